From an optimization exercise on the open Yosys and OpenROAD flow, aimed at small area; shortcuts taken in it are not production practice.
Function was checked by simulation only, so behaviour that the tests miss may differ from the original.
Runs are listed by start time; runs that overlapped did not see each other's results, and the first one shown may already differ from the original design.
Not every run is shown, and edits may drop behaviour that the tests do not exercise.
Power figures rest on the tool's default switching activity, not on a simulated workload.

==> run.sh <==
#!/bin/bash
# synth_recipe.tcl (not shown) runs the flow's synth.tcl, then flattens the netlist and writes it again
# the make line also repeats each setting of config.mk as NAME=value (left out here)
make -C /OpenROAD-flow-scripts/flow DESIGN_CONFIG=/design/flow/config.mk WORK_HOME=/design/flow/orfs CLKGATE_MAP_FILE= SYNTH_SCRIPT=/design/flow/synth_recipe.tcl finish
==> config.mk <==
export PLATFORM = sky130hd
export DESIGN_NAME = regfile_scoreboard
export DESIGN_NICKNAME = regfile_scoreboard
export VERILOG_FILES = /design/flow/design.v
export SDC_FILE = /design/flow/constraint.sdc
export NUM_CORES = 4
export LEC_CHECK = 0
export CAP_MARGIN = 20
export CORE_MARGIN = 2
export CORE_UTILIZATION = 40
export PLACE_DENSITY = 0.6
export SLEW_MARGIN = 20
==> constraint.sdc <==
create_clock -name core_clock -period 7.5 [get_ports {clk}]
set_input_delay 1.5000 -clock core_clock [delete_from_list [all_inputs] [get_ports {clk}]]
set_output_delay 1.5000 -clock core_clock [all_outputs]
set_load 0.01 [all_outputs]
==> design.v <==
package regfile_scoreboard_pkg;
  localparam int DATA_W_DEF = 32;
  localparam int ADDR_W_DEF = 5;
  localparam int ZERO_IDX = 0;
endpackage
module rf_scoreboard
#(
  parameter int ADDR_W   = regfile_scoreboard_pkg::ADDR_W_DEF,
  parameter int ZERO_REG = 1
) (
  input  logic              clk,
  input  logic              rst_n,
  input  logic              iss_en,
  input  logic [ADDR_W-1:0] iss_addr,
  input  logic              wr_en,
  input  logic [ADDR_W-1:0] wr_addr,
  input  logic [ADDR_W-1:0] rd_addr1,
  input  logic [ADDR_W-1:0] rd_addr2,
  output logic              busy1,
  output logic              busy2,
  output logic [ADDR_W:0]   pend_cnt
);
  localparam int DEPTH = 2 ** ADDR_W;
  logic [DEPTH-1:0] pend;
  logic [DEPTH-1:0] pend_nxt;
  logic [ADDR_W:0]  cnt_nxt;
  always_comb begin
    pend_nxt = pend;
    if (wr_en)  pend_nxt[wr_addr]  = 1'b0;
    if (iss_en) pend_nxt[iss_addr] = 1'b1;
    if (ZERO_REG != 0) pend_nxt[regfile_scoreboard_pkg::ZERO_IDX] = 1'b0;
  end
  always_comb begin
    cnt_nxt = '0;
    for (int i = 0; i < DEPTH; i++) begin
      cnt_nxt = cnt_nxt + {{ADDR_W{1'b0}}, pend_nxt[i]};
    end
  end
  always_ff @(posedge clk) begin
    if (!rst_n) begin
      pend     <= '0;
      pend_cnt <= '0;
    end else begin
      pend     <= pend_nxt;
      pend_cnt <= cnt_nxt;
    end
  end
  assign busy1 = pend[rd_addr1] & ~(wr_en & (wr_addr == rd_addr1));
  assign busy2 = pend[rd_addr2] & ~(wr_en & (wr_addr == rd_addr2));
endmodule
module regfile_scoreboard
#(
  parameter int DATA_W   = regfile_scoreboard_pkg::DATA_W_DEF,
  parameter int ADDR_W   = regfile_scoreboard_pkg::ADDR_W_DEF,
  parameter int ZERO_REG = 1
) (
  input  logic              clk,
  input  logic              rst_n,
  input  logic [ADDR_W-1:0] rd_addr1,
  input  logic [ADDR_W-1:0] rd_addr2,
  output logic [DATA_W-1:0] rd_data1,
  output logic [DATA_W-1:0] rd_data2,
  input  logic              wr_en,
  input  logic [ADDR_W-1:0] wr_addr,
  input  logic [DATA_W-1:0] wr_data,
  input  logic              iss_en,
  input  logic [ADDR_W-1:0] iss_addr,
  output logic              busy1,
  output logic              busy2,
  output logic              stall,
  output logic [ADDR_W:0]   pend_cnt
);
  localparam int DEPTH = 2 ** ADDR_W;
  localparam logic [ADDR_W-1:0] ZERO_ADDR = ADDR_W'(regfile_scoreboard_pkg::ZERO_IDX);
  logic [DATA_W-1:0] mem [DEPTH];
  logic              wr_ok;
  assign wr_ok = wr_en && !((ZERO_REG != 0) && (wr_addr == ZERO_ADDR));
  always_ff @(posedge clk) begin
    if (!rst_n) begin
      for (int i = 0; i < DEPTH; i++) mem[i] <= '0;
    end else if (wr_ok) begin
      mem[wr_addr] <= wr_data;
    end
  end
  always_comb begin
    rd_data1 = mem[rd_addr1];
    if (wr_en && (wr_addr == rd_addr1))                    rd_data1 = wr_data;
    if ((ZERO_REG != 0) && (rd_addr1 == ZERO_ADDR))        rd_data1 = '0;
  end
  always_comb begin
    rd_data2 = mem[rd_addr2];
    if (wr_en && (wr_addr == rd_addr2))                    rd_data2 = wr_data;
    if ((ZERO_REG != 0) && (rd_addr2 == ZERO_ADDR))        rd_data2 = '0;
  end
  rf_scoreboard #(
    .ADDR_W   (ADDR_W),
    .ZERO_REG (ZERO_REG)
  ) u_sb (
    .clk      (clk),
    .rst_n    (rst_n),
    .iss_en   (iss_en),
    .iss_addr (iss_addr),
    .wr_en    (wr_en),
    .wr_addr  (wr_addr),
    .rd_addr1 (rd_addr1),
    .rd_addr2 (rd_addr2),
    .busy1    (busy1),
    .busy2    (busy2),
    .pend_cnt (pend_cnt)
  );
  assign stall = busy1 | busy2;
endmodule
==> metrics.yaml, run 1 <==
clocking:
  h-tree-depth: 3
  clkLatencyLatePin_ns: 0.74
  cts_hold_buffers: 0
  clock_sinks: 1061
  cts_inserted_buffers: 114
  clk_pin_slew_ns: 0.06
  tritoncts: "built"
  cts-resized-gates: 0
  post_cts_buffers: 0
  cts-root-buf: "clkbuf_16"
  clk_path_buf_depth: 3
sta:
  period_minus_slack_ns: 7.23
  finClkSkew_ns: 0.00218
  finalSetupViolCount: 0
  rsz0062_at_grt: "false"
  slew_violations: 0
  fmax_mhz: 138
  whs_ns: 0.562
  slew_headroom_pct: 4.56
  period_share_pct: 96.3
  hold_viol: 0
  worst_slew_pin_slew_ns: 1.42
drt:
  wirelength_mm: 235
  drc: 0
  drt_first_pass_iters: 7
  vias: 41921
  ant_nets: 0
  wl_per_cell_um: 36.7
  via_per_inst: 6.54
  dr.first_iter.drc_count: 6425
synthesis:
  syn_inst: 4268
  synth.distinct_cells: 70
  synth_edf_count: 1024
  ys_warn_count: 2
  async_reset_ff_share_pct: 0
  avgSynthCellArea_um2: 13.8
  netlist_area_um2: 58900
  yosysSeqAreaShare_pct: 53.5
  ys.flop_type: "edfxtp_1"
  ys_ff_latch: 1061
placed_design:
  io_buffers: 128
  hpwl_mm: 149
  place_congestion: 0.930
  placed_cells: 6182
die:
  core-area_um2: 146000
  num_rows: 140
  ioPinCount: 129
  start_util_pct: 40.4
  die_x_um: 388
  dieArea_um2: 150000
  die_y_um: 388
final_layout:
  final_cells: 6413
  nets: 4480
  syn2layout_area_growth_pct: 14.6
  post-route-util_pct: 46.3
  drive_above_1_share_pct: 24.3
global_routing:
  grt_antenna_before_repair: 30
  grt_pass1_vias: 41021
  grt_usage_pct: 30.9
  overflow: 0
  grt_pass1_wl_mm: 326
  grt_max_degree: 69
setup_path:
  cp-start-kind: "input port"
  cp.required_ns: 8.13
  path_max_fanout: 3
  critPathKind: "in2reg"
  cp.arrival_ns: 7.86
  endpoint_kind: "flip-flop"
power_and_ir_drop:
  vdd_drop_max_v: 0.000189
  powerDensity_nw_per_um2: 219
  total_leakage_power_uw: 0.0234
min_path:
  hp-class: "reg2reg"
flow_run:
  cap_violations: 0
outcome:
  status: "timing/DRC/antenna clean"
-- worst paths after layout --
| path | startpoint | to | slack, ns | cells after the start |
|---|---|---|---|---|
| hold reg to reg | u_sb.pend[20] | u_sb.pend[20] | 0.56 | 2 |
| hold / removal | u_sb.pend[20] | u_sb.pend[20] | 0.56 | 2 |
| setup reg to reg | u_sb.pend[2] | u_sb.pend_cnt[4] | 2.15 | 21 |
| setup / recovery | wr_addr[0] | u_sb.pend_cnt[4] | 0.27 | 25 |
-- cells by family (layout without fill, tap and decap cells) --
logic type	count (synthesis)	in the layout	share of synthesized area [%]
flops	1061	1061	53.5
fa+ha+maj	41	41	1.16
compound gates	468	468	5.61
buf+inv	495	702	3.99
other cells	0	21	0
simple gates	1501	1501	14.9
xor+xnor	19	19	0.283
mux	683	683	20.6
-- cells in the final DEF (no fill, tap or decap), types with 49 or more instances in the layout --
master           Yosys  layout
inv_1               50      49
clkbuf_16            0     115
o21ai_0             94      60
mux2i_1            188     188
and2_1             986     984
nor3_1             143     141
nor2_1             119      81
mux4_2             416     416
nand2_1             64      59
mux2_2              78      78
clkdlybuf4s50_1      0     110
buf_4               33     284
o22ai_1             75      75
edfxtp_1          1024    1024
-- registers in the layout (all words and copies together) (netlist names) --
signal and count:
mem 1024, u_sb.pend 31, u_sb.pend_cnt 6
-- layer usage --
layer | GRT usage (%) | up-vias | share of wire [%]
met5 | 0.957 | - | 0.12
met3 | 9.58 | 702 | 14
met4 | 14.5 | 16 | 5.3
met2 | 45.4 | 3235 | 44
li1 | - | 16546 | -
met1 | 41.5 | 21422 | 37
-- where the power goes --
part	internal (uW)	total, uW	switching (uW)
logic	881	2210	1330
registers	6810	6970	159
clock network	3100	5600	2500
-- synthesized netlist by cell type, drive strengths merged (13+ instances only) --
cell type / count / share of area, %
nor2: 119 / 0.76
mux2i: 188 / 3.2
buf: 149 / 1.8
a221o: 37 / 0.63
nor3: 143 / 1.2
a22oi: 48 / 0.61
a221oi: 44 / 0.65
a211oi: 25 / 0.32
inv: 50 / 0.32
o22ai: 75 / 0.80
mux4: 416 / 16
and2: 986 / 10
nand2: 64 / 0.41
dfxtp: 37 / 1.3
fa: 23 / 0.78
edfxtp: 1024 / 52
a21oi: 37 / 0.31
ha: 18 / 0.38
nor4: 33 / 0.35
o21ai: 108 / 0.92
mux2: 79 / 1.5
nand2b: 13 / 0.14
nor2b: 43 / 0.46
nand3: 30 / 0.25
clkbuf: 293 / 1.9
and3: 27 / 0.29
a22o: 21 / 0.31
-- through the flow --
stage               setup TNS [ns]  cell area, um^2  total power, uW  worst slack [ns]
finish                           0            67500            14800             0.274
floorplan                        0            58900             8230            0.0128
global route                     0            67500            15100           0.00193
global placement             -1.76            63800             9210            -0.543
CTS                              0            67400            14700             0.247
detailed placement           -1.88            63800             9230            -0.543
-- final cells by class --
type / count / area (um^2)
tap: 1917 / 2400
antenna: 21 / 52.6
clock buffer: 135 / 2950
sequential: 1061 / 31500
clock inverter: 73 / 609
fill: 12729 / 78400
multi-input combinational: 2712 / 25800
timing repair buffer: 441 / 4020
inverter: 53 / 199
-- worst max-delay path: stages --
cell	delay, ns
clkdlybuf4s50_1	0.50
inv_1	0.07
ha_2	0.19
and2_1	0.16
ha_4	0.28
nand2_2	0.08
buf_4	0.14
nor2_1	0.23
nand3_1	0.12
a32oi_1	0.29
fa_1	0.52
fa_1	0.50
fa_1	0.54
inv_1	0.05
fa_1	0.49
fa_1	0.51
inv_1	0.05
fa_1	0.47
inv_1	0.04
ha_2	0.19
fa_2	0.38
a21o_1	0.19
a21oi_2	0.14
xnor2_1	0.06
and2_1	0.14
==> inputs of run 2 (changes only) <==
==> design.v (replaced) <==
package regfile_scoreboard_pkg;
  localparam int DATA_W_DEF = 32;
  localparam int ADDR_W_DEF = 5;
  localparam int ZERO_IDX = 0;
endpackage
module rf_ao222 (
  input  logic s0, d0,
  input  logic s1, d1,
  input  logic s2, d2,
  output logic y_n
);
  assign y_n = ~((s0 & d0) | (s1 & d1) | (s2 & d2));
endmodule
module regfile_scoreboard
#(
  parameter int DATA_W   = regfile_scoreboard_pkg::DATA_W_DEF,
  parameter int ADDR_W   = regfile_scoreboard_pkg::ADDR_W_DEF,
  parameter int ZERO_REG = 1
) (
  input  logic              clk,
  input  logic              rst_n,
  input  logic [ADDR_W-1:0] rd_addr1,
  input  logic [ADDR_W-1:0] rd_addr2,
  output logic [DATA_W-1:0] rd_data1,
  output logic [DATA_W-1:0] rd_data2,
  input  logic              wr_en,
  input  logic [ADDR_W-1:0] wr_addr,
  input  logic [DATA_W-1:0] wr_data,
  input  logic              iss_en,
  input  logic [ADDR_W-1:0] iss_addr,
  output logic              busy1,
  output logic              busy2,
  output logic              stall,
  output logic [ADDR_W:0]   pend_cnt
);
  localparam int DEPTH = 2 ** ADDR_W;
  localparam int LO    = (ZERO_REG != 0) ? regfile_scoreboard_pkg::ZERO_IDX + 1 : 0;
  localparam int NT    = DEPTH - LO + 1;
  localparam int NG    = (NT + 2) / 3;
  localparam int CW    = (ZERO_REG != 0) ? ADDR_W : ADDR_W + 1;
  logic [DEPTH-1:0]  wdec, rdec1, rdec2, idec;
  logic [DATA_W-1:0] mem [DEPTH];
  logic [DEPTH-1:0]  vld;
  logic [DEPTH-1:0]  pend;
  logic [CW-1:0]     cnt;
  always_comb begin
    for (int i = 0; i < DEPTH; i++) begin
      wdec[i]  = (i >= LO) && wr_en  && (wr_addr  == ADDR_W'(i));
      idec[i]  = (i >= LO) && iss_en && (iss_addr == ADDR_W'(i));
      rdec1[i] = (i >= LO) && (rd_addr1 == ADDR_W'(i));
      rdec2[i] = (i >= LO) && (rd_addr2 == ADDR_W'(i));
    end
  end
  always_ff @(posedge clk) begin
    for (int i = LO; i < DEPTH; i++)
      if (wdec[i]) mem[i] <= wr_data;
  end
  logic inc, dec;
  assign inc = |(idec & ~pend);
  assign dec = |(wdec & pend & ~idec);
  always_ff @(posedge clk) begin
    if (!rst_n) begin
      vld  <= '0;
      pend <= '0;
      cnt  <= '0;
    end else begin
      vld  <= vld | wdec;
      pend <= (pend & ~wdec) | idec;
      cnt  <= cnt + CW'(inc) - CW'(dec);
    end
  end
  assign pend_cnt = (ADDR_W + 1)'(cnt);
  logic [DEPTH-1:0] sel1, sel2;
  logic             byp1, byp2;
  assign sel1 = rdec1 & vld & ~wdec;
  assign sel2 = rdec2 & vld & ~wdec;
  assign byp1 = |(rdec1 & wdec);
  assign byp2 = |(rdec2 & wdec);
  logic [3*NG-1:0]   ts1, ts2;
  logic [DATA_W-1:0] td [3*NG];
  always_comb begin
    ts1 = '0;
    ts2 = '0;
    for (int t = 0; t < 3*NG; t++) td[t] = '0;
    for (int i = LO; i < DEPTH; i++) begin
      ts1[i-LO] = sel1[i];
      ts2[i-LO] = sel2[i];
      td[i-LO]  = mem[i];
    end
    ts1[NT-1] = byp1;
    ts2[NT-1] = byp2;
    td[NT-1]  = wr_data;
  end
  for (genvar b = 0; b < DATA_W; b++) begin : g_bit
    logic [NG-1:0] n1, n2;   
    for (genvar g = 0; g < NG; g++) begin : g_grp
      rf_ao222 u_p1 (
        .s0 (ts1[3*g]),   .d0 (td[3*g][b]),
        .s1 (ts1[3*g+1]), .d1 (td[3*g+1][b]),
        .s2 (ts1[3*g+2]), .d2 (td[3*g+2][b]),
        .y_n(n1[g])
      );
      rf_ao222 u_p2 (
        .s0 (ts2[3*g]),   .d0 (td[3*g][b]),
        .s1 (ts2[3*g+1]), .d1 (td[3*g+1][b]),
        .s2 (ts2[3*g+2]), .d2 (td[3*g+2][b]),
        .y_n(n2[g])
      );
    end
    assign rd_data1[b] = ~&n1;
    assign rd_data2[b] = ~&n2;
  end
  assign busy1 = |(rdec1 & pend & ~wdec);
  assign busy2 = |(rdec2 & pend & ~wdec);
  assign stall = busy1 | busy2;
endmodule
--- a/config.mk
+++ b/config.mk
@@ -12 +12,2 @@
 export SLEW_MARGIN = 20
+export SYNTH_HIERARCHICAL = 1
==> run 2 against run 1 <==
  * Worst setup slack worse by 0.13 ns
  * Clock skew up 0.0062 ns
  * Register-to-register slack improved by 2.2 ns
  * Wire length fell by 22%
  * Largest cell class unchanged
  * Via count down 16%
  * Synthesized cell count is 37% lower
==> metrics.yaml, run 2 <==
outcome:
  status: "timing/DRC/antenna clean"
clocking:
  cts-root-buf: "clkbuf_16"
  cts-resized-gates: 0  # unchanged
  clock_sinks: 1059  # -0.19%
  cts_inserted_buffers: 107  # -6.1%
  h-tree-depth: 3  # unchanged
  clkLatencyLatePin_ns: 0.69  # -0.05 ns
  cts_hold_buffers: 0  # unchanged
  clk_path_buf_depth: 3  # unchanged
  tritoncts: "built"
  clk_pin_slew_ns: 0.06  # about the same
  post_cts_buffers: 0  # unchanged
power_and_ir_drop:
  power_uw: 12800  # -14%
  internal-power_uw: 9980  # -7.6%
  switchingPower_uw: 2810  # -30%
  vdd_drop_max_v: 0.000200  # +5.4%
  seqPwrFrac_pct: 51.5  # +4.3 points
  powerDensity_nw_per_um2: 244  # +11%
  power_frac_clock_pct: 43.5  # +5.6 points
  swShare_pct: 22.0  # -5.0 points
  p_comb_share_pct: 5.1  # -9.8 points
  total_leakage_power_uw: 0.0163  # -30%
setup_path:
  crit_start: "wr_addr[2]"
  cp.required_ns: 6.00  # -2.13 ns
  endpoint_kind: "output pin"
  cp-start-kind: "input port"
  cp.arrival_ns: 5.86  # -2.00 ns
  path_max_fanout: 13  # +10
  critPathKind: "in2out"
  reg2reg_from: "pend[2]"
synthesis:
  syn_inst: 2686  # -37%
  synth_common_cells: "edfxtp_1, a222oi_1, nand4_1"
  synth.distinct_cells: 78  # +11%
  ys_warn_count: 11  # +9
  synth_top_cell_by_area: "edfxtp_1"
  netlist_area_um2: 43400  # -26%
  yosys-top-cells-area: "edfxtp_1, a222oi_1, dfxtp_1"
  ys_ff_latch: 1059  # -0.19%
  ys.flop_type: "edfxtp_1"
  synth_top_area_share_pct: 68.7  # +16 points
  avgSynthCellArea_um2: 16.2  # +17%
  async_reset_ff_share_pct: 0  # unchanged
  synth.most_common_cell: "edfxtp_1"
  yosysSeqAreaShare_pct: 71.7  # +18 points
  synth_edf_count: 992  # -3.1%
final_layout:
  drive_above_1_share_pct: 14.5  # -9.8 points
  reg.largest.list: "mem: 992 flops, pend: 31 flops, vld: 31 flops"
  largest_reg_flops: 992  # -3.1%
  syn2layout_area_growth_pct: 20.8
  top_register: "mem"
  mostFrequentLayoutCell: "edfxtp_1"
  layout_common_cells: "edfxtp_1, a222oi_1, nand4_1"
  nets: 3261  # -27%
  final_cells: 4696  # -27%
sta:
  period_minus_slack_ns: 7.36  # +0.131 ns
  tns_ns: 0  # unchanged
  worst_slack_ns: 0.143  # -0.131 ns
  period_share_pct: 98.1  # +1.7 points
  worst_slew_pin_slew_ns: 1.26  # -0.158 ns
  rsz0062_at_grt: "false"
  slew_violations: 0  # unchanged
  fmax_mhz: 136  # -1.8%
  finalSetupViolCount: 0  # unchanged
  hold_viol: 0  # unchanged
  slew_headroom_pct: 15.7  # +11 points
  finClkSkew_ns: 0.00839  # +0.00621 ns
placed_design:
  preCtsSetupSlack_ns: 0.306  # +0.849 ns
  place_congestion: 0.997  # +7.2%
  placed_cells: 4493  # -27%
  io_buffers: 127  # -0.78%
  hpwl_mm: 108  # -27%
global_routing:
  grt_max_degree: 63  # -8.7%
  grt_antenna_before_repair: 5  # -83%
  grt_pass1_wl_mm: 254  # -22%
  grt_pass1_vias: 34800  # -15%
  overflow: 0  # unchanged
  grt_usage_pct: 32.0  # +1.2 points
drt:
  via_per_inst: 7.54  # +15%
  wirelength_mm: 184  # -22%
  drt_first_pass_iters: 13  # +6
  dr.first_iter.drc_count: 8206  # +28%
  drc: 0  # unchanged
  wl_per_cell_um: 39.1  # +6.6%
  vias: 35410  # -16%
  ant_nets: 0  # unchanged
die:
  die_x_um: 333  # -14%
  ioPinCount: 129  # unchanged
  core-area_um2: 107000  # -26%
  start_util_pct: 40.4  # +0.048 points
  num_rows: 120  # -14%
  die_y_um: 333  # -14%
  dieArea_um2: 111000  # -26%
min_path:
  worstHoldStart: "vld[11]"
  hp-class: "reg2reg"
flow_run:
  cap_violations: 0  # unchanged
[run 2: cell count changes after synthesis, sizes merged, moves of 187 or more]
cell	before	now
and2	986	9
mux4	416	0
clkbuf	293	34
a222oi	0	704
nand4	2	204
mux2i	188	1
[run 2: power groups by stage]
| stage | logic, uW | registers, uW | clock network (uW) |
|---|---|---|---|
| floorplan | 263 | 6700 | 0 |
| global placement | 617 | 6700 | 0 |
| detailed placement | 632 | 6710 | 0 |
| CTS | 634 | 6580 | 5580 |
| global route | 679 | 6590 | 5810 |
| finish | 647 | 6580 | 5550 |
[run 2: final cells by class]
class                           instances  area [um^2]
Clock buffer                          123         2760
Timing Repair Buffer                  327         3060
Sequential cell                      1059        31100
Tap cell                             1403         1760
Inverter                               39          146
Clock inverter                         77          881
Multi-Input combinational cell       1665        12700
Fill cell                            8990        54900
Antenna cell                            3         7.51
[run 2: metal layers]
layer | wire, um | vias to the layer above | track usage, %
met5 | 281 | - | 0.695
met2 | 80500 | 3359 | 48.8
met3 | 28600 | 690 | 11.5
met4 | 10400 | 8 | 15.8
met1 | 63900 | 17593 | 40.4
li1 | - | 13760 | -
[run 2: final timing paths]
check                  to  slack [ns]  cells after the start
max          rd_data1[24]        0.14                     10
min               vld[11]        0.47                      1
max reg2reg        cnt[4]        4.32                     12
min reg2reg       vld[11]        0.47                      1
[run 2: logic make-up (layout without fill, tap and decap cells)]
group | after synthesis | after routing | share of synthesized area, %
multiplexers | 1 | 1 | 0.0231
AND/OR/NAND/NOR | 632 | 632 | 7.76
flip-flops | 1059 | 1059 | 71.7
XOR/XNOR | 8 | 8 | 0.161
buffers and inverters | 90 | 566 | 0.891
adder cells (fa/ha/maj) | 6 | 6 | 0.190
other | 1 | 132 | 0.00864
AO/OA/AOI/OAI | 889 | 889 | 19.2
[run 2: metrics by stage]
stage | utilization (%) | area [um^2] | hold WS (ns)
5_1_grt | 48.8 | 52400 | 0.484
4_1_cts | 48.9 | 52400 | 0.467
2_1_floorplan | - | 43900 | 0.434
6_report | 48.8 | 52400 | 0.468
3_3_place_gp | 45.5 | 48800 | 0.446
3_5_place_dp | 45.5 | 48800 | 0.453
[run 2: per-module statistics from Yosys, one instance, submodules excluded]
module / cells / area [um^2] / flip-flops and latches / copies in the design
regfile_scoreboard: 1982 / 36300 / 1059 / 1
rf_ao222: 1 / 10.0 / 0 / 704
[run 2: worst max-delay path: stages]
cell and delay [ns]:
clkdlybuf4s50_1 0.60, nand4bb_1 0.61, o21ai_0 0.71, nor3_2 0.26, buf_4 0.27, a222oi_1 0.39
nand4_1 0.45, nor2_1 0.39, nand4_1 0.15, clkdlybuf4s50_1 0.51
==> inputs of run 3 (changes only) <==
--- a/config.mk
+++ b/config.mk
@@ -10,2 +10,3 @@
 export CORE_UTILIZATION = 40
+export CTS_BUF_LIST = sky130_fd_sc_hd__clkbuf_4
 export PLACE_DENSITY = 0.6
==> run 3 against run 2 <==
  * Combinational power hardly changed
  * Global-route usage grew 0.37 points
  * Wire length increased by 0.97%
  * Synthesized area stayed put
  * Clock power decreased by 11%
  * Via count grew 3.1%
  * Hold slack barely moved
  * Power is 4.8% lower
  * Largest power group unchanged
==> metrics.yaml, run 3 <==
outcome:
  status: "timing/DRC/antenna clean"
sta:
  rsz0062_at_grt: "false"
  fmax_mhz: 137  # +0.54%
  finalSetupViolCount: 0  # unchanged
  slew_violations: 0  # unchanged
  slew_headroom_pct: 12.3  # -3.4 points
  tns_ns: 0  # unchanged
  period_minus_slack_ns: 7.32  # -0.0393 ns
  worst_slew_pin_slew_ns: 1.31  # +0.0510 ns
  period_share_pct: 97.6  # -0.52 points
  hold_viol: 0  # unchanged
  finClkSkew_ns: 0.0462  # +0.0379 ns
synthesis:
  avgSynthCellArea_um2: 16.2  # unchanged
  synth.most_common_cell: "edfxtp_1"
  synth_common_cells: "edfxtp_1, a222oi_1, nand4_1"
  netlist_area_um2: 43400  # unchanged
  syn_inst: 2686  # unchanged
  synth_top_area_share_pct: 68.7  # unchanged
  synth.distinct_cells: 78  # unchanged
  ys_ff_latch: 1059  # unchanged
  synth_edf_count: 992  # unchanged
  yosysSeqAreaShare_pct: 71.7  # unchanged
  synth_top_cell_by_area: "edfxtp_1"
  ys_warn_count: 11  # unchanged
  ys.flop_type: "edfxtp_1"
  yosys-top-cells-area: "edfxtp_1, a222oi_1, dfxtp_1"
  async_reset_ff_share_pct: 0  # unchanged
global_routing:
  grt_pass1_wl_mm: 257  # +1.2%
  grt_usage_pct: 32.4  # +0.37 points
  grt_antenna_before_repair: 12  # +7
  top_usage_layer: "met2"
  met2_usage_pct: 49.4  # +0.53 points
  use_met1_pct: 40.1  # -0.25 points
  use_met3_pct: 11.8  # +0.36 points
  grt_max_degree: 63  # unchanged
  grt_pass1_vias: 36300  # +4.3%
  overflow: 0  # unchanged
clocking:
  h-tree-depth: 5  # +2
  clock_sinks: 1059  # unchanged
  cts-resized-gates: 0  # unchanged
  clkLatencyLatePin_ns: 1.18  # +0.49 ns
  clk_path_buf_depth: 4  # +1
  cts_inserted_buffers: 286  # +170%
  post_cts_buffers: 0  # unchanged
  cts_hold_buffers: 0  # unchanged
  clk_pin_slew_ns: 0.06  # about the same
  tritoncts: "built"
  cts-root-buf: "clkbuf_4"
final_layout:
  top_register: "mem"
  largest_reg_flops: 992  # unchanged
  syn2layout_area_growth_pct: 20.3
  mostFrequentLayoutCell: "edfxtp_1"
  reg.largest.list: "mem: 992 flops, pend: 31 flops, vld: 31 flops"
  layout_common_cells: "edfxtp_1, a222oi_1, clkbuf_4"
  nets: 3441  # +5.5%
  drive_above_1_share_pct: 20.9  # +6.5 points
drt:
  dr.first_iter.drc_count: 8453  # +3.0%
  ant_nets: 0  # unchanged
  via_per_inst: 7.35  # -2.5%
  wl_per_cell_um: 37.4  # -4.5%
  drt_first_pass_iters: 14  # +1
  drc: 0  # unchanged
  vias: 36511  # +3.1%
  wirelength_mm: 185  # +0.97%
flow_run:
  cap_violations: 0  # unchanged
min_path:
  hp-class: "reg2reg"
  min_path_cells: 1  # unchanged
die:
  ioPinCount: 129  # unchanged
  die_y_um: 333  # unchanged
  start_util_pct: 40.4  # unchanged
  dieArea_um2: 111000  # unchanged
  die_x_um: 333  # unchanged
  num_rows: 120  # unchanged
  core-area_um2: 107000  # unchanged
power_and_ir_drop:
  power_uw: 12200  # -4.8%
  total_leakage_power_uw: 0.0166  # +1.8%
  vdd_drop_max_v: 0.000125  # -38%
  powerDensity_nw_per_um2: 233  # -4.3%
setup_path:
  cp.arrival_ns: 5.82  # -0.04 ns
  cp.required_ns: 6.00  # about the same
  endpoint_kind: "output pin"
  critPathKind: "in2out"
  path_max_fanout: 32  # +19
  ff2ff_path_depth: 12  # unchanged
  cp-start-kind: "input port"
placed_design:
  io_buffers: 127  # unchanged
  place_congestion: 0.997  # unchanged
  hpwl_mm: 108  # unchanged
-- run 3: final cells by class --
class                   count  area (um^2)
well taps                1403         1760
fillers                  9155        55200
multi-input cells        1665        12700
inverters                  39          146
repair buffers            328         3070
flip-flops and latches   1059        31100
clock buffers             405         3040
clock inverters            54          317
diodes                     12         30.0
-- run 3: modules after synthesis, one instance, submodules excluded --
module | cells inside | area (um^2)
rf_ao222 | 1 | 10.0
regfile_scoreboard | 1982 | 36300
-- run 3: worst paths after layout --
kind                                   from           end  slack (ns)
worst min-delay path                vld[23]       vld[23]        0.47
worst min register to register      vld[23]       vld[23]        0.47
worst max register to register      pend[2]        cnt[4]        4.44
worst max-delay path            rd_addr1[0]  rd_data1[28]        0.18
-- run 3: power breakdown --
part / internal (uW) / switching (uW)
clock network: 2600 / 2340
logic: 234 / 415
registers: 6540 / 41.5
-- run 3: kinds of logic (layout without fill, tap and decap cells) --
logic type / count (synthesis) / after routing / synth area share (%)
other: 1 / 141 / 0.00864
xor gates and xnor gates: 8 / 8 / 0.161
and+or+nand+nor: 632 / 632 / 7.76
DFF: 1059 / 1059 / 71.7
muxes: 1 / 1 / 0.0231
buffers and inverters: 90 / 826 / 0.891
adders and majority gates: 6 / 6 / 0.190
AOI/OAI and AO/OA: 889 / 889 / 19.2
-- run 3: worst max-delay path, cell delays in order --
cell and delay (ns):
clkdlybuf4s50_1 0.76, or3_1 0.61, o22ai_1 0.19, a211oi_1 0.26, a21oi_1 0.05, or4b_2 0.68, buf_12 0.23, a222oi_1 0.29
nand4_1 0.15, nor2_1 0.19, nand4_1 0.27, clkdlybuf4s50_1 0.59
-- run 3: per-layer routing --
layer  vias to the layer above  part of all wire, %
li1                      14282                    -
met1                     17956                   34
met2                      3562                   44
met3                       703                   16
met4                         8                  5.4
met5                         -                0.035
-- run 3: metrics by stage --
stage / std cells / util (%) / worst slack (ns) / hold WS, ns / instance area (um^2)
after floorplan: 2814 / - / 0.951 / 0.434 / 43900
after global placement: 4492 / 45.5 / 0.294 / 0.446 / 48800
after detailed placement: 4493 / 45.5 / 0.306 / 0.453 / 48800
after CTS: 4952 / 48.6 / 0.298 / 0.467 / 52200
after global routing: 4959 / 48.6 / 0.101 / 0.484 / 52200
final: 4965 / 48.6 / 0.182 / 0.467 / 52200
==> inputs of run 4 (changes only) <==
--- a/design.v
+++ b/design.v
@@ -12,2 +12,9 @@
   assign y_n = ~((s0 & d0) | (s1 & d1) | (s2 & d2));
+endmodule
+module rf_ao22 (
+  input  logic s0, d0,
+  input  logic s1, d1,
+  output logic y_n
+);
+  assign y_n = ~((s0 & d0) | (s1 & d1));
 endmodule
@@ -78,8 +85,5 @@
   assign byp2 = |(rdec2 & wdec);
-  logic [3*NG-1:0]   ts1, ts2;
-  logic [DATA_W-1:0] td [3*NG];
+  logic [NT-1:0]     ts1, ts2;
+  logic [DATA_W-1:0] td [NT];
   always_comb begin
-    ts1 = '0;
-    ts2 = '0;
-    for (int t = 0; t < 3*NG; t++) td[t] = '0;
     for (int i = LO; i < DEPTH; i++) begin
@@ -96,14 +100,30 @@
     for (genvar g = 0; g < NG; g++) begin : g_grp
-      rf_ao222 u_p1 (
-        .s0 (ts1[3*g]),   .d0 (td[3*g][b]),
-        .s1 (ts1[3*g+1]), .d1 (td[3*g+1][b]),
-        .s2 (ts1[3*g+2]), .d2 (td[3*g+2][b]),
-        .y_n(n1[g])
-      );
-      rf_ao222 u_p2 (
-        .s0 (ts2[3*g]),   .d0 (td[3*g][b]),
-        .s1 (ts2[3*g+1]), .d1 (td[3*g+1][b]),
-        .s2 (ts2[3*g+2]), .d2 (td[3*g+2][b]),
-        .y_n(n2[g])
-      );
+      if (3*g + 2 < NT) begin : g_3
+        rf_ao222 u_p1 (
+          .s0 (ts1[3*g]),   .d0 (td[3*g][b]),
+          .s1 (ts1[3*g+1]), .d1 (td[3*g+1][b]),
+          .s2 (ts1[3*g+2]), .d2 (td[3*g+2][b]),
+          .y_n(n1[g])
+        );
+        rf_ao222 u_p2 (
+          .s0 (ts2[3*g]),   .d0 (td[3*g][b]),
+          .s1 (ts2[3*g+1]), .d1 (td[3*g+1][b]),
+          .s2 (ts2[3*g+2]), .d2 (td[3*g+2][b]),
+          .y_n(n2[g])
+        );
+      end else if (3*g + 1 < NT) begin : g_2
+        rf_ao22 u_p1 (
+          .s0 (ts1[3*g]),   .d0 (td[3*g][b]),
+          .s1 (ts1[3*g+1]), .d1 (td[3*g+1][b]),
+          .y_n(n1[g])
+        );
+        rf_ao22 u_p2 (
+          .s0 (ts2[3*g]),   .d0 (td[3*g][b]),
+          .s1 (ts2[3*g+1]), .d1 (td[3*g+1][b]),
+          .y_n(n2[g])
+        );
+      end else begin : g_1
+        assign n1[g] = ~(ts1[3*g] & td[3*g][b]);
+        assign n2[g] = ~(ts2[3*g] & td[3*g][b]);
+      end
     end
==> flow/run.sh (new file) <==
#!/bin/bash
# Own layout flow: the standard ORFS flow (standard.sh) with three changes,
# passed to ORFS through its own environment variables:
#   - clock tree: no dummy loads, clkbuf_16 only, sink clusters of up to 30
#     flip-flops within 80 um (fewer, fuller leaf buffers)
#   - port buffers: every input and output port still gets a buffer, but the
#     plain buf_1 instead of a clkdlybuf4s50_1 delay cell
#   - power recovery after global routing (downsizes cells with slack)
# The make output goes to flow_make.log in the work folder; each ORFS step
# writes its full log under orfs/logs/.
set -euo pipefail
export CTS_ARGS="-sink_clustering_enable -repair_clock_nets -dont_use_dummy_load -buf_list sky130_fd_sc_hd__clkbuf_16 -sink_clustering_size 30 -sink_clustering_max_diameter 80"
export BUFFER_PORTS_ARGS="-buffer_cell sky130_fd_sc_hd__buf_1"
export RECOVER_POWER=100
bash standard.sh > flow_make.log 2>&1
==> standard.sh (new file) <==
#!/bin/bash
# synth_recipe.tcl (not shown) runs the flow's synth.tcl, then flattens the netlist and writes it again
# the make line also repeats each setting of config.mk as NAME=value (left out here)
make -C /OpenROAD-flow-scripts/flow DESIGN_CONFIG=/design/flow/config.mk WORK_HOME=/design/flow/orfs CLKGATE_MAP_FILE= SYNTH_SCRIPT=/design/flow/synth_recipe.tcl "${@:-finish}"
--- a/config.mk
+++ b/config.mk
@@ -10,3 +10,2 @@
 export CORE_UTILIZATION = 40
-export CTS_BUF_LIST = sky130_fd_sc_hd__clkbuf_4
 export PLACE_DENSITY = 0.6
removed: run.sh
==> run 4 against run 3 <==
  * The layout now fails its checks (max-capacitance violations, max-slew violations)
  * Flip-flop and latch count stayed put
  * Clock skew is 0.0032 ns lower
  * Synthesized area is 0.37% higher
  * Wire length is 1.6% lower
  * First-iteration DRC count is 0.18% higher
  * Sequential share of layout area is 5.6 points higher
  * Fmax is 3.0% higher
  * Critical path type is now in2reg
  * Highest routed layer unchanged
==> metrics.yaml, run 4 <==
outcome:
  status: "finished with violations"
  violations: "max-capacitance violations, max-slew violations"
final_layout:
  top_register: "mem"
  mostFrequentLayoutCell: "edfxtp_1"
  layout_common_cells: "edfxtp_1, a222oi_1, nand4_1"
  drive_above_1_share_pct: 7.46  # -13 points
  reg.largest.list: "mem: 992 flops, pend: 31 flops, vld: 31 flops"
  syn2layout_area_growth_pct: 9.56
  largest_reg_flops: 992  # unchanged
  nets: 3025  # -12%
  post-route-util_pct: 44.0  # -4.6 points
sta:
  period_share_pct: 94.8  # -2.8 points
  slew_violations: 1309  # +1309
  fmax_mhz: 141  # +3.0%
  finalSetupViolCount: 0  # unchanged
  worst_slew_pin_slew_ns: 3.90  # +2.59 ns
  finClkSkew_ns: 0.0431  # -0.00317 ns
  rsz0062_at_grt: "false"
  period_minus_slack_ns: 7.11  # -0.210 ns
  hold_viol: 0  # unchanged
  tns_ns: 0  # unchanged
  slew_headroom_pct: -160  # -170 points
clocking:
  h-tree-depth: 2  # -3
  clk_path_buf_depth: 3  # -1
  clock_sinks: 1059  # unchanged
  cts-resized-gates: 0  # unchanged
  tritoncts: "built"
  cts-root-buf: "clkbuf_16"
  clk_pin_slew_ns: 0.10  # +0.04 ns
  cts_hold_buffers: 0  # unchanged
  post_cts_buffers: 0  # unchanged
  cts_inserted_buffers: 47  # -84%
  clkLatencyLatePin_ns: 0.66  # -0.52 ns
drt:
  via_per_inst: 7.83  # +6.5%
  ant_nets: 0  # unchanged
  dr.first_iter.drc_count: 8468  # +0.18%
  wl_per_cell_um: 41.7  # +12%
  drt_first_pass_iters: 13  # -1
  drc: 0  # unchanged
  wirelength_mm: 183  # -1.6%
  vias: 34282  # -6.1%
power_and_ir_drop:
  powerDensity_nw_per_um2: 209  # -10%
  seqPwrFrac_pct: 66.0  # +12 points
  power_frac_clock_pct: 28.9  # -12 points
  internal-power_uw: 7800  # -17%
  swShare_pct: 21.8  # -1.2 points
  switchingPower_uw: 2180  # -22%
  power_uw: 9970  # -18%
  p_comb_share_pct: 5.1  # -0.2 points
  total_leakage_power_uw: 0.0139  # -16%
  vdd_drop_max_v: 0.000160  # +28%
synthesis:
  synth_compound_area_share_pct: 19.5  # +0.30 points
  yosysSeqAreaShare_pct: 71.5  # -0.26 points
  ys_ff_latch: 1059  # unchanged
  synth.distinct_cells: 79  # +1.3%
  yosys-top-cells-area: "edfxtp_1, a222oi_1, dfxtp_1"
  synth_common_cells: "edfxtp_1, a222oi_1, nand4_1"
  synth_adder_area_share_pct: 0.190  # -0.00070 points
  netlist_area_um2: 43500  # +0.37%
  avgSynthCellArea_um2: 16.2  # +0.37%
  ys_warn_count: 11  # unchanged
  async_reset_ff_share_pct: 0  # unchanged
  synth_top_area_share_pct: 68.4  # -0.25 points
  synth_comb_area_leader: "compound AO/OA/AOI/OAI gates"
  synth_simple_gate_area_share_pct: 7.73  # -0.029 points
  synth_top_cell_by_area: "edfxtp_1"
  synth.most_common_cell: "edfxtp_1"
  synth_edf_count: 992  # unchanged
  synth-xor-area-share_pct: 0.161  # -0.00059 points
  syn_inst: 2686  # unchanged
  ys.flop_type: "edfxtp_1"
  synthMuxAreaShare_pct: 0.0230  # -0.000085 points
die:
  die_y_um: 334  # +0.18%
  die_x_um: 334  # +0.18%
  start_util_pct: 40.2  # -0.24 points
  num_rows: 121  # +0.83%
  ioPinCount: 129  # unchanged
  core-area_um2: 108000  # +0.97%
  dieArea_um2: 112000  # +0.37%
setup_path:
  ff2ff_path_depth: 13  # +1
  path_max_fanout: 34  # +6.3%
  reg2reg_to: "cnt[4]"
  crit_chain: "clkbuf_1 > nor2b_1 > nand2_1 > clkinv_1 > clkbuf_1 > nand3_1 > nand4_1 > nor4_1 > nand3_1 > ha_1 > inv_1 > ha_1 > fa_1 > a21o_1 > a21oi_1 > xnor2_1 > and2_1"
  cp_num_cells: 17  # +5
  r2r_slack_ns: 4.55  # +0.11 ns
  cp.arrival_ns: 7.68  # +1.86 ns
  crit_family: "buffers and inverters"
  crit_start: "wr_addr[1]"
  max_stage_delay_ns: 2.74  # +1.98 ns
  cp.required_ns: 8.07  # +2.07 ns
  critPathCapture: "cnt[4]"
  cp-start-kind: "input port"
  crit_buf_inv: 4  # +1
  reg2reg_from: "pend[20]"
  critPathSlowestCell: "clkbuf_1"
  endpoint_kind: "flip-flop"
  critPathKind: "in2reg"
flow_run:
  cap_violations: 39  # +39
global_routing:
  grt_pass1_wl_mm: 251  # -2.1%
  overflow: 0  # unchanged
  grt_antenna_before_repair: 8  # -4
  grt_pass1_vias: 33665  # -7.3%
  grt_usage_pct: 31.7  # -0.67 points
  grt_max_degree: 63  # unchanged
placed_design:
  place_congestion: 0.953  # -4.4%
  hpwl_mm: 102  # -5.4%
  io_buffers: 127  # unchanged
min_path:
  hp-class: "reg2reg"
==> run 4: how the worst min path moves through the flow <==
stage | cells after the start | slack (ns) | start | to
after floorplan | 1 | 0.43 | vld[18] | vld[18]
after global placement | 1 | 0.44 | vld[31] | vld[31]
after detailed placement | 1 | 0.45 | vld[2] | vld[2]
after CTS | 1 | 0.46 | vld[2] | vld[2]
after global routing | 1 | 0.47 | vld[2] | vld[2]
final | 1 | 0.47 | vld[29] | vld[29]
==> run 4: cell families after synthesis <==
| kind of cell | after synthesis |
|---|---|
| AOI/OAI and AO/OA | 889 |
| xor gates and xnor gates | 8 |
| adders and majority gates | 6 |
| buffers and inverters | 90 |
| DFF | 1059 |
| muxes | 1 |
| other | 1 |
| and+or+nand+nor | 632 |
==> run 4: worst register-to-register path, cell delays in order, from the launching register on <==
cell and delay (ns):
dfxtp_1 0.54, o22ai_1 0.18, nor3_1 0.20, nand2_1 0.08, o311a_1 0.13, nor4_1 0.31, ha_1 0.17, inv_1 0.04
ha_1 0.20, fa_1 0.40, a21o_1 0.19, a21oi_1 0.18, xnor2_1 0.09, and2_1 0.15
==> run 4: power by group through the flow <==
stage / clock network, uW / registers, uW / logic, uW
after global placement: 0 / 6700 / 509
after detailed placement: 0 / 6700 / 521
after CTS: 2910 / 6570 / 523
after floorplan: 0 / 6700 / 246
final: 2890 / 6580 / 507
after global routing: 3090 / 6590 / 538
==> run 4: per-layer routing <==
layer	global-route usage (%)	routed length, um	vias up
li1	-	-	13167
met1	39.5	61900	17069
met2	49.0	80300	3355
met3	11.0	29100	683
met4	16.1	11100	8
met5	0.174	93	-
==> run 4: cell type report <==
type	count	area [um^2]
fillers	9586	60700
flip-flops and latches	1059	31100
multi-input cells	1537	12100
well taps	1414	1770
repair buffers	279	1420
clock buffers	47	1180
inverters	39	146
diodes	4	10.0
==> run 4: metrics by stage <==
step | hold slack, ns | setup WS [ns] | instance area (um^2) | instances
2_1_floorplan | 0.434 | 0.145 | 43500 | 2686
3_3_place_gp | 0.443 | 0.737 | 47100 | 4328
3_5_place_dp | 0.453 | 0.700 | 47100 | 4328
4_1_cts | 0.463 | 0.708 | 48200 | 4375
5_1_grt | 0.475 | 0.262 | 47700 | 4377
6_report | 0.469 | 0.393 | 47700 | 4379
==> run 4: modules after synthesis (local to each module, per instance) <==
module,cells,copies in the design
rf_ao22,1,64
rf_ao222,1,640
regfile_scoreboard,1982,1
==> inputs of run 5 (changes only) <==
--- a/design.v
+++ b/design.v
@@ -19,2 +19,11 @@
   assign y_n = ~((s0 & d0) | (s1 & d1));
+endmodule
+module rf_hold (
+  input  logic we,
+  input  logic we_n,
+  input  logic d,
+  input  logic q,
+  output logic y
+);
+  assign y = (we & d) | (we_n & q);
 endmodule
@@ -60,9 +69,32 @@
   end
+  logic [DEPTH-1:0]  wdec_n;
+  logic [DATA_W-1:0] mem_d [DEPTH];
+  assign wdec_n = ~wdec;
+  for (genvar i = LO; i < DEPTH; i++) begin : g_reg
+    for (genvar b = 0; b < DATA_W; b++) begin : g_bit
+      rf_hold u_hold (
+        .we   (wdec[i]),
+        .we_n (wdec_n[i]),
+        .d    (wr_data[b]),
+        .q    (mem[i][b]),
+        .y    (mem_d[i][b])
+      );
+    end
+  end
   always_ff @(posedge clk) begin
     for (int i = LO; i < DEPTH; i++)
-      if (wdec[i]) mem[i] <= wr_data;
+      mem[i] <= mem_d[i];
   end
+  logic wr_hit1, wr_hit2, iss_hit_wr;    
+  logic p_rd1, p_rd2, p_wr, p_iss;       
+  assign wr_hit1    = wr_en && (wr_addr == rd_addr1);
+  assign wr_hit2    = wr_en && (wr_addr == rd_addr2);
+  assign iss_hit_wr = iss_en && (iss_addr == wr_addr);
+  assign p_rd1 = |(rdec1 & pend);
+  assign p_rd2 = |(rdec2 & pend);
+  assign p_wr  = |(wdec & pend);
+  assign p_iss = |(idec & pend);
   logic inc, dec;
-  assign inc = |(idec & ~pend);
-  assign dec = |(wdec & pend & ~idec);
+  assign inc = (|idec) & ~p_iss;
+  assign dec = p_wr & ~iss_hit_wr;
   always_ff @(posedge clk) begin
@@ -83,4 +115,4 @@
   assign sel2 = rdec2 & vld & ~wdec;
-  assign byp1 = |(rdec1 & wdec);
-  assign byp2 = |(rdec2 & wdec);
+  assign byp1 = wr_hit1 && (|rdec1);
+  assign byp2 = wr_hit2 && (|rdec2);
   logic [NT-1:0]     ts1, ts2;
@@ -132,4 +164,4 @@
   end
-  assign busy1 = |(rdec1 & pend & ~wdec);
-  assign busy2 = |(rdec2 & pend & ~wdec);
+  assign busy1 = p_rd1 & ~wr_hit1;
+  assign busy2 = p_rd2 & ~wr_hit2;
   assign stall = busy1 | busy2;
--- a/flow/run.sh
+++ b/flow/run.sh
@@ -1,3 +1,3 @@
 #!/bin/bash
-# Own layout flow: the standard ORFS flow (standard.sh) with three changes,
+# Own layout flow: the standard ORFS flow (standard.sh) with two changes,
 # passed to ORFS through its own environment variables:
@@ -7,3 +7,2 @@
 #     plain buf_1 instead of a clkdlybuf4s50_1 delay cell
-#   - power recovery after global routing (downsizes cells with slack)
 # The make output goes to flow_make.log in the work folder; each ORFS step
@@ -13,3 +12,2 @@
 export BUFFER_PORTS_ARGS="-buffer_cell sky130_fd_sc_hd__buf_1"
-export RECOVER_POWER=100
 bash standard.sh > flow_make.log 2>&1
--- a/config.mk
+++ b/config.mk
@@ -11,2 +11,3 @@
 export PLACE_DENSITY = 0.6
+export SETUP_SLACK_MARGIN = 0.5
 export SLEW_MARGIN = 20
==> run 5 against run 4 <==
  * The run now finishes clean
  * Critical path type is now in2out
  * Largest cell class is now multi-input combinational cells
  * Largest power group unchanged
  * Critical endpoint is now rd_data1[23]
  * Register-to-register slack worse by 0.16 ns
  * Die area down 3.4%
  * Synthesized area down 3.4%
==> metrics.yaml, run 5 <==
global_routing:
  grt_pass1_vias: 39478  # +17%
  grt_usage_pct: 37.8  # +6.1 points
  grt_antenna_before_repair: 15  # +7
  grt_max_degree: 68  # +7.9%
  grt_pass1_wl_mm: 297  # +18%
  overflow: 0  # unchanged
sta:
  finClkSkew_ns: 0.0488  # +0.00573 ns
  fmax_mhz: 144  # +2.0%
  slew_violations: 0  # -100%
  hold_viol: 0  # unchanged
  slew_headroom_pct: 26.2  # +190 points
  finalSetupViolCount: 0  # unchanged
  period_share_pct: 92.9  # -1.9 points
  period_minus_slack_ns: 6.97  # -0.140 ns
  worst_slew_pin_slew_ns: 1.11  # -2.79 ns
  rsz0062_at_grt: "false"
  tns_ns: 0  # unchanged
  worst_slack_ns: 0.533  # +0.140 ns
  whs_ns: 0.473  # +0.00441 ns
setup_path:
  max_stage_delay_ns: 0.69  # -2.05 ns
  cp.required_ns: 6.00  # -2.07 ns
  endpoint_kind: "output pin"
  crit_start: "wr_en"
  critPathKind: "in2out"
  critPathSlowestCell: "nor2_1"
  crit_family: "simple AND/OR/NAND/NOR gates"
  crit_buf_inv: 4  # unchanged
  reg2reg_from: "pend[29]"
  cp.arrival_ns: 5.47  # -2.21 ns
  cp-start-kind: "input port"
  crit_chain: "buf_1 > nand4bb_1 > nor2_4 > clkinv_1 > nand2_1 > nor4_4 > buf_4 > a222oi_1 > nand4_1 > nor2_1 > nand4_1 > buf_1"
  path_max_fanout: 32  # -5.9%
final_layout:
  reg.largest.list: "mem: 992 flops, pend: 31 flops, vld: 31 flops"
  syn2layout_area_growth_pct: 12.8
  top_register: "mem"
  layout_common_cells: "dfxtp_1, a22o_1, a222oi_1"
  fill_cells: 9630  # +0.46%
  drive_above_1_share_pct: 11.4  # +3.9 points
  nets: 3969  # +31%
  largest_reg_flops: 992  # unchanged
  post-route-util_pct: 45.6  # +1.6 points
  mostFrequentLayoutCell: "dfxtp_1"
min_path:
  hp-class: "reg2reg"
  worstHoldStart: "vld[1]"
drt:
  vias: 43039  # +26%
  dr.first_iter.drc_count: 11443  # +35%
  drt_first_pass_iters: 14  # +1
  wl_per_cell_um: 40.3  # -3.3%
  drc: 0  # unchanged
  wirelength_mm: 213  # +17%
  ant_nets: 0  # unchanged
  via_per_inst: 8.14  # +3.9%
clocking:
  cts_inserted_buffers: 47  # unchanged
  clkLatencyLatePin_ns: 0.67  # about the same
  clock_sinks: 1059  # unchanged
  h-tree-depth: 2  # unchanged
  post_cts_buffers: 0  # unchanged
  cts_hold_buffers: 0  # unchanged
  tritoncts: "built"
  cts-root-buf: "clkbuf_16"
  cts-resized-gates: 0  # unchanged
  clk_path_buf_depth: 3  # unchanged
  clk_pin_slew_ns: 0.08  # -0.02 ns
placed_design:
  io_buffers: 127  # unchanged
  preCtsSetupSlack_ns: 0.862  # +0.161 ns
  hpwl_mm: 122  # +19%
  place_congestion: 0.973  # +2.1%
die:
  ioPinCount: 129  # unchanged
  die_y_um: 328  # -1.7%
  start_util_pct: 40.5  # +0.28 points
  dieArea_um2: 108000  # -3.4%
  core-area_um2: 104000  # -4.1%
  num_rows: 118  # -2.5%
  die_x_um: 328  # -1.7%
synthesis:
  ys_ff_latch: 1059  # unchanged
  netlist_area_um2: 42000  # -3.4%
  yosys-top-cells-area: "dfxtp_1, a22o_1, a222oi_1"
  ys.flop_type: "dfxtp_1"
  avgSynthCellArea_um2: 11.7  # -28%
  synth.most_common_cell: "dfxtp_1"
  synth.distinct_cells: 62  # -22%
  syn_inst: 3600  # +34%
  synth_top_cell_by_area: "dfxtp_1"
  yosysSeqAreaShare_pct: 50.4  # -21 points
  synth_edf_count: 0  # -100%
  synth_common_cells: "dfxtp_1, a22o_1, a222oi_1"
  async_reset_ff_share_pct: 0  # unchanged
  ys_warn_count: 12  # +1
  synth_top_area_share_pct: 50.4  # -18 points
power_and_ir_drop:
  total_leakage_power_uw: 0.0178  # +28%
  powerDensity_nw_per_um2: 250  # +20%
  vdd_drop_max_v: 0.000187  # +17%
  power_uw: 11900  # +19%
flow_run:
  cap_violations: 0  # -100%
outcome:
  status: "timing/DRC/antenna clean"
run 5: cell types whose count changed after synthesis, moves of 23 or more:
cell      before   now
a21boi_0      30     0
dfxtp_1       67  1059
nand3_1       47    15
edfxtp_1     992     0
o22ai_1       32     5
a22oi_1        3    46
nor3_1        74    51
a22o_1         0   995
nand2_1      132    61
run 5: final timing paths:
check	to	slack, ns	cells past startpoint
worst max-delay path	rd_data1[23]	0.53	12
worst min-delay path	vld[1]	0.47	1
worst max register to register	cnt[4]	4.39	16
worst min register to register	vld[1]	0.47	1
run 5: per-module statistics from Yosys, one instance, submodules excluded:
| module | cells | times used | flops+latches | cell area (um^2) |
|---|---|---|---|---|
| rf_ao222 | 1 | 640 | 0 | 10.0 |
| rf_ao22 | 1 | 64 | 0 | 12.5 |
| regfile_scoreboard | 1904 | 1 | 1059 | 26200 |
| rf_hold | 1 | 992 | 0 | 8.76 |
run 5: cell type report:
cell class	instances	area (um^2)	area share (%)
timing repair buffer	310	1930	4.07
sequential	1059	21200	44.7
clock buffer	47	1180	2.48
tap	1380	1730	3.64
antenna	4	10.0	0.0211
inverter	45	169	0.356
multi-input combinational	2444	21200	44.7
run 5: metrics by stage:
step | instances | area [um^2]
2_1_floorplan | 3600 | 42200
3_3_place_gp | 5238 | 46200
3_5_place_dp | 5238 | 46200
4_1_cts | 5285 | 47400
5_1_grt | 5286 | 47400
6_report | 5289 | 47400
run 5: logic make-up (layout without fill, tap and decap cells):
group           count (synthesis)  count (layout)  share of synthesized area (%)
compound gates               1835            1835                           40.2
xor+xnor                       19              19                          0.396
fa+ha+maj                       6               6                          0.196
buf+inv                        97             402                          0.911
flops                        1059            1059                           50.4
mux                            18              18                          0.476
other cells                     1               5                        0.00892
simple gates                  565             565                           7.40
run 5: where the power goes:
group	leakage, uW	internal [uW]	total (uW)	switching (uW)
registers	0.00880	6680	7550	863
clock network	0.000579	1130	3000	1870
logic	0.00838	765	1330	564
total	0.0178	8580	11900	3300
run 5: per-layer routing:
metal  track usage [%]  up-vias  wire length, um
met3              15.6      897            35600
met4              22.2        9            15600
met5             0.266        -              227
li1                  -    16935                -
met2              52.2     4154            84000
met1              49.0    21044            77700
==> inputs of run 6 (changes only) <==
--- a/design.v
+++ b/design.v
@@ -19,11 +19,2 @@
   assign y_n = ~((s0 & d0) | (s1 & d1));
-endmodule
-module rf_hold (
-  input  logic we,
-  input  logic we_n,
-  input  logic d,
-  input  logic q,
-  output logic y
-);
-  assign y = (we & d) | (we_n & q);
 endmodule
@@ -69,19 +60,5 @@
   end
-  logic [DEPTH-1:0]  wdec_n;
-  logic [DATA_W-1:0] mem_d [DEPTH];
-  assign wdec_n = ~wdec;
-  for (genvar i = LO; i < DEPTH; i++) begin : g_reg
-    for (genvar b = 0; b < DATA_W; b++) begin : g_bit
-      rf_hold u_hold (
-        .we   (wdec[i]),
-        .we_n (wdec_n[i]),
-        .d    (wr_data[b]),
-        .q    (mem[i][b]),
-        .y    (mem_d[i][b])
-      );
-    end
-  end
   always_ff @(posedge clk) begin
     for (int i = LO; i < DEPTH; i++)
-      mem[i] <= mem_d[i];
+      if (wdec[i]) mem[i] <= wr_data;
   end
==> run 6 against run 5 <==
  * Critical endpoint is now rd_data2[29]
  * Fmax increased by 8.3%
  * Critical path type unchanged
  * Sequential share of layout area up 20 points
  * Largest cell class is now sequential cells
  * Global-route usage shrank 8.2 points
==> metrics.yaml, run 6 <==
placed_design:
  io_buffers: 127  # unchanged
  placed_cells: 4249  # -19%
  place_congestion: 0.930  # -4.4%
  hpwl_mm: 97.6  # -20%
  placed_area_um2: 46900  # +1.5%
final_layout:
  syn2layout_area_growth_pct: 10.9
  seqCellArea_um2: 31100  # +47%
  nets: 2957  # -25%
  final_cells: 4300  # -19%
  post-route-util_pct: 44.8  # -0.80 points
  top_register: "mem"
  multiInputGateArea_um2: 12200  # -43%
  largest_reg_flops: 992  # unchanged
  drive_above_1_share_pct: 13.1  # +1.7 points
  layout_common_cells: "edfxtp_1, a222oi_1, nand4_1"
  fill_cells: 9322  # -3.2%
  mostFrequentLayoutCell: "edfxtp_1"
  final_area_um2: 48100  # +1.5%
  reg.largest.list: "mem: 992 flops, pend: 31 flops, vld: 31 flops"
sta:
  worst_slew_pin_slew_ns: 1.17  # +0.0631 ns
  rsz0062_at_grt: "false"
  period_share_pct: 85.8  # -7.1 points
  slew_headroom_pct: 21.6  # -4.6 points
  finalSetupViolCount: 0  # unchanged
  finClkSkew_ns: 0.0314  # -0.0174 ns
  period_minus_slack_ns: 6.43  # -0.534 ns
  fmax_mhz: 155  # +8.3%
  tns_ns: 0  # unchanged
  hold_viol: 0  # unchanged
  slew_violations: 0  # unchanged
synthesis:
  ys_ff_latch: 1059  # unchanged
  avgSynthCellArea_um2: 16.6  # +42%
  ys.flop_type: "edfxtp_1"
  async_reset_ff_share_pct: 0  # unchanged
  synth.distinct_cells: 73  # +18%
  yosys-top-cells-area: "edfxtp_1, a222oi_1, dfxtp_1"
  yosysSeqAreaShare_pct: 71.8  # +21 points
  synth.most_common_cell: "edfxtp_1"
  synth_edf_count: 992  # +992
  synth_top_area_share_pct: 68.7  # +18 points
  synth_common_cells: "edfxtp_1, a222oi_1, nand4_1"
  ys_warn_count: 11  # -1
  syn_inst: 2609  # -28%
  netlist_area_um2: 43400  # +3.2%
  synth_top_cell_by_area: "edfxtp_1"
min_path:
  hp-class: "reg2reg"
  worstHoldStart: "vld[23]"
drt:
  vias: 33383  # -22%
  ant_nets: 0  # unchanged
  dr.first_iter.drc_count: 8111  # -29%
  drc: 0  # unchanged
  wl_per_cell_um: 39.6  # -1.8%
  via_per_inst: 7.76  # -4.6%
  wirelength_mm: 170  # -20%
  drt_first_pass_iters: 13  # -1
global_routing:
  overflow: 0  # unchanged
  grt_pass1_vias: 33097  # -16%
  grt_usage_pct: 29.6  # -8.2 points
  grt_antenna_before_repair: 3  # -12
  grt_pass1_wl_mm: 237  # -20%
  grt_max_degree: 68  # unchanged
die:
  dieArea_um2: 111000  # +3.1%
  core-area_um2: 107000  # +3.3%
  ioPinCount: 129  # unchanged
  die_y_um: 333  # +1.6%
  num_rows: 120  # +1.7%
  start_util_pct: 40.4  # -0.047 points
  die_x_um: 333  # +1.6%
power_and_ir_drop:
  vdd_drop_max_v: 0.000174  # -7.1%
  powerDensity_nw_per_um2: 204  # -18%
  total_leakage_power_uw: 0.0142  # -20%
clocking:
  cts-root-buf: "clkbuf_16"
  clock_sinks: 1059  # unchanged
  clk_path_buf_depth: 3  # unchanged
  cts_inserted_buffers: 47  # unchanged
  cts_hold_buffers: 0  # unchanged
  h-tree-depth: 2  # unchanged
  cts-resized-gates: 0  # unchanged
  clk_pin_slew_ns: 0.07  # about the same
  tritoncts: "built"
  post_cts_buffers: 0  # unchanged
  clkLatencyLatePin_ns: 0.65  # -0.02 ns
setup_path:
  crit_start: "wr_addr[1]"
  crit_chain: "buf_1 > nor2b_1 > and3_1 > nand2_1 > nand2_1 > nor3_2 > buf_4 > a222oi_1 > nand4_1 > nor2_1 > nand4_1 > buf_1"
  endpoint_kind: "output pin"
  reg2reg_from: "pend[1]"
  cp.arrival_ns: 4.93  # -0.54 ns
  critPathKind: "in2out"
  crit_family: "simple AND/OR/NAND/NOR gates"
  cp-start-kind: "input port"
  critPathSlowestCell: "nor3_2"
  crit_buf_inv: 3  # -1
  path_max_fanout: 15  # -53%
  cp.required_ns: 6.00  # about the same
  max_stage_delay_ns: 0.95  # +0.26 ns
outcome:
  status: "timing/DRC/antenna clean"
flow_run:
  cap_violations: 0  # unchanged
run 6: cell types whose count changed after synthesis, moves of 20 or more:
| cell | previous run | this run |
|---|---|---|
| a22o_1 | 995 | 1 |
| dfxtp_1 | 1059 | 67 |
| edfxtp_1 | 0 | 992 |
| nor2_1 | 106 | 85 |
| nor3_1 | 51 | 71 |
run 6: Yosys stat by module, one instance, submodules excluded:
module | copies in the design | flip-flops and latches
regfile_scoreboard | 1 | 1059
rf_ao22 | 64 | 0
rf_ao222 | 640 | 0
run 6: cells by family after synthesis:
| family | count (synthesis) | synth area share [%] |
|---|---|---|
| and+or+nand+nor | 565 | 7.12 |
| muxes | 25 | 0.611 |
| DFF | 1059 | 71.8 |
| xor gates and xnor gates | 19 | 0.384 |
| buffers and inverters | 93 | 0.943 |
| adders and majority gates | 6 | 0.190 |
| other | 1 | 0.00864 |
| AOI/OAI and AO/OA | 841 | 19.0 |
run 6: final timing paths:
kind	cells past startpoint	slack [ns]	to
setup / recovery	12	1.07	rd_data2[29]
hold / removal	1	0.47	vld[23]
setup reg to reg	15	4.25	cnt[4]
hold reg to reg	1	0.47	vld[23]
run 6: power by group:
group | internal, uW | total (uW) | switching (uW)
Combinational | 96.5 | 380 | 283
Clock | 1120 | 2880 | 1760
Sequential | 6530 | 6570 | 44.4
Total | 7750 | 9830 | 2090
run 6: per-stage QoR:
step / power, uW / setup WS, ns / hold slack (ns)
6_report: 9830 / 1.07 / 0.469
4_1_cts: 9850 / 1.29 / 0.469
5_1_grt: 10100 / 1.02 / 0.491
2_1_floorplan: 6850 / 1.26 / 0.441
3_5_place_dp: 7080 / 1.30 / 0.453
3_3_place_gp: 7060 / 1.33 / 0.446
run 6: routing by layer:
metal	up-vias	share of wire, %	GRT usage (%)
li1	12852	-	-
met1	16698	35	37.5
met2	3192	45	45.5
met3	633	15	9.55
met4	8	5.4	14.9
met5	-	0.13	1.43
run 6: cell type report:
cell class,instances,area share [%]
flip-flops and latches,1059,64.7
multi-input cells,1457,25.3
well taps,1403,3.65
repair buffers,286,3.53
clock buffers,47,2.44
inverters,44,0.348
diodes,4,0.0208
==> inputs of run 7 (changes only) <==
--- a/design.v
+++ b/design.v
@@ -19,2 +19,11 @@
   assign y_n = ~((s0 & d0) | (s1 & d1));
+endmodule
+module rf_hold (
+  input  logic we,
+  input  logic we_n,
+  input  logic d,
+  input  logic q,
+  output logic y
+);
+  assign y = (we & d) | (we_n & q);
 endmodule
@@ -60,5 +69,19 @@
   end
+  logic [DEPTH-1:0]  wdec_n;
+  logic [DATA_W-1:0] mem_d [DEPTH];
+  assign wdec_n = ~wdec;
+  for (genvar i = LO; i < DEPTH; i++) begin : g_reg
+    for (genvar b = 0; b < DATA_W; b++) begin : g_bit
+      rf_hold u_hold (
+        .we   (wdec[i]),
+        .we_n (wdec_n[i]),
+        .d    (wr_data[b]),
+        .q    (mem[i][b]),
+        .y    (mem_d[i][b])
+      );
+    end
+  end
   always_ff @(posedge clk) begin
     for (int i = LO; i < DEPTH; i++)
-      if (wdec[i]) mem[i] <= wr_data;
+      mem[i] <= mem_d[i];
   end
==> flow/run.sh (replaced) <==
#!/bin/bash
# Own layout flow: the standard ORFS flow (standard.sh) with two changes,
# passed to ORFS through its own environment variables:
#   - clock tree: no dummy loads, clkbuf_16 only, sink clusters of up to 25
#     flip-flops within 70 um (fewer, fuller leaf buffers)
#   - port buffers: every input and output port still gets a buffer, but the
#     plain buf_1 instead of a clkdlybuf4s50_1 delay cell
# The make output goes to flow_make.log in the work folder; each ORFS step
# writes its full log under orfs/logs/.
set -euo pipefail
export CTS_ARGS="-sink_clustering_enable -repair_clock_nets -dont_use_dummy_load -buf_list sky130_fd_sc_hd__clkbuf_16 -sink_clustering_size 25 -sink_clustering_max_diameter 70"
export BUFFER_PORTS_ARGS="-buffer_cell sky130_fd_sc_hd__buf_1"
bash standard.sh > flow_make.log 2>&1
--- a/config.mk
+++ b/config.mk
@@ -10,3 +10,3 @@
 export CORE_UTILIZATION = 40
-export PLACE_DENSITY = 0.6
+export PLACE_DENSITY = 0.75
 export SETUP_SLACK_MARGIN = 0.5
==> run 7 against run 6 <==
  * Final area decreased by 1.1%
  * Hold slack improved by 0.0050 ns
  * Cell count increased by 23%
  * Sequential power increased by 15%
  * Clock power increased by 8.3%
==> metrics.yaml, run 7 <==
power_and_ir_drop:
  total_leakage_power_uw: 0.0178  # +26%
  powerDensity_nw_per_um2: 252  # +23%
  vdd_drop_max_v: 0.000217  # +25%
final_layout:
  reg.largest.list: "mem: 992 flops, pend: 31 flops, vld: 31 flops"
  top_register: "mem"
  mostFrequentLayoutCell: "dfxtp_1"
  fill_cells: 9563  # +2.6%
  layout_common_cells: "dfxtp_1, a22o_1, a222oi_1"
  nets: 3971  # +34%
  largest_reg_flops: 992  # unchanged
  drive_above_1_share_pct: 11.1  # -2.1 points
  syn2layout_area_growth_pct: 13.1
synthesis:
  synth_top_cell_by_area: "dfxtp_1"
  synth_adder_area_share_pct: 0.196  # +0.0060 points
  avgSynthCellArea_um2: 11.7  # -30%
  synth_top_area_share_pct: 50.4  # -18 points
  synth_edf_count: 0  # -100%
  synth.distinct_cells: 62  # -15%
  synthMuxAreaShare_pct: 0.476  # -0.14 points
  synth-xor-area-share_pct: 0.396  # +0.012 points
  synth_simple_gate_area_share_pct: 7.40  # +0.28 points
  ys_ff_latch: 1059  # unchanged
  async_reset_ff_share_pct: 0  # unchanged
  synth_compound_area_share_pct: 40.2  # +21 points
  synth.most_common_cell: "dfxtp_1"
  yosys-top-cells-area: "dfxtp_1, a22o_1, a222oi_1"
  ys.flop_type: "dfxtp_1"
  synth_comb_area_leader: "compound AO/OA/AOI/OAI gates"
  yosysSeqAreaShare_pct: 50.4  # -21 points
  netlist_area_um2: 42000  # -3.1%
  synth_common_cells: "dfxtp_1, a22o_1, a222oi_1"
  ys_warn_count: 12  # +1
  syn_inst: 3600  # +38%
drt:
  wl_per_cell_um: 37.5  # -5.3%
  via_per_inst: 8.18  # +5.4%
  drt_first_pass_iters: 17  # +4
  ant_nets: 0  # unchanged
  wirelength_mm: 199  # +17%
  dr.first_iter.drc_count: 11219  # +38%
  drc: 0  # unchanged
  vias: 43362  # +30%
sta:
  whs_ns: 0.474  # +0.00500 ns
  fmax_mhz: 142  # -8.9%
  finalSetupViolCount: 0  # unchanged
  period_minus_slack_ns: 7.06  # +0.631 ns
  hold_viol: 0  # unchanged
  period_share_pct: 94.2  # +8.4 points
  finClkSkew_ns: 0.0472  # +0.0158 ns
  slew_violations: 0  # unchanged
  rsz0062_at_grt: "false"
  tns_ns: 0  # unchanged
  worst_slew_pin_slew_ns: 1.11  # -0.0608 ns
  slew_headroom_pct: 25.7  # +4.1 points
placed_design:
  io_buffers: 127  # unchanged
  hpwl_mm: 110  # +13%
  place_congestion: 0.961  # +3.3%
clocking:
  cts_hold_buffers: 0  # unchanged
  clock_sinks: 1059  # unchanged
  clk_path_buf_depth: 3  # unchanged
  clk_pin_slew_ns: 0.07  # about the same
  cts-root-buf: "clkbuf_16"
  cts_inserted_buffers: 54  # +15%
  clkLatencyLatePin_ns: 0.65  # about the same
  h-tree-depth: 2  # unchanged
  tritoncts: "built"
die:
  ioPinCount: 129  # unchanged
  num_rows: 118  # -1.7%
  dieArea_um2: 108000  # -3.0%
  core-area_um2: 104000  # -3.2%
  start_util_pct: 40.5  # +0.047 points
  die_y_um: 328  # -1.5%
  die_x_um: 328  # -1.5%
setup_path:
  cp.required_ns: 6.00  # about the same
  critPathKind: "in2out"
  endpoint_kind: "output pin"
  r2r_slack_ns: 4.39  # +0.14 ns
  path_max_fanout: 27  # +12
  cp-start-kind: "input port"
  cp.arrival_ns: 5.56  # +0.63 ns
min_path:
  hp-class: "reg2reg"
global_routing:
  grt_usage_pct: 34.9  # +5.3 points
  grt_pass1_vias: 40542  # +22%
  grt_pass1_wl_mm: 281  # +19%
  overflow: 0  # unchanged
  grt_max_degree: 68  # unchanged
  grt_antenna_before_repair: 27  # +24
flow_run:
  cap_violations: 0  # unchanged
outcome:
  status: "timing/DRC/antenna clean"
==> run 7: cell types whose count changed in the layout (fill, tap and decap cells not counted), sizes merged, moves of 8 or more <==
cell and delta:
clkbuf +30, nor2b -8, nor3 -20, nor4 +18, nor2 +21, a22o +994
edfxtp -992, nand3 -10, dfxtp +992, a22oi +8, nand2 -19
==> run 7: final timing paths <==
path | from | to | cells after the start
max | rd_addr1[1] | rd_data1[29] | 9
min | vld[19] | vld[19] | 1
max reg2reg | pend[19] | cnt[4] | 15
min reg2reg | vld[19] | vld[19] | 1
==> run 7: metrics by stage <==
stage | instance area, um^2 | cells | total power, uW | worst slack [ns] | utilization, %
after floorplan | 42200 | 3600 | 8350 | 0.558 | -
after global placement | 46100 | 5231 | 8780 | 0.842 | 44.4
after detailed placement | 46200 | 5231 | 8880 | 0.703 | 44.4
after CTS | 47500 | 5285 | 11900 | 0.701 | 45.7
after global routing | 47600 | 5293 | 12400 | 0.525 | 45.8
final | 47600 | 5298 | 12000 | 0.436 | 45.8
==> run 7: logic make-up (layout without fill, tap and decap cells) <==
group | Yosys count | after routing
xor+xnor | 19 | 19
mux | 18 | 18
fa+ha+maj | 6 | 6
simple gates | 565 | 565
buf+inv | 97 | 404
compound gates | 1835 | 1835
other cells | 1 | 12
flops | 1059 | 1059
==> run 7: worst max-delay path, stage by stage <==
cell and delay, ns:
buf_1 0.75, nand3b_1 0.65, nor4_4 0.70, buf_4 0.54, a222oi_1 0.18, nand4_1 0.63
nor2_1 0.18, nand4_1 0.22, buf_1 0.19
==> run 7: layout make-up <==
cell class	instances	area (um^2)	area share [%]
Tap cell	1380	1730	3.63
Clock buffer	54	1350	2.84
Multi-Input combinational cell	2444	21200	44.6
Timing Repair Buffer	305	1870	3.93
Antenna cell	11	27.5	0.0579
Sequential cell	1059	21200	44.6
Inverter	45	174	0.366
==> run 7: what timing repair did <==
action | CTS | global route
setup endpoints to repair | 0 | 47
resized for setup | 0 | 8
setup buffers | 0 | 2
==> run 7: metal layers <==
metal,GRT usage [%],part of all wire (%),vias to the layer above
li1,-,-,16951
met1,43.2,34,20679
met2,47.5,39,4558
met3,15.0,18,1142
met4,26.1,9.3,32
met5,1.64,0.16,-
==> run 7: power by group <==
group          switching, uW  leakage, uW  total [uW]  internal [uW]
Combinational            550      0.00833        1320            765
Clock                   1840     0.000666        3120           1280
Sequential               859      0.00880        7540           6690
Total                   3250       0.0178       12000           8730
==> run 7: modules after synthesis, one instance, submodules excluded <==
module | times used | area (um^2)
regfile_scoreboard | 1 | 26200
rf_ao222 | 640 | 10.0
rf_hold | 992 | 8.76
rf_ao22 | 64 | 12.5
==> inputs of run 8 (changes only) <==
--- a/flow/run.sh
+++ b/flow/run.sh
@@ -6,3 +6,3 @@
 #   - port buffers: every input and output port still gets a buffer, but the
-#     plain buf_1 instead of a clkdlybuf4s50_1 delay cell
+#     plain buf_2 instead of a clkdlybuf4s50_1 delay cell
 # The make output goes to flow_make.log in the work folder; each ORFS step
@@ -11,3 +11,3 @@
 export CTS_ARGS="-sink_clustering_enable -repair_clock_nets -dont_use_dummy_load -buf_list sky130_fd_sc_hd__clkbuf_16 -sink_clustering_size 25 -sink_clustering_max_diameter 70"
-export BUFFER_PORTS_ARGS="-buffer_cell sky130_fd_sc_hd__buf_1"
+export BUFFER_PORTS_ARGS="-buffer_cell sky130_fd_sc_hd__buf_2"
 bash standard.sh > flow_make.log 2>&1
==> run 8 against run 7 <==
  * Critical path depth up 3
  * Combinational power about the same
  * Worst setup slack better by 0.17 ns
  * Fmax rose by 2.5%
  * Clock skew decreased by 0.023 ns
  * Sequential power about the same
  * Power up 0.17%
  * Synthesized area unchanged
  * Hold slack worse by 0.0037 ns
  * Utilization decreased by 0.057 points
  * Largest power group unchanged
  * Highest routed layer unchanged
==> metrics.yaml, run 8 <==
final_layout:
  nets: 3949  # -0.55%
  reg.largest.list: "mem: 992 flops, pend: 31 flops, vld: 31 flops"
  fill_cells: 9542  # -0.22%
  final_area_um2: 47500  # -0.12%
  drive_above_1_share_pct: 13.1  # +2.1 points
  mostFrequentLayoutCell: "dfxtp_1"
  syn2layout_area_growth_pct: 13.0
  largest_reg_flops: 992  # unchanged
  layout_common_cells: "dfxtp_1, a22o_1, a222oi_1"
  top_register: "mem"
setup_path:
  critPathKind: "in2out"
  path_max_fanout: 34  # +26%
  crit_chain: "buf_2 > nor4bb_1 > and2_2 > inv_2 > nand2_1 > nor4_4 > buf_4 > a222oi_1 > nand4_1 > nor2_1 > nand4_1 > buf_2"
  ff2ff_path_depth: 15  # unchanged
  endpoint_kind: "output pin"
  critPathSlowestCell: "nand4_1"
  max_stage_delay_ns: 0.64  # -0.11 ns
  cp.required_ns: 6.00  # about the same
  cp.arrival_ns: 5.39  # -0.17 ns
  cp-start-kind: "input port"
sta:
  rsz0062_at_grt: "false"
  finClkSkew_ns: 0.0241  # -0.0231 ns
  fmax_mhz: 145  # +2.5%
  period_minus_slack_ns: 6.89  # -0.172 ns
  worst_slew_pin_slew_ns: 1.25  # +0.138 ns
  worst_slack_ns: 0.607  # +0.172 ns
  hold_viol: 0  # unchanged
  finalSetupViolCount: 0  # unchanged
  period_share_pct: 91.9  # -2.3 points
  slew_headroom_pct: 16.7  # -9.0 points
  tns_ns: 0  # unchanged
  slew_violations: 0  # unchanged
placed_design:
  placed_area_um2: 46100  # -0.14%
  io_buffers: 127  # unchanged
  place_congestion: 0.945  # -1.6%
  hpwl_mm: 110  # +0.21%
  preCtsSetupSlack_ns: 0.919  # +0.216 ns
synthesis:
  synth.distinct_cells: 62  # unchanged
  async_reset_ff_share_pct: 0  # unchanged
  ys_warn_count: 12  # unchanged
  synth_top_area_share_pct: 50.4  # unchanged
  synth_top_cell_by_area: "dfxtp_1"
  yosys-top-cells-area: "dfxtp_1, a22o_1, a222oi_1"
  syn_inst: 3600  # unchanged
  yosysSeqAreaShare_pct: 50.4  # unchanged
  synth_edf_count: 0  # unchanged
  avgSynthCellArea_um2: 11.7  # unchanged
  synth_common_cells: "dfxtp_1, a22o_1, a222oi_1"
  synth.most_common_cell: "dfxtp_1"
  ys_ff_latch: 1059  # unchanged
  ys.flop_type: "dfxtp_1"
  netlist_area_um2: 42000  # unchanged
die:
  die_x_um: 328  # unchanged
  die_y_um: 328  # unchanged
  num_rows: 118  # unchanged
  ioPinCount: 129  # unchanged
  start_util_pct: 40.5  # unchanged
  core-area_um2: 104000  # unchanged
  dieArea_um2: 108000  # unchanged
global_routing:
  grt_usage_pct: 34.1  # -0.80 points
  overflow: 0  # unchanged
  grt_antenna_before_repair: 30  # +11%
  grt_pass1_wl_mm: 276  # -1.8%
  grt_max_degree: 68  # unchanged
  grt_pass1_vias: 39794  # -1.8%
clocking:
  cts-root-buf: "clkbuf_16"
  h-tree-depth: 2  # unchanged
  clock_sinks: 1059  # unchanged
  post_cts_buffers: 0  # unchanged
  clkLatencyLatePin_ns: 0.62  # -0.03 ns
  clk_path_buf_depth: 3  # unchanged
  clk_pin_slew_ns: 0.07  # about the same
  cts-resized-gates: 0  # unchanged
  cts_hold_buffers: 0  # unchanged
  tritoncts: "built"
  cts_inserted_buffers: 55  # +1.9%
drt:
  dr.first_iter.drc_count: 10375  # -7.5%
  drt_first_pass_iters: 14  # -3
  wl_per_cell_um: 36.9  # -1.6%
  drc: 0  # unchanged
  wirelength_mm: 195  # -1.9%
  ant_nets: 0  # unchanged
  via_per_inst: 8.13  # -0.72%
  vias: 42896  # -1.1%
min_path:
  min_path_cells: 1  # unchanged
  hp-class: "reg2reg"
outcome:
  status: "timing/DRC/antenna clean"
power_and_ir_drop:
  powerDensity_nw_per_um2: 253  # +0.30%
  vdd_drop_max_v: 0.000194  # -11%
  total_leakage_power_uw: 0.0181  # +1.5%
flow_run:
  cap_violations: 0  # unchanged
-- run 8: cell counts after synthesis --
No cell type changed its count.
-- run 8: report_power, final --
group	leakage (uW)	total [uW]	internal (uW)	switching (uW)
Clock	0.000678	3150	1300	1850
Combinational	0.00860	1300	761	540
Sequential	0.00880	7550	6690	868
Total	0.0181	12000	8750	3250
-- run 8: worst max-delay path: cells and delay by family --
kind,cells,cell delay [ns]
buffers and inverters,4,1.16
and+or+nand+nor,7,2.36
AOI/OAI and AO/OA,1,0.35
-- run 8: cell families after synthesis --
family          Yosys count  share of synthesized area [%]
compound gates         1835                           40.2
flops                  1059                           50.4
simple gates            565                           7.40
buf+inv                  97                          0.911
xor+xnor                 19                          0.396
mux                      18                          0.476
fa+ha+maj                 6                          0.196
other cells               1                        0.00892
-- run 8: metrics by stage --
step,util (%),hold WS (ns),cells,total power [uW]
global placement,44.3,0.446,5209,8780
finish,45.7,0.470,5279,12000
CTS,45.7,0.467,5264,11900
detailed placement,44.3,0.453,5209,8880
global route,45.7,0.478,5274,12400
floorplan,-,0.441,3600,8350
-- run 8: final timing paths --
check                  start           to  slack (ns)
setup reg to reg    pend[19]       cnt[4]        4.48
setup / recovery  wr_addr[2]  rd_data2[4]        0.61
hold reg to reg      vld[12]      vld[12]        0.47
hold / removal       vld[12]      vld[12]        0.47
-- run 8: Yosys stat by module, one instance, submodules excluded --
module	cell area [um^2]	times used
regfile_scoreboard	26200	1
rf_ao22	12.5	64
rf_ao222	10.0	640
rf_hold	8.76	992
-- run 8: routing by layer --
metal | routed length [um] | global-route usage, % | vias to the layer above
met1 | 67300 | 42.9 | 20525
met3 | 34000 | 13.9 | 998
li1 | - | - | 16914
met5 | 398 | 1.60 | -
met4 | 17000 | 25.2 | 28
met2 | 76000 | 46.2 | 4431
-- run 8: area by class of cell --
type	count	area (um^2)	area share, %
antenna	14	35.0	0.0737
clock buffer	55	1380	2.90
inverter	45	170	0.358
multi-input combinational	2444	21200	44.6
sequential	1059	21200	44.6
tap	1380	1730	3.63
timing repair buffer	282	1800	3.79

-- static timing again, ports no longer ideal --
In the flow no input, the clock included, has a driving cell. The finished layouts below were timed again as built, in two steps.
Step 1 assumes that a clkbuf_16 drives the clock port and a buf_2 every other input.
Step 2 times the ports against the registers' clock, not the clock port: input delays grow and output delays shrink by t, the midpoint of the rising clock arrivals with the driver on.
Slacks: ideal ports / drivers / drivers and shift; pairs: ideal ports / drivers.
run | t, ns | setup WS [ns] | worst slew at a driven data input, ns
run 1 | 0.829 | 0.274 / 0.318 / -0.511 | 0.14
run 2 | 0.752 | 0.143 / 0.116 / 0.116 | 0.14
run 3 | 1.221 | 0.182 / 0.146 / 0.146 | 0.13
run 4 | 0.713 | 0.393 / 0.432 / -0.277 | 0.13
run 5 | 0.730 | 0.533 / 0.492 / 0.492 | 0.08
run 6 | 0.707 | 1.067 / 1.040 / 1.040 | 0.13
run 7 | 0.725 | 0.436 / 0.368 / 0.368 | 0.14
run 8 | 0.712 | 0.607 / 0.489 / 0.489 | 0.15
For run 1, which loses most, drivers alone change the setup slack by +0.044 ns; drivers and shift together by -0.785 ns.
